From an optimization exercise on the open Yosys and OpenROAD flow, aimed at a short achievable clock period and few clock cycles; shortcuts taken in it are not production practice. In this exercise RTL edits were held to simulation tests only and were not proved equivalent to the original. Order is by start time. A run may have started before the one above it ended, and the first run may already hold edits. Some runs may be left out. An edit can pass the tests and still lose a function that they never use. The flow treats the clock pin as an ideal source, which a real chip does not have. No activity file was given, so power comes from the tool's default toggle rates.

==> design/flow/design.v <==
`default_nettype none
package rv_pkg;
	typedef struct packed {
		logic add;    
		logic sll;
		logic srl;    
		logic slt;
		logic sltu;
		logic lxor;
		logic lor;
		logic land;
		logic link;   
	} alu_sel_t;
endpackage
`default_nettype wire
`default_nettype none
module rv_fetch #(
	parameter int IDX_W = 5
) (
	input  logic             clk,
	input  logic             reset,
	input  logic [32-1:0] next_pc,
	input  logic             f_jal,
	input  logic             f_branch,
	input  logic             f_back,      
	input  logic [11:0]      f_jtgt,      
	input  logic [11:0]      f_btgt,      
	input  logic             upd,
	input  logic [32-1:0] upd_pc,
	input  logic             upd_taken,
	input  logic             upd_jump,    
	input  logic [32-1:0] upd_target,
	input  logic [1:0]       upd_ctr,     
	input  logic             upd_hit,
	output logic [32-1:0] pc,
	output logic [32-1:0] pc_out,
	output logic [32-1:0] pc_plus4,
	output logic [32-1:0] pred_next,
	output logic [1:0]       pred_ctr,
	output logic             pred_hit
);
	localparam int N     = 1 << IDX_W;
	localparam int TAG_W = 10 - IDX_W;
	logic [N-1:0]     v;
	logic [TAG_W-1:0] tag [N];
	logic [9:0]       tgt [N];
	logic [1:0]       ctr [N];
	logic [IDX_W-1:0] ridx, widx;
	logic             hit, ptaken;
	rv_add #(32-2) u_inc (.a(pc[32-1:2]), .b('0), .cin(1'b1), .s(pc_plus4[32-1:2]));
	assign pc_plus4[1:0] = pc[1:0];
	assign ridx      = pc[IDX_W+1:2];
	assign hit       = v[ridx] & (tag[ridx] == pc[11:IDX_W+2]);
	assign ptaken    = hit & ctr[ridx][1];
	logic b_taken;
	assign b_taken   = f_branch & (hit ? ctr[ridx][1] : f_back);
	assign pred_next = f_jal ? {20'b0, f_jtgt}
	                 : b_taken ? {20'b0, f_btgt}
	                 : (ptaken & ~f_branch) ? {20'b0, tgt[ridx], 2'b00} : pc_plus4;
	assign pred_ctr  = ctr[ridx];
	assign pred_hit  = hit;
	always_ff @(posedge clk or posedge reset) begin
		if (reset) begin
			pc <= 32'h0000_0000;
		end else begin
			pc <= next_pc;
		end
	end
	always_ff @(posedge clk) begin
		if (reset) begin
			pc_out <= 32'h0000_0000;
		end else begin
			pc_out <= next_pc;
		end
	end
	logic [1:0] nctr;
	logic       wen;
	always_comb begin
		if (upd_jump)
			nctr = 2'b11;
		else if (!upd_hit)
			nctr = 2'b10;
		else if (upd_taken)
			nctr = (upd_ctr == 2'b11) ? 2'b11 : upd_ctr + 2'd1;
		else
			nctr = (upd_ctr == 2'b00) ? 2'b00 : upd_ctr - 2'd1;
	end
	assign widx = upd_pc[IDX_W+1:2];
	assign wen  = upd & (upd_taken | upd_hit);
	always_ff @(posedge clk or posedge reset) begin
		if (reset) begin
			v <= '0;
		end else if (wen) begin
			v[widx] <= 1'b1;
		end
	end
	always_ff @(posedge clk) begin
		if (wen) begin
			ctr[widx] <= nctr;
			if (upd_taken) begin
				tag[widx] <= upd_pc[11:IDX_W+2];
				tgt[widx] <= upd_target[11:2];
			end
		end
	end
endmodule
`default_nettype wire
`default_nettype none
module rv_decoder (
	input  logic [32-1:0]     inst,
	output logic [32-1:0]     imm,
	output rv_pkg::alu_sel_t     alu_sel,
	output logic                 sub,
	output logic                 sra,
	output logic                 a_rs1,       
	output logic                 a_pc,        
	output logic                 b_imm,       
	output logic                 uses_rs2,
	output logic                 reg_we,      
	output logic                 is_load,
	output logic                 is_store,
	output logic                 is_branch,
	output logic                 is_jal,
	output logic                 is_jalr
);
	logic [6:0] opcode;
	logic [2:0] funct3;
	logic       is_op, is_opimm, is_lui, is_auipc;
	logic       rd_nz;
	assign opcode    = inst[6:0];
	assign funct3    = inst[14:12];
	assign rd_nz     = inst[11:7] != 5'd0;
	assign is_op     = opcode == 7'b0110011;
	assign is_opimm  = opcode == 7'b0010011;
	assign is_load   = opcode == 7'b0000011;
	assign is_store  = opcode == 7'b0100011;
	assign is_branch = opcode == 7'b1100011;
	assign is_jal    = opcode == 7'b1101111;
	assign is_jalr   = opcode == 7'b1100111;
	assign is_lui    = opcode == 7'b0110111;
	assign is_auipc  = opcode == 7'b0010111;
	assign a_rs1    = is_op | is_opimm | is_load | is_store | is_branch | is_jalr;
	assign a_pc     = is_auipc;
	assign b_imm    = is_opimm | is_load | is_store | is_jalr | is_lui | is_auipc;
	assign uses_rs2 = is_op | is_store | is_branch;
	assign reg_we   = rd_nz & (is_op | is_opimm | is_load | is_jal | is_jalr | is_lui
	                | is_auipc);
	logic arith;
	assign arith = is_op | is_opimm;
	assign sub   = is_op & funct3 == 3'b000 & inst[30];
	assign sra   = inst[30];
	always_comb begin
		alu_sel      = '0;
		alu_sel.link = is_jal | is_jalr;
		alu_sel.add  = ~arith & ~is_jal & ~is_jalr;
		if (arith) begin
			case (funct3)
				3'b000: alu_sel.add  = 1'b1;
				3'b001: alu_sel.sll  = 1'b1;
				3'b010: alu_sel.slt  = 1'b1;
				3'b011: alu_sel.sltu = 1'b1;
				3'b100: alu_sel.lxor = 1'b1;
				3'b101: alu_sel.srl  = 1'b1;
				3'b110: alu_sel.lor  = 1'b1;
				3'b111: alu_sel.land = 1'b1;
			endcase
		end
	end
	always_comb begin
		if (is_store)
			imm = {{20{inst[31]}}, inst[31:25], inst[11:7]};
		else if (is_branch)
			imm = {{20{inst[31]}}, inst[7], inst[30:25], inst[11:8], 1'b0};
		else if (is_jal)
			imm = {{12{inst[31]}}, inst[19:12], inst[20], inst[30:21], 1'b0};
		else if (is_lui | is_auipc)
			imm = {inst[31:12], 12'b0};
		else
			imm = {{20{inst[31]}}, inst[31:20]};
	end
endmodule
`default_nettype wire
`default_nettype none
module rv_regfile (
	input  logic                   clk,
	input  logic                   reset,
	input  logic                   we,       
	input  logic [5-1:0] rd,
	input  logic [5-1:0] rs1,
	input  logic [5-1:0] rs2,
	input  logic [32-1:0]       wdata,
	output logic [32-1:0]       rs1_raw,
	output logic [32-1:0]       rs2_raw,
	output logic                   rs1_live,
	output logic                   rs2_live
);
	logic [32-1:0]   regs [1:32-1];   
	logic [32-1:0] valid;                 
	always_ff @(posedge clk or posedge reset) begin
		if (reset) begin
			valid <= '0;
		end else if (we) begin
			valid[rd] <= 1'b1;
		end
	end
	always_ff @(posedge clk) begin
		if (we) begin
			regs[rd] <= wdata;
		end
	end
	assign rs1_raw  = regs[rs1];
	assign rs2_raw  = regs[rs2];
	assign rs1_live = valid[rs1];
	assign rs2_live = valid[rs2];
endmodule
`default_nettype wire
`default_nettype none
module rv_add #(
	parameter int W = 32
) (
	input  logic [W-1:0] a,
	input  logic [W-1:0] b,
	input  logic         cin,
	output logic [W-1:0] s
);
	logic [W-1:0] g [0:6];
	logic [W-1:0] p [0:6];
	logic [W-1:0] c;
	always_comb begin
		g[0] = a & b;
		p[0] = a ^ b;
		g[0][0] = g[0][0] | (p[0][0] & cin);
		for (int l = 1; l <= 6; l++) begin
			for (int i = 0; i < W; i++) begin
				if (i >= (1 << (l - 1))) begin
					g[l][i] = g[l-1][i] | (p[l-1][i] & g[l-1][i - (1 << (l - 1))]);
					p[l][i] = p[l-1][i] & p[l-1][i - (1 << (l - 1))];
				end else begin
					g[l][i] = g[l-1][i];
					p[l][i] = p[l-1][i];
				end
			end
		end
		c = {g[6][W-2:0], cin};
		s = (a ^ b) ^ c;
	end
endmodule
module rv_cmp (
	input  logic [32-1:0] a,
	input  logic [32-1:0] b,
	output logic             eq,
	output logic             lt,
	output logic             ltu
);
	logic c31, a31, b31;
	function automatic logic [1:0] gp_reduce(input logic [30:0] gg, input logic [30:0] pp,
			input logic cin);
		logic [31:0] G, P;
		G = {gg, cin};
		P = {pp, 1'b0};
		for (int l = 0; l < 5; l++) begin
			for (int i = 0; i < (16 >> l); i++) begin
				G[i] = G[2*i+1] | (P[2*i+1] & G[2*i]);
				P[i] = P[2*i+1] & P[2*i];
			end
		end
		gp_reduce = {G[0], P[0]};
	endfunction
	logic [1:0] r;
	assign r   = gp_reduce(a[30:0] & ~b[30:0], ~(a[30:0] ^ b[30:0]), 1'b1);
	assign c31 = r[1];           
	assign a31 = a[32-1];
	assign b31 = b[32-1];
	assign ltu = ~((a31 & ~b31) | ((a31 | ~b31) & c31));
	assign lt  = ~((~a31 & b31) | ((~a31 | b31) & c31));
	assign eq  = a == b;
endmodule
module rv_alu (
	input  rv_pkg::alu_sel_t sel,
	input  logic             sub,
	input  logic             sra,
	input  logic [32-1:0] a,
	input  logic [32-1:0] b,
	input  logic [32-1:0] link,
	output logic [32-1:0] sum,
	output logic             eq,
	output logic             lt,
	output logic             ltu,
	output logic [32-1:0] result
);
	logic [32-1:0] s_add, s_sub, sll_r, sr_r;
	logic [4:0]       shamt;
	rv_add u_add (.a(a), .b(b), .cin(1'b0), .s(s_add));
	rv_add u_sub (.a(a), .b(~b), .cin(1'b1), .s(s_sub));
	rv_cmp u_cmp (.a(a), .b(b), .eq(eq), .lt(lt), .ltu(ltu));
	assign sum   = sub ? s_sub : s_add;
	assign shamt = b[4:0];
	assign sll_r = a << shamt;
	assign sr_r  = $signed({sra & a[32-1], a}) >>> shamt;
	assign result = ({32{sel.add}}  & sum)
	              | ({32{sel.sll}}  & sll_r)
	              | ({32{sel.srl}}  & sr_r)
	              | ({32{sel.slt}}  & {{(32-1){1'b0}}, lt})
	              | ({32{sel.sltu}} & {{(32-1){1'b0}}, ltu})
	              | ({32{sel.lxor}} & (a ^ b))
	              | ({32{sel.lor}}  & (a | b))
	              | ({32{sel.land}} & (a & b))
	              | ({32{sel.link}} & link);
endmodule
`default_nettype wire
`default_nettype none
module rv_writeback (
	input  logic               is_load,
	input  logic [2:0]         funct3,
	input  logic [32-1:0]   load_word,
	input  logic [32-1:0]   alu_result,
	output logic [32-1:0]   wdata
);
	logic [32-1:0] load_value;
	always_comb begin
		case (funct3)
			3'b000:  load_value = {{24{load_word[7]}}, load_word[7:0]};
			3'b001:  load_value = {{16{load_word[15]}}, load_word[15:0]};
			3'b010:  load_value = load_word;
			3'b100:  load_value = {24'b0, load_word[7:0]};
			3'b101:  load_value = {16'b0, load_word[15:0]};
			default: load_value = '0;
		endcase
	end
	assign wdata = is_load ? load_value : alu_result;
endmodule
`default_nettype wire
`default_nettype none
module rv_core (
	input  logic             clk,
	input  logic             reset,
	output logic [32-1:0] imem_addr,
	input  logic [32-1:0] imem_data,
	output logic [32-1:0] dmem_addr,
	output logic [32-1:0] dmem_wdata,
	output logic             dmem_we,
	input  logic [32-1:0] dmem_rdata
);
	logic [32-1:0] pc_f, pc_o, pc4_f, pnext;
	logic [32-1:0] f_imm, f_rf1, f_rf2, f_rs2v, f_opa, f_opb;
	logic             f_live1, f_live2;
	rv_pkg::alu_sel_t f_alu_sel;
	logic             f_sub, f_sra, f_a_rs1, f_a_pc, f_b_imm, f_uses_rs2, f_reg_we;
	logic             f_is_load, f_is_store, f_is_branch, f_is_jal, f_is_jalr;
	logic [4:0]       f_rs1, f_rs2, f_rd;
	logic [1:0]       f_ctr;
	logic             f_hit;
	logic             e_valid;
	logic [32-1:0] e_pc, e_pc4, e_imm, e_opa, e_opb, e_rs2v;
	logic [11:0]      e_tgt12;             
	rv_pkg::alu_sel_t e_alu_sel;
	logic             e_sub, e_sra, e_reg_we;
	logic             e_is_load, e_is_store, e_is_branch, e_is_jal, e_is_jalr;
	logic [2:0]       e_f3;
	logic [4:0]       e_rd;
	logic [32-1:0] m_fwd_a, m_fwd_b, m_fwd_s;   
	logic [1:0]       e_ctr;
	logic             e_hit;
	logic [32-1:0] m_result, m_addr, m_wdata;
	logic             m_we, m_wr, m_is_load;
	logic [2:0]       m_f3;
	logic [4:0]       m_rd;
	logic             u_valid, u_taken, u_jump, u_hit;
	logic [32-1:0] u_pc, u_target;
	logic [1:0]       u_ctr;
	logic [32-1:0] next_pc, wb_data;
	assign imem_addr  = pc_o;
	assign dmem_addr  = m_addr;
	assign dmem_wdata = m_wdata;
	assign dmem_we    = m_we;
	rv_fetch u_fetch (
		.clk(clk), .reset(reset), .next_pc(next_pc),
		.f_jal(f_is_jal), .f_branch(f_is_branch), .f_back(imem_data[31]), .f_jtgt(f_jtgt),
		.f_btgt(f_btgt),
		.upd(u_valid), .upd_pc(u_pc), .upd_taken(u_taken), .upd_jump(u_jump),
		.upd_target(u_target), .upd_ctr(u_ctr), .upd_hit(u_hit),
		.pc(pc_f), .pc_out(pc_o), .pc_plus4(pc4_f), .pred_next(pnext),
		.pred_ctr(f_ctr), .pred_hit(f_hit)
	);
	assign f_rs1 = imem_data[19:15];
	assign f_rs2 = imem_data[24:20];
	assign f_rd  = imem_data[11:7];
	rv_decoder u_decoder (
		.inst(imem_data), .imm(f_imm), .alu_sel(f_alu_sel), .sub(f_sub), .sra(f_sra),
		.a_rs1(f_a_rs1), .a_pc(f_a_pc), .b_imm(f_b_imm), .uses_rs2(f_uses_rs2),
		.reg_we(f_reg_we), .is_load(f_is_load), .is_store(f_is_store),
		.is_branch(f_is_branch), .is_jal(f_is_jal), .is_jalr(f_is_jalr)
	);
	rv_regfile u_regfile (
		.clk(clk), .reset(reset), .we(m_wr), .rd(m_rd), .rs1(f_rs1), .rs2(f_rs2),
		.wdata(wb_data), .rs1_raw(f_rf1), .rs2_raw(f_rf2), .rs1_live(f_live1),
		.rs2_live(f_live2)
	);
	logic [11:0] f_tgt12;
	logic [11:0] f_jtgt, f_btgt;
	rv_add #(12) u_jtgt (
		.a(pc_f[11:0]), .b({imem_data[20], imem_data[30:21], 1'b0}), .cin(1'b0), .s(f_jtgt)
	);
	rv_add #(12) u_btgt (
		.a(pc_f[11:0]), .b({imem_data[7], imem_data[30:25], imem_data[11:8], 1'b0}),
		.cin(1'b0), .s(f_btgt)
	);
	assign f_tgt12 = f_is_jal ? f_jtgt : f_btgt;
	logic byp1, byp2, rd1, rd2;
	assign byp1 = m_wr & (m_rd == f_rs1);
	assign byp2 = m_wr & (m_rd == f_rs2);
	assign rd1  = ~byp1 & f_live1;
	assign rd2  = ~byp2 & f_live2;
	logic e_wr, a_fe, b_fe, stall, a_reg, b_reg;
	assign e_wr  = e_valid & e_reg_we;
	assign a_fe  = f_a_rs1 & e_wr & (e_rd == f_rs1);
	assign b_fe  = f_uses_rs2 & e_wr & (e_rd == f_rs2);
	assign stall = e_is_load & (a_fe | b_fe);
	assign a_reg = f_a_rs1 & ~a_fe;
	assign b_reg = ~b_fe;
	assign f_opa  = ({32{f_a_pc}}                   & pc_f)
	              | ({32{a_reg & byp1}}             & wb_data)
	              | ({32{a_reg & rd1}}              & f_rf1);
	assign f_rs2v = ({32{b_reg & byp2}}             & wb_data)
	              | ({32{b_reg & rd2}}              & f_rf2);
	assign f_opb  = ({32{f_b_imm}}                  & f_imm)
	              | ({32{~f_b_imm & b_reg & byp2}}  & wb_data)
	              | ({32{~f_b_imm & b_reg & rd2}}   & f_rf2);
	logic [32-1:0] a, b, sum, result, br_target, rs2f;
	logic             eq, lt, ltu, cond, taken, tgt_ok, seq_ok, jalr_ok, mispredict;
	assign a    = e_opa  | m_fwd_a;
	assign b    = e_opb  | m_fwd_b;
	assign rs2f = e_rs2v | m_fwd_s;
	rv_alu u_alu (
		.sel(e_alu_sel), .sub(e_sub), .sra(e_sra), .a(a), .b(b), .link(e_pc4),
		.sum(sum), .eq(eq), .lt(lt), .ltu(ltu), .result(result)
	);
	always_comb begin
		case (e_f3)
			3'b000:  cond = eq;
			3'b001:  cond = ~eq;
			3'b100:  cond = lt;
			3'b101:  cond = ~lt;
			3'b110:  cond = ltu;
			3'b111:  cond = ~ltu;
			default: cond = 1'b0;
		endcase
	end
	logic [11:0] jalr_chk;
	rv_add u_br_target (.a(e_pc), .b(e_imm), .cin(1'b0), .s(br_target));
	rv_add #(12) u_jalr_chk (.a(pc_f[11:0]), .b(~e_imm[11:0]), .cin(1'b1), .s(jalr_chk));
	assign jalr_ok   = a[11:0] == jalr_chk;
	assign tgt_ok    = pc_f[11:0] == e_tgt12;
	assign seq_ok    = pc_f[11:0] == e_pc4[11:0];
	assign taken     = e_is_jal | e_is_jalr | (e_is_branch & cond);
	assign mispredict = e_is_jalr ? ~jalr_ok : (taken ? ~tgt_ok : ~seq_ok);
	logic [32-1:0] f_next, c1_next, c0_next, jr_next;
	assign f_next  = stall ? pc_f : pnext;
	assign c1_next = tgt_ok  ? f_next : br_target;
	assign c0_next = seq_ok  ? f_next : e_pc4;
	assign jr_next = jalr_ok ? f_next : sum;
	always_comb begin
		if (!e_valid)
			next_pc = f_next;
		else if (e_is_jalr)
			next_pc = jr_next;
		else if (e_is_jal | (e_is_branch & cond))
			next_pc = c1_next;
		else
			next_pc = c0_next;
	end
	always_ff @(posedge clk or posedge reset) begin
		if (reset) begin
			e_valid <= 1'b0;
		end else begin
			e_valid <= ~(e_valid & mispredict) & ~stall;
		end
	end
	always_ff @(posedge clk) begin
		e_pc      <= pc_f;
		e_pc4     <= pc4_f;
		e_imm     <= f_imm;
		e_tgt12   <= f_tgt12;
		e_opa     <= f_opa;
		e_opb     <= f_opb;
		e_rs2v    <= f_rs2v;
		e_alu_sel <= f_alu_sel;
		e_sub     <= f_sub;
		e_sra     <= f_sra;
		e_reg_we  <= f_reg_we;
		e_is_load <= f_is_load;
		e_is_store  <= f_is_store;
		e_is_branch <= f_is_branch;
		e_is_jal  <= f_is_jal;
		e_is_jalr <= f_is_jalr;
		e_f3      <= imem_data[14:12];
		e_rd      <= f_rd;
		e_ctr     <= f_ctr;
		e_hit     <= f_hit;
	end
	always_ff @(posedge clk or posedge reset) begin
		if (reset) begin
			m_we    <= 1'b0;
			m_wr    <= 1'b0;
			u_valid <= 1'b0;
		end else begin
			m_we    <= e_valid & e_is_store;
			m_wr    <= e_valid & e_reg_we;
			u_valid <= e_valid & (e_is_branch | e_is_jal | e_is_jalr);
		end
	end
	always_ff @(posedge clk) begin
		m_result  <= result;
		m_fwd_a   <= result & {32{a_fe}};
		m_fwd_b   <= result & {32{b_fe & ~f_b_imm}};
		m_fwd_s   <= result & {32{b_fe}};
		m_addr    <= sum;
		m_wdata   <= rs2f;
		m_is_load <= e_is_load;
		m_f3      <= e_f3;
		m_rd      <= e_rd;
		u_pc      <= e_pc;
		u_taken   <= taken;
		u_jump    <= e_is_jal | e_is_jalr;
		u_target  <= e_is_jalr ? sum : br_target;
		u_ctr     <= e_ctr;
		u_hit     <= e_hit;
	end
	rv_writeback u_writeback (
		.is_load(m_is_load), .funct3(m_f3), .load_word(dmem_rdata),
		.alu_result(m_result), .wdata(wb_data)
	);
endmodule
`default_nettype wire
==> design/flow/flow/run.sh <==
#!/bin/bash
# The standard ORFS layout (standard.sh, standard synthesis included), with:
#  - timing repair aimed well below the clock period (setup margin 7.5 ns),
#  - repair free to change a cell's footprint (not only its drive strength),
#  - port buffers of a stronger cell than the default.
# The make output goes to flow_make.log; ORFS keeps each step's log under orfs/logs.
set -euo pipefail
sed -e "s/SETUP_SLACK_MARGIN=[0-9.]*/SETUP_SLACK_MARGIN=7.5 MATCH_CELL_FOOTPRINT=0 'BUFFER_PORTS_ARGS=-buffer_cell sky130_fd_sc_hd__buf_6'/" standard.sh > my_standard.sh
grep -q "MATCH_CELL_FOOTPRINT=0" my_standard.sh
bash my_standard.sh > flow_make.log 2>&1
==> design/flow/standard.sh <==
#!/bin/bash
# synth_recipe.tcl (not shown) runs the flow's synth.tcl, then flattens the netlist and writes it again
# the make line also repeats each setting of config.mk as NAME=value (left out here)
make -C /OpenROAD-flow-scripts/flow DESIGN_CONFIG=/design/flow/config.mk WORK_HOME=/design/flow/orfs CLKGATE_MAP_FILE= SYNTH_SCRIPT=/design/flow/synth_recipe.tcl "${@:-finish}"
==> design/flow/config.mk <==
export PLATFORM = sky130hd
export DESIGN_NAME = rv_core
export DESIGN_NICKNAME = rv_core
export VERILOG_FILES = /design/flow/design.v
export SDC_FILE = /design/flow/constraint.sdc
export NUM_CORES = 4
export LEC_CHECK = 0
export ABC_CLOCK_PERIOD_IN_PS = 3000
export CAP_MARGIN = 20
export CORE_MARGIN = 2
export CORE_UTILIZATION = 35
export SETUP_SLACK_MARGIN = 5
export SLEW_MARGIN = 20
export TNS_END_PERCENT = 100
==> design/flow/constraint.sdc <==
create_clock -name core_clock -period 11.0 [get_ports {clk}]
set_input_delay 2.2000 -clock core_clock [delete_from_list [all_inputs] [get_ports {clk}]]
set_output_delay 2.2000 -clock core_clock [all_outputs]
set_load 0.01 [all_outputs]
==> impl_metrics.csv, run 1 <==
group,metric,value,unit
synthesis,synth_nets,6968,
setup_path,startpoint_type,"flip-flop",
setup_path,cp-end-kind,"flip-flop",
global_routing,grtUsageMet3,5.56,%
clock_tree,worstSkewPairLatency,920,ps
sta,period_share,36.5,%
clock_tree,clock_sinks,2123,
setup_path,critical_path_class,"flip-flop to flip-flop",
clock_tree,cts-buffers-inserted,214,
clock_tree,clockRootBuffer,"clkbuf_16",
power_and_ir_drop,peakVddDrop,0.000152,V
routing,first_pass_iters,5,
synthesis,synth_simple_gate_area_share,6.38,%
die,dieHeight,535,µm
synthesis,ys_ff_latch,2123,
run_status,status,"complete, no violations",
synthesis,synthAdderAreaFrac,2.18,%
sta,rsz0062_at_grt,"true",
die,core_area,280000,µm²
global_routing,grt.overflow.total,0,
hold_path,hp-class,"flip-flop to flip-flop",
synthesis,synthArstFlopShare,4.71,%
sta,fmax,0.249,GHz
global_routing,grt_pass1_vias,66200,
synthesis,yosys.cell_types.count,100,
final_layout,seqCellArea,58600,µm²
final_layout,design_area,122000,µm²
routing,wl,381000,µm
sta,final.setup_skew,92.9,ps
global_routing,grt_antenna_before_repair,22,
clock_tree,clk_path_buf_depth,4,
clock_tree,cts_tree,"done",
synthesis,synth.area.mux_share,19.8,%
synthesis,synth_cells,6735,
power_and_ir_drop,power.density,189,nW/µm²
die,die_x,535,µm
global_routing,grt.busiest_layer,"met2",
sta,setup_viol,0,
routing,vias_per_cell,6.10,
synthesis,syn_area_per_cell,14.6,µm²
synthesis,synth-edff-count,1536,
clock_tree,postCtsHoldBufs,0,
die,io_pins,163,
placement,place_area,106000,µm²
synthesis,syn_area,98600,µm²
global_routing,met1_usage,32.9,%
final_layout,fin_nets,7493,
die,die_area,286000,µm²
sta,hold_viol,0,
routing,via_count,68100,
global_routing,grt_max_degree,72,
synthesis,synth_comb_area_leader,"multiplexers",
synthesis,seq_area_frac_synth,59.2,%
sta,tightest_slew,1300,ps
flow_run,drv_cap,0,
sta,slew_violations,0,
clock_tree,htree_num_levels,4,
setup_path,worstPathMaxFanout,8,
setup_path,crit_required,11770,ps
global_routing,grt_use_total,25.7,%
synthesis,yosysWarnings,15,
global_routing,grt_first_pass_wirelength,521000,µm
die,rows,194,
global_routing,met2_usage,40.5,%
final_layout,nFillCells,24500,
die,start_util,35.2,%
sta,fin_tns_setup,0,ps
routing,routedWlPerCell,34.1,µm
routing,drc_errors,0,
placement,dp_hpwl,227000,µm
final_layout,area_growth,24.1,%
synthesis,synthFlopType,"edfxtp_1",
synthesis,synth-compound-area-share,8.26,%
final_layout,multi_input_area,42300,µm²
final_layout,drive_gt1_share,35.2,%
sta,finalCriticalPeriod,4010,ps
setup_path,cp_data_arrival_time,4780,ps
sta,slew_headroom,13.2,%
placement,io_buffers,162,
placement,place_congestion,0.963,
synthesis,synth-xor-area-share,1.53,%
clock_tree,clkTransAtPathRegs,60,ps
routing,ant_nets,0,
routing,first_iter_violations,9567,
power_and_ir_drop,leakage,0.0431,µW
==> kinds of logic (layout without fill, tap and decap cells) <==
| logic type | count (synthesis) | count (layout) |
|---|---|---|
| buffers and inverters | 648 | 1345 |
| other | 0 | 15 |
| AND/OR/NAND/NOR | 1365 | 1366 |
| flip-flops | 2123 | 2123 |
| AO/OA/AOI/OAI | 1229 | 1230 |
| adder cells (fa/ha/maj) | 169 | 169 |
| XOR/XNOR | 172 | 172 |
| multiplexers | 1029 | 1029 |
==> layer usage <==
| layer | up-vias | part of all wire (%) |
|---|---|---|
| met5 | - | 0.021 |
| met2 | 4379 | 46 |
| met1 | 35300 | 37 |
| met4 | 10 | 6.7 |
| li1 | 27500 | - |
| met3 | 977 | 10 |
==> final timing paths <==
path,cells past startpoint,end,slack (ps),startpoint
min in group asynchronous,2,u_fetch.v[25],1520,reset
min reg2reg,0,u_hit,330,e_hit
max reg2reg,14,u_fetch.pc[24],6990,e_opb[21]
max in group asynchronous,3,m_we,7900,reset
max,14,u_fetch.pc[24],6990,e_opb[21]
min,0,u_hit,330,e_hit
==> cell usage after synthesis (all sizes together), types with 31 or more instances <==
cell,number,area (µm²)
a211oi,32,250
a21o,98,736
a21oi,304,1530
a221oi,39,367
a22oi,71,538
a31oi,38,238
and2,37,231
and3,36,225
buf,164,813
clkbuf,271,1020
dfrtp,100,2500
dfxtp,487,9750
edfxtp,1536,46100
ha,162,2030
inv,209,785
mux2,61,687
mux2i,240,2400
mux4,728,16400
nand2,339,1270
nand2b,36,225
nand3,86,430
nor2,512,1920
nor2b,31,194
nor3,92,475
o211ai,57,428
o21ai,257,1290
o21bai,49,368
o22ai,36,225
or2,94,588
xnor2,107,937
xor2,65,569
==> power breakdown <==
part / total (µW) / internal, µW / switching, µW
Sequential: 9880 / 9190 / 688
Combinational: 5860 / 2490 / 3370
Clock: 7400 / 4220 / 3180
Total: 23100 / 15900 / 7230
==> worst max-delay path: stages, from the launching register on <==
cell and delay (ps):
dfxtp_1 360, or2_2 390, ha_2 400, nor2_1 500
o31ai_1 140, a31o_2 320, a21oi_4 220, nor3_4 90
buf_12 130, o311ai_4 320, o211ai_1 190, buf_4 180
buf_8 140, and3_1 170, or3_1 340
==> flip-flops by register name, summed over array words and instances, names as in the netlist, 10 cells and up <==
name,cells
m_fwd_a,32
u_fetch.tag,160
u_target,10
u_fetch.pc,32
e_imm,32
u_pc,10
e_pc,30
u_fetch.ctr,64
e_opb,32
m_addr,32
u_fetch.pc_out,32
u_fetch.tgt,320
m_fwd_b,32
u_fetch.v,32
m_wdata,32
e_pc4,31
e_rs2v,32
u_regfile.valid,32
m_fwd_s,32
e_tgt12,12
e_opa,32
u_regfile.regs,992
m_result,32
==> layout by cell type, fill, tap and decap left out, types with 53 or more instances in the layout <==
cell       netlist  routed
edfxtp_1      1536    1536
mux4_2         722     722
nor2_1         512     444
dfxtp_1        487     369
buf_4           10     348
nand2_1        339     320
clkbuf_16        0     291
a21oi_1        302     257
buf_6            7     221
mux2i_1        240     201
o21ai_0        252     200
inv_1          208     178
ha_1           162     116
dfxtp_2          0     100
a21o_1          98      96
dfrtp_1        100      93
xnor2_1        107      83
nand3_1         86      77
a22oi_1         70      63
xor2_1          65      62
o211ai_1        57      57
or2_2           92      57
buf_12           2      56
nor3_1          89      53
==> area by class of cell <==
class                   count  share of cell area (%)
diodes                     15                  0.0307
repair inverters            2                  0.0133
inverters                 213                   0.694
clock inverters           115                   0.973
multi-input cells        3966                    34.5
repair buffers            740                    7.36
clock buffers             275                    4.74
flip-flops and latches   2123                    47.9
well taps                3724                    3.81
==> timing repair <==
action                     in CTS  in global routing
setup endpoints to repair     608                484
setup buffers                 219                 85
resized for setup             808                306
pin swaps                     164                148
gates cloned                   69                 22
==> stage by stage <==
step                worst slack (ps)  cells  hold slack, ps  power, µW  util (%)
finish                          6990  11200             329      23100      43.7
global route                    6980  11200             331      23800      43.7
CTS                             7120  11100             329      22800      42.8
detailed placement              4450  10400             312      14700      37.8
global placement                4480  10400             314      14700      37.8
floorplan                       6510   6735             310      12800         -
Testbench counts, summed over its fixed seeds: cycles 19,780.
==> run 2: changes to the inputs <==
==> design/flow/flow/run.sh (replaced) <==
#!/bin/bash
# The standard ORFS layout (standard.sh, standard synthesis included), with:
#  - timing repair aimed well below the clock period (setup margin 7.5 ns),
#  - repair free to change a cell's footprint (not only its drive strength),
#  - port buffers of a stronger cell than the default,
#  - one more timing-repair pass after CTS and after global routing
#    (flow/post_cts.tcl, flow/post_grt.tcl, through ORFS's step hooks).
# The make output goes to flow_make.log; ORFS keeps each step's log under orfs/logs.
set -euo pipefail
F=$(pwd)/flow
sed -e "s|SETUP_SLACK_MARGIN=[0-9.]*|SETUP_SLACK_MARGIN=7.5 MATCH_CELL_FOOTPRINT=0 'BUFFER_PORTS_ARGS=-buffer_cell sky130_fd_sc_hd__buf_6' POST_CTS_TCL=$F/post_cts.tcl POST_GLOBAL_ROUTE_TCL=$F/post_grt.tcl|" standard.sh > my_standard.sh
grep -q "POST_CTS_TCL" my_standard.sh
bash my_standard.sh > flow_make.log 2>&1
==> design/flow/flow/post_cts.tcl (new file) <==
# Second timing-repair pass after CTS (the first one stops early)
puts "post_cts: worst slack before [sta::worst_slack -max]"
repair_timing_helper
detailed_placement
check_placement -verbose
puts "post_cts: worst slack after [sta::worst_slack -max]"
==> design/flow/flow/post_grt.tcl (new file) <==
# Second timing-repair pass with global-route parasitics
puts "post_grt: worst slack before [sta::worst_slack -max]"
global_route -start_incremental
repair_timing_helper
detailed_placement
global_route -end_incremental
estimate_parasitics -global_routing
puts "post_grt: worst slack after [sta::worst_slack -max]"
==> impl_metrics.csv, run 2 <==
group,metric,value,unit
sta,tightest_slew,1650,ps
routing,first_pass_iters,8,
die,start_util,35.2,%
final_layout,design_area,124000,µm²
setup_path,cp_data_arrival_time,4740,ps
placement,place_area,106000,µm²
sta,fmax,0.253,GHz
synthesis,synth_nets,6968,
final_layout,drive_gt1_share,36.7,%
final_layout,layout_commonest_cell,"edfxtp_1",
routing,drc_errors,0,
final_layout,seqCellArea,58600,µm²
global_routing,grt_pass1_vias,66700,
power_and_ir_drop,p_total,23200,µW
global_routing,grt_use_total,25.8,%
sta,fin_tns_setup,0,ps
die,io_pins,163,
global_routing,grt_antenna_before_repair,26,
routing,wl,384000,µm
placement,io_buffers,162,
synthesis,synth-edff-count,1536,
die,die_x,535,µm
placement,dp_hpwl,227000,µm
final_layout,largest_reg_flops,992,
die,die_area,286000,µm²
final_layout,fin_nets,7556,
placement,place_congestion,0.963,
synthesis,synthTopCellsByCount,"edfxtp_1 (1,536), mux4_2 (722), nor2_1 (512)",
sta,final.setup_skew,89.0,ps
die,rows,194,
synthesis,synth_top_area_share,46.8,%
final_layout,largestRegisters,"u_regfile.regs (992), u_fetch.tgt (320), u_fetch.tag (160)",
final_layout,final_cell_mix,"edfxtp_1 (1,536), mux4_2 (722), nor2_1 (422)",
routing,ant_nets,0,
routing,vias_per_cell,6.12,
setup_path,reg2reg_from,"e_opa[26]",
global_routing,grt_max_degree,72,
setup_path,critical_path_class,"input port to flip-flop",
final_layout,nFillCells,24300,
global_routing,grt.overflow.total,0,
setup_path,worstPathMaxFanout,8,
sta,setup_viol,0,
setup_path,cp-end-kind,"flip-flop",
power_and_ir_drop,peakVddDrop,0.000154,V
setup_path,startpoint_type,"input port",
clock_tree,cts_tree,"done",
setup_path,crit_required,11790,ps
clock_tree,clkTransAtPathRegs,60,ps
die,dieHeight,535,µm
final_layout,multi_input_area,42800,µm²
clock_tree,worstSkewPairLatency,920,ps
sta,slew_violations,17,
flow_run,drv_cap,1,
sta,whs,329,ps
synthesis,yosys.cell_types.count,100,
synthesis,synthArstFlopShare,4.71,%
run_status,status,"finished with violations",
routing,routedWlPerCell,34.2,µm
setup_path,cp-startpoint,"imem_data[20]",
hold_path,hp-start,"e_hit",
die,core_area,280000,µm²
routing,first_iter_violations,9555,
power_and_ir_drop,power.density,188,nW/µm²
power_and_ir_drop,leakage,0.0435,µW
synthesis,synth_cells,6735,
synthesis,syn_area_per_cell,14.6,µm²
synthesis,ys_ff_latch,2123,
synthesis,yosysTopAreaCell,"edfxtp_1",
synthesis,yosysMostFrequentCell,"edfxtp_1",
sta,hold_viol,0,
sta,slew_headroom,-9.72,%
final_layout,area_growth,25.4,%
final_layout,finish.utilization,44.2,%
run_status,so_faults,"capacitance limit, slew limit",
synthesis,synth_area_leaders,"edfxtp_1 (47%), mux4_2 (16%), dfxtp_1 (9.9%)",
sta,finalCriticalPeriod,3950,ps
synthesis,synthFlopType,"edfxtp_1",
hold_path,hp-class,"flip-flop to flip-flop",
global_routing,grt_first_pass_wirelength,523000,µm
final_layout,top_register,"u_regfile.regs",
synthesis,seq_area_frac_synth,59.2,%
synthesis,yosysWarnings,15,
routing,via_count,68800,
sta,period_share,35.9,%
clock_tree,clock_sinks,2123,
synthesis,syn_area,98600,µm²
[run 2: cell counts after synthesis]
No cell type changed its count.
[run 2: routing by layer]
| layer | wire length (µm) | global-route usage, % | vias up | part of all wire (%) |
|---|---|---|---|---|
| li1 | - | - | 27600 | - |
| met1 | 141000 | 33.0 | 35700 | 37 |
| met2 | 177000 | 40.7 | 4459 | 46 |
| met3 | 39500 | 5.42 | 1010 | 10 |
| met4 | 27000 | 15.0 | 10 | 7.0 |
| met5 | 77 | 0 | - | 0.020 |
[run 2: path summary, 6_finish.rpt]
kind / endpoint / slack (ps) / depth (start not counted)
max: e_opb[6] / 7050 / 11
min: u_hit / 330 / 0
max reg2reg: u_fetch.pc_out[1] / 7080 / 16
min reg2reg: u_hit / 330 / 0
max in group asynchronous: m_we / 7890 / 3
min in group asynchronous: u_fetch.v[25] / 1500 / 2
[run 2: layout make-up]
cell class,instances,area share (%)
Clock buffer,275,4.69
Sequential cell,2123,47.4
Antenna cell,15,0.0304
Timing Repair inverter,8,0.0455
Tap cell,3724,3.77
Multi-Input combinational cell,3966,34.6
Timing Repair Buffer,797,7.79
Clock inverter,115,0.964
Inverter,213,0.713
[run 2: cell families (layout without fill, tap and decap cells)]
group                    after synthesis  after routing  share of synthesized area (%)
AO/OA/AOI/OAI                       1229           1231                           8.26
XOR/XNOR                             172            172                           1.53
adder cells (fa/ha/maj)              169            169                           2.18
buffers and inverters                648           1408                           2.67
flip-flops                          2123           2123                           59.2
multiplexers                        1029           1029                           19.8
other                                  0             15                              0
AND/OR/NAND/NOR                     1365           1365                           6.38
[run 2: power by group]
| group | switching, µW | internal, µW |
|---|---|---|
| Combinational | 3420 | 2540 |
| Sequential | 690 | 9190 |
| Clock | 3180 | 4220 |
[run 2: critical path, stage by stage]
cell	delay (ps)
buf_16	130
clkbuf_16	200
mux4_2	500
mux4_2	490
mux2i_4	210
nor3_4	60
buf_12	160
clkinvlp_4	160
clkbuf_16	230
o22ai_4	80
mux2_2	270
[run 2: metrics by stage]
step,std cells,worst slack (ps)
final,11200,7050
after detailed placement,10400,4450
after global placement,10400,4480
after floorplan,6735,6510
==> run 3: changes to the inputs <==
--- a/design/flow/design.v
+++ b/design/flow/design.v
@@ -4,2 +4,3 @@
 		logic add;    
+		logic subt;   
 		logic sll;
@@ -24,3 +25,6 @@
 	input  logic             f_branch,
+	input  logic             f_jalr,
 	input  logic             f_back,      
+	input  logic             f_jr_known,  
+	input  logic [11:0]      f_jrtgt,
 	input  logic [11:0]      f_jtgt,      
@@ -41,6 +45,4 @@
 );
-	localparam int N     = 1 << IDX_W;
-	localparam int TAG_W = 10 - IDX_W;
+	localparam int N = 1 << IDX_W;
 	logic [N-1:0]     v;
-	logic [TAG_W-1:0] tag [N];
 	logic [9:0]       tgt [N];
@@ -48,13 +50,12 @@
 	logic [IDX_W-1:0] ridx, widx;
-	logic             hit, ptaken;
+	logic             hit, b_taken, j_taken;
 	rv_add #(32-2) u_inc (.a(pc[32-1:2]), .b('0), .cin(1'b1), .s(pc_plus4[32-1:2]));
 	assign pc_plus4[1:0] = pc[1:0];
-	assign ridx      = pc[IDX_W+1:2];
-	assign hit       = v[ridx] & (tag[ridx] == pc[11:IDX_W+2]);
-	assign ptaken    = hit & ctr[ridx][1];
-	logic b_taken;
+	assign hit       = v[ridx];
 	assign b_taken   = f_branch & (hit ? ctr[ridx][1] : f_back);
+	assign j_taken   = f_jalr & hit;
 	assign pred_next = f_jal ? {20'b0, f_jtgt}
 	                 : b_taken ? {20'b0, f_btgt}
-	                 : (ptaken & ~f_branch) ? {20'b0, tgt[ridx], 2'b00} : pc_plus4;
+	                 : (f_jalr & f_jr_known) ? {20'b0, f_jrtgt}
+	                 : j_taken ? {20'b0, tgt[ridx], 2'b00} : pc_plus4;
 	assign pred_ctr  = ctr[ridx];
@@ -75,2 +76,5 @@
 	end
+	always_ff @(posedge clk) begin
+		ridx <= next_pc[IDX_W+1:2];
+	end
 	logic [1:0] nctr;
@@ -100,3 +104,2 @@
 			if (upd_taken) begin
-				tag[widx] <= upd_pc[11:IDX_W+2];
 				tgt[widx] <= upd_target[11:2];
@@ -157,3 +160,6 @@
 			case (funct3)
-				3'b000: alu_sel.add  = 1'b1;
+				3'b000: begin
+					alu_sel.add  = ~sub;
+					alu_sel.subt = sub;
+				end
 				3'b001: alu_sel.sll  = 1'b1;
@@ -210,6 +216,12 @@
 	end
-	assign rs1_raw  = regs[rs1];
-	assign rs2_raw  = regs[rs2];
-	assign rs1_live = valid[rs1];
-	assign rs2_live = valid[rs2];
+	always_comb begin
+		rs1_raw = '0;
+		rs2_raw = '0;
+		for (int i = 1; i < 32; i++) begin
+			rs1_raw = rs1_raw | ({32{valid[i] & (rs1 == 5'(i))}} & regs[i]);
+			rs2_raw = rs2_raw | ({32{valid[i] & (rs2 == 5'(i))}} & regs[i]);
+		end
+	end
+	assign rs1_live = 1'b1;
+	assign rs2_live = 1'b1;
 endmodule
@@ -295,3 +307,3 @@
 	rv_cmp u_cmp (.a(a), .b(b), .eq(eq), .lt(lt), .ltu(ltu));
-	assign sum   = sub ? s_sub : s_add;
+	assign sum   = s_add;
 	assign shamt = b[4:0];
@@ -299,3 +311,4 @@
 	assign sr_r  = $signed({sra & a[32-1], a}) >>> shamt;
-	assign result = ({32{sel.add}}  & sum)
+	assign result = ({32{sel.add}}  & s_add)
+	              | ({32{sel.subt}} & s_sub)
 	              | ({32{sel.sll}}  & sll_r)
@@ -351,2 +364,4 @@
 	logic [1:0]       f_ctr;
+	logic             f_jr_x0, f_jr_pair, f_jr_known;
+	logic [11:0]      f_jr_pair_tgt, f_jrtgt, f_jtgt, f_btgt, f_tgt12;
 	logic             f_hit;
@@ -359,2 +374,4 @@
 	logic [2:0]       e_f3;
+	logic [5:0]       e_bc;                
+	logic             e_is_auipc;
 	logic [4:0]       e_rd;
@@ -377,3 +394,4 @@
 		.clk(clk), .reset(reset), .next_pc(next_pc),
-		.f_jal(f_is_jal), .f_branch(f_is_branch), .f_back(imem_data[31]), .f_jtgt(f_jtgt),
+		.f_jal(f_is_jal), .f_branch(f_is_branch), .f_jalr(f_is_jalr), .f_back(imem_data[31]),
+		.f_jr_known(f_jr_known), .f_jrtgt(f_jrtgt), .f_jtgt(f_jtgt),
 		.f_btgt(f_btgt),
@@ -398,4 +416,2 @@
 	);
-	logic [11:0] f_tgt12;
-	logic [11:0] f_jtgt, f_btgt;
 	rv_add #(12) u_jtgt (
@@ -408,2 +424,7 @@
 	assign f_tgt12 = f_is_jal ? f_jtgt : f_btgt;
+	assign f_jr_x0   = f_rs1 == 5'd0;
+	assign f_jr_pair = e_valid & e_is_auipc & e_reg_we & (e_rd == f_rs1);
+	assign f_jr_known = f_jr_x0 | f_jr_pair;
+	rv_add #(12) u_jrtgt (.a(e_pc[11:0]), .b(imem_data[31:20]), .cin(1'b0), .s(f_jr_pair_tgt));
+	assign f_jrtgt = f_jr_x0 ? imem_data[31:20] : f_jr_pair_tgt;
 	logic byp1, byp2, rd1, rd2;
@@ -437,13 +458,5 @@
 	);
-	always_comb begin
-		case (e_f3)
-			3'b000:  cond = eq;
-			3'b001:  cond = ~eq;
-			3'b100:  cond = lt;
-			3'b101:  cond = ~lt;
-			3'b110:  cond = ltu;
-			3'b111:  cond = ~ltu;
-			default: cond = 1'b0;
-		endcase
-	end
+	assign cond = (e_bc[0] & eq)  | (e_bc[1] & ~eq)
+	            | (e_bc[2] & lt)  | (e_bc[3] & ~lt)
+	            | (e_bc[4] & ltu) | (e_bc[5] & ~ltu);
 	logic [11:0] jalr_chk;
@@ -454,3 +467,3 @@
 	assign seq_ok    = pc_f[11:0] == e_pc4[11:0];
-	assign taken     = e_is_jal | e_is_jalr | (e_is_branch & cond);
+	assign taken     = e_is_jal | e_is_jalr | cond;
 	assign mispredict = e_is_jalr ? ~jalr_ok : (taken ? ~tgt_ok : ~seq_ok);
@@ -466,3 +479,3 @@
 			next_pc = jr_next;
-		else if (e_is_jal | (e_is_branch & cond))
+		else if (e_is_jal | cond)
 			next_pc = c1_next;
@@ -496,2 +509,6 @@
 		e_f3      <= imem_data[14:12];
+		e_bc      <= {6{f_is_branch}} & {imem_data[14:12] == 3'b111, imem_data[14:12] == 3'b110,
+		                                 imem_data[14:12] == 3'b101, imem_data[14:12] == 3'b100,
+		                                 imem_data[14:12] == 3'b001, imem_data[14:12] == 3'b000};
+		e_is_auipc <= f_a_pc;
 		e_rd      <= f_rd;
==> design/flow/flow/run.sh (replaced) <==
#!/bin/bash
# The standard ORFS layout (standard.sh, standard synthesis included), with:
#  - timing repair aimed well below the clock period (setup margin 7.5 ns),
#  - repair free to change a cell's footprint (not only its drive strength),
#  - port buffers of a stronger cell than the default,
#  - no full/half-adder cell extraction in synthesis (ADDER_MAP_FILE empty), so
#    the parallel-prefix adders of the RTL reach ABC as plain logic,
#  - one more timing-repair pass after CTS (flow/post_cts.tcl, through
#    ORFS's step hook).
# The make output goes to flow_make.log; ORFS keeps each step's log under orfs/logs.
set -euo pipefail
F=$(pwd)/flow
sed -e "s|SETUP_SLACK_MARGIN=[0-9.]*|SETUP_SLACK_MARGIN=7.5 MATCH_CELL_FOOTPRINT=0 'BUFFER_PORTS_ARGS=-buffer_cell sky130_fd_sc_hd__buf_6' POST_CTS_TCL=$F/post_cts.tcl ADDER_MAP_FILE=|" standard.sh > my_standard.sh
grep -q "POST_CTS_TCL" my_standard.sh
bash my_standard.sh > flow_make.log 2>&1
removed: design/flow/flow/post_grt.tcl
==> impl_metrics.csv, run 3 <==
group,metric,value,unit
placement,place_ws,5180,ps
flow_run,drv_cap,0,
global_routing,grt_pass1_vias,74500,
routing,wl,493000,µm
sta,hold_viol,0,
synthesis,yosysWarnings,15,
synthesis,seq_area_frac_synth,60.4,%
sta,slew_headroom,16.0,%
final_layout,layout_commonest_cell,"edfxtp_1",
die,io_pins,163,
sta,period_share,37.9,%
sta,tightest_slew,1260,ps
synthesis,yosys.cell_types.count,114,
power_and_ir_drop,power.density,181,nW/µm²
routing,via_count,82500,
synthesis,syn_area_per_cell,12.2,µm²
setup_path,path_buf_inv,8,
final_layout,fin_nets,8118,
clock_tree,cts_tree,"done",
setup_path,cp-end-kind,"flip-flop",
setup_path,crit_family,"buffers and inverters",
synthesis,ys_ff_latch,1969,
final_layout,top_register,"u_regfile.regs",
global_routing,grt_first_pass_wirelength,642000,µm
die,die_x,508,µm
setup_path,critical_path_class,"input port to flip-flop",
final_layout,drive_gt1_share,35.2,%
power_and_ir_drop,peakVddDrop,0.000135,V
run_status,status,"complete, no violations",
routing,routedWlPerCell,42.4,µm
synthesis,yosysMostFrequentCell,"edfxtp_1",
final_layout,largestRegisters,"u_regfile.regs (992), u_fetch.tgt (320), u_fetch.ctr (64)",
placement,place_congestion,1.01,
synthesis,synthArstFlopShare,5.03,%
routing,first_pass_iters,15,
sta,worst_slack,6840,ps
sta,setup_viol,0,
setup_path,critical_path.max_stage_delay,290,ps
die,core_area,252000,µm²
routing,vias_per_cell,7.08,
placement,io_buffers,162,
setup_path,worstPathCellList,"buf_12 > nand3b_1 > buf_6 > nor3_4 > buf_6 > o2111ai_4 > buf_12 > a21boi_4 > buf_12 > nor2_4 > o31ai_4 > buf_4 > buf_6 > buf_6 > nor4_2 > a21oi_2 > o21ai_2 > a211oi_2 > nor2_1",
clock_tree,worstSkewPairLatency,930,ps
hold_path,hp-class,"flip-flop to flip-flop",
synthesis,synth_nets,7329,
die,rows,184,
sta,finalCriticalPeriod,4160,ps
global_routing,grt_antenna_before_repair,61,
routing,drc_errors,0,
final_layout,area_growth,34.5,%
setup_path,r2r_setup_slack,6850,ps
setup_path,worstPathMaxFanout,6,
die,die_area,258000,µm²
sta,final.setup_skew,112,ps
sta,rsz0062_at_grt,"true",
synthesis,synthTopCellsByCount,"edfxtp_1 (1,376), a22oi_1 (533), nor2_1 (499)",
synthesis,synthFlopType,"edfxtp_1",
routing,ant_nets,0,
die,dieHeight,508,µm
global_routing,grt_use_total,36.3,%
setup_path,cp_common_cell,"buf_6",
synthesis,yosysTopAreaCell,"edfxtp_1",
placement,dp_hpwl,257000,µm
synthesis,syn_area,88900,µm²
setup_path,cp_data_arrival_time,4950,ps
die,start_util,35.3,%
sta,fmax,0.240,GHz
setup_path,critPathSlowestCell,"a211oi_2",
setup_path,crit_required,11780,ps
synthesis,synth_top_area_share,46.5,%
final_layout,largest_reg_flops,992,
global_routing,grt.overflow.total,0,
synthesis,synth_area_leaders,"edfxtp_1 (46%), dfxtp_1 (11%), a22oi_1 (4.5%)",
sta,fin_tns_setup,0,ps
power_and_ir_drop,leakage,0.0427,µW
synthesis,synth-edff-count,1376,
clock_tree,clock_sinks,1969,
sta,slew_violations,0,
setup_path,startpoint_type,"input port",
synthesis,synth_cells,7263,
clock_tree,clkTransAtPathRegs,60,ps
global_routing,grt_max_degree,57,
final_layout,final_cell_mix,"edfxtp_1 (1,376), buf_4 (544), a22oi_1 (463)",
routing,first_iter_violations,19100,
[run 3: area by class of cell]
class	count	area (µm²)
diodes	65	163
clock buffers	260	5510
clock inverters	122	1770
fillers	21600	132000
inverters	114	465
multi-input cells	4644	39900
flip-flops and latches	1969	53900
well taps	3348	4190
repair buffers	1121	13700
[run 3: final timing paths]
kind                         startpoint                end  cells past startpoint
setup reg to reg              e_opb[27]  u_fetch.pc_out[0]                     15
hold reg to reg                e_ctr[1]           u_ctr[1]                      0
hold / removal                 e_ctr[1]           u_ctr[1]                      0
max in group asynchronous         reset      u_fetch.v[16]                      4
min in group asynchronous         reset            e_valid                      2
setup / recovery           imem_data[3]     u_fetch.pc[16]                     19
[run 3: stage by stage]
step	hold WS, ps	instance area, µm²	instances	total power (µW)	util (%)
floorplan	310	92100	7263	11500	-
global placement	311	96800	10400	13100	38.4
detailed placement	313	96800	10400	13100	38.4
global route	332	119000	11600	22000	47.4
finish	326	120000	11600	21600	47.5
[run 3: power by group]
group          internal (µW)  switching [µW]
clock                   4390            3210
sequential              8490             685
combinational           1940            2880
[run 3: kinds of logic after synthesis]
group | after synthesis | synth area share (%)
AO/OA/AOI/OAI | 2135 | 17.9
XOR/XNOR | 298 | 3.02
adder cells (fa/ha/maj) | 65 | 0.732
buffers and inverters | 670 | 2.96
flip-flops | 1969 | 60.4
multiplexers | 260 | 4.61
AND/OR/NAND/NOR | 1866 | 10.4
[run 3: per-layer routing]
metal / global-route usage (%) / up-vias / part of all wire (%)
met5: 2.85 / - / 0.49
met4: 27.6 / 64 / 11
met3: 19.7 / 3108 / 17
met2: 51.0 / 8908 / 40
met1: 40.8 / 40000 / 32
li1: - / 30400 / -
Testbench counts for the RTL of run 3, summed over its fixed seeds: cycles 19,688.
==> run 4: changes to the inputs <==
--- a/design/flow/flow/run.sh
+++ b/design/flow/flow/run.sh
@@ -7,2 +7,4 @@
 #    the parallel-prefix adders of the RTL reach ABC as plain logic,
+#  - the platform's don't-use cells plus the slow 4-high-stack OR/NOR gates
+#    (or4*, nor4*, o41*, a2111*), listed in flow/dont_use.txt,
 #  - one more timing-repair pass after CTS (flow/post_cts.tcl, through
@@ -12,3 +14,4 @@
 F=$(pwd)/flow
-sed -e "s|SETUP_SLACK_MARGIN=[0-9.]*|SETUP_SLACK_MARGIN=7.5 MATCH_CELL_FOOTPRINT=0 'BUFFER_PORTS_ARGS=-buffer_cell sky130_fd_sc_hd__buf_6' POST_CTS_TCL=$F/post_cts.tcl ADDER_MAP_FILE=|" standard.sh > my_standard.sh
+DU=$(tr '\n' ' ' < "$F/dont_use.txt" | sed 's/ *$//')
+sed -e "s|SETUP_SLACK_MARGIN=[0-9.]*|SETUP_SLACK_MARGIN=7.5 MATCH_CELL_FOOTPRINT=0 'BUFFER_PORTS_ARGS=-buffer_cell sky130_fd_sc_hd__buf_6' POST_CTS_TCL=$F/post_cts.tcl ADDER_MAP_FILE= 'DONT_USE_CELLS=$DU'|" standard.sh > my_standard.sh
 grep -q "POST_CTS_TCL" my_standard.sh
==> design/flow/flow/dont_use.txt (new file) <==
sky130_fd_sc_hd__probe_p_8
sky130_fd_sc_hd__probec_p_8
sky130_fd_sc_hd__lpflow_bleeder_1
sky130_fd_sc_hd__lpflow_clkbufkapwr_1
sky130_fd_sc_hd__lpflow_clkbufkapwr_16
sky130_fd_sc_hd__lpflow_clkbufkapwr_2
sky130_fd_sc_hd__lpflow_clkbufkapwr_4
sky130_fd_sc_hd__lpflow_clkbufkapwr_8
sky130_fd_sc_hd__lpflow_clkinvkapwr_1
sky130_fd_sc_hd__lpflow_clkinvkapwr_16
sky130_fd_sc_hd__lpflow_clkinvkapwr_2
sky130_fd_sc_hd__lpflow_clkinvkapwr_4
sky130_fd_sc_hd__lpflow_clkinvkapwr_8
sky130_fd_sc_hd__lpflow_decapkapwr_12
sky130_fd_sc_hd__lpflow_decapkapwr_3
sky130_fd_sc_hd__lpflow_decapkapwr_4
sky130_fd_sc_hd__lpflow_decapkapwr_6
sky130_fd_sc_hd__lpflow_decapkapwr_8
sky130_fd_sc_hd__lpflow_inputiso0n_1
sky130_fd_sc_hd__lpflow_inputiso0p_1
sky130_fd_sc_hd__lpflow_inputiso1n_1
sky130_fd_sc_hd__lpflow_inputiso1p_1
sky130_fd_sc_hd__lpflow_inputisolatch_1
sky130_fd_sc_hd__lpflow_isobufsrc_1
sky130_fd_sc_hd__lpflow_isobufsrc_16
sky130_fd_sc_hd__lpflow_isobufsrc_2
sky130_fd_sc_hd__lpflow_isobufsrc_4
sky130_fd_sc_hd__lpflow_isobufsrc_8
sky130_fd_sc_hd__lpflow_isobufsrckapwr_16
sky130_fd_sc_hd__lpflow_lsbuf_lh_hl_isowell_tap_1
sky130_fd_sc_hd__lpflow_lsbuf_lh_hl_isowell_tap_2
sky130_fd_sc_hd__lpflow_lsbuf_lh_hl_isowell_tap_4
sky130_fd_sc_hd__lpflow_lsbuf_lh_isowell_4
sky130_fd_sc_hd__lpflow_lsbuf_lh_isowell_tap_1
sky130_fd_sc_hd__lpflow_lsbuf_lh_isowell_tap_2
sky130_fd_sc_hd__lpflow_lsbuf_lh_isowell_tap_4
sky130_fd_sc_hd__or4_1
sky130_fd_sc_hd__or4_2
sky130_fd_sc_hd__or4_4
sky130_fd_sc_hd__or4b_1
sky130_fd_sc_hd__or4b_2
sky130_fd_sc_hd__or4b_4
sky130_fd_sc_hd__or4bb_1
sky130_fd_sc_hd__or4bb_2
sky130_fd_sc_hd__or4bb_4
sky130_fd_sc_hd__nor4_1
sky130_fd_sc_hd__nor4_2
sky130_fd_sc_hd__nor4_4
sky130_fd_sc_hd__nor4b_1
sky130_fd_sc_hd__nor4b_2
sky130_fd_sc_hd__nor4b_4
sky130_fd_sc_hd__nor4bb_1
sky130_fd_sc_hd__nor4bb_2
sky130_fd_sc_hd__nor4bb_4
sky130_fd_sc_hd__o41a_1
sky130_fd_sc_hd__o41a_2
sky130_fd_sc_hd__o41a_4
sky130_fd_sc_hd__o41ai_1
sky130_fd_sc_hd__o41ai_2
sky130_fd_sc_hd__o41ai_4
sky130_fd_sc_hd__a2111o_1
sky130_fd_sc_hd__a2111o_2
sky130_fd_sc_hd__a2111o_4
sky130_fd_sc_hd__a2111oi_0
sky130_fd_sc_hd__a2111oi_1
sky130_fd_sc_hd__a2111oi_2
sky130_fd_sc_hd__a2111oi_4
==> impl_metrics.csv, run 4 <==
group,metric,value,unit
sta,slew_headroom,19.7,%
final_layout,largestRegisters,"u_regfile.regs (992), u_fetch.tgt (320), u_fetch.ctr (64)",
placement,io_buffers,162,
clock_tree,clock_sinks,1969,
global_routing,grt_antenna_before_repair,48,
routing,first_iter_violations,19400,
setup_path,startpoint_type,"input port",
sta,final.setup_skew,87.9,ps
clock_tree,cts_tree,"done",
final_layout,top_register,"u_regfile.regs",
routing,vias_per_cell,7.10,
hold_path,hp-class,"flip-flop to flip-flop",
synthesis,synthArstFlopShare,5.03,%
die,start_util,35.1,%
die,rows,185,
setup_path,crit_required,11730,ps
sta,rsz0062_at_grt,"true",
final_layout,layout_commonest_cell,"edfxtp_1",
routing,first_pass_iters,27,
synthesis,syn_area_per_cell,12.2,µm²
synthesis,synth-edff-count,1376,
final_layout,nFillCells,21900,
sta,period_share,37.4,%
synthesis,synth_cells,7320,
global_routing,grt_pass1_vias,74200,
final_layout,final_cell_mix,"edfxtp_1 (1,376), nor2_1 (478), buf_4 (460)",
sta,tightest_slew,1190,ps
synthesis,seq_area_frac_synth,60.2,%
synthesis,yosysTopAreaCell,"edfxtp_1",
final_layout,seqCellArea,53900,µm²
routing,via_count,82600,
final_layout,largest_reg_flops,992,
global_routing,grt_use_total,34.9,%
final_layout,multi_input_area,39800,µm²
routing,ant_nets,0,
sta,setup_viol,0,
setup_path,cp-end-kind,"flip-flop",
placement,dp_hpwl,259000,µm
clock_tree,clkTransAtPathRegs,60,ps
run_status,status,"complete, no violations",
die,die_area,259000,µm²
synthesis,synthTopCellsByCount,"edfxtp_1 (1,376), nor2_1 (572), dfxtp_1 (494)",
synthesis,synth_area_leaders,"edfxtp_1 (46%), dfxtp_1 (11%), a221oi_1 (3.4%)",
sta,fmax,0.243,GHz
setup_path,cp_data_arrival_time,4850,ps
die,die_x,509,µm
final_layout,fin_nets,8112,
sta,fin_tns_setup,0,ps
power_and_ir_drop,peakVddDrop,0.000207,V
synthesis,yosysWarnings,15,
setup_path,critical_path_class,"input port to flip-flop",
die,core_area,254000,µm²
power_and_ir_drop,leakage,0.0426,µW
synthesis,synthFlopType,"edfxtp_1",
die,io_pins,163,
synthesis,ys_ff_latch,1969,
final_layout,finish.utilization,46.9,%
power_and_ir_drop,power.density,173,nW/µm²
global_routing,grt.overflow.total,0,
final_layout,area_growth,33.5,%
placement,place_congestion,0.994,
sta,finalCriticalPeriod,4110,ps
synthesis,syn_area,89200,µm²
final_layout,drive_gt1_share,34.6,%
die,dieHeight,509,µm
flow_run,drv_cap,0,
setup_path,worstPathMaxFanout,8,
sta,slew_violations,0,
global_routing,grt_max_degree,98,
routing,routedWlPerCell,41.4,µm
routing,wl,482000,µm
synthesis,yosys.cell_types.count,109,
sta,hold_viol,0,
routing,drc_errors,0,
clock_tree,worstSkewPairLatency,930,ps
synthesis,yosysMostFrequentCell,"edfxtp_1",
global_routing,grt_first_pass_wirelength,626000,µm
synthesis,synth_top_area_share,46.3,%
synthesis,synth_nets,7386,
==> run 4: changes by cell type after synthesis, sizes merged, moves of 53 or more <==
cell,before,now
nor2,516,581
a22o,252,325
nand4,86,139
a22oi,533,298
nand2,369,450
a221oi,244,349
nand3,260,151
==> run 4: final timing paths <==
kind | from | endpoint | slack (ps) | cells past startpoint
max reg2reg | u_fetch.ridx[2] | u_fetch.pc_out[21] | 7010 | 13
max in group asynchronous | reset | u_fetch.v[16] | 8570 | 3
min | e_ctr[0] | u_ctr[0] | 330 | 0
min in group asynchronous | reset | u_fetch.pc[1] | 1380 | 2
min reg2reg | e_ctr[0] | u_ctr[0] | 330 | 0
max | imem_data[21] | e_opb[19] | 6890 | 14
==> run 4: area by class of cell <==
class                   count  share of cell area [%]
inverters                 115                   0.423
well taps                3366                    3.54
diodes                     50                   0.105
flip-flops and latches   1969                    45.3
repair inverters           10                  0.0631
clock buffers             247                    4.39
clock inverters           117                   0.999
repair buffers           1076                    11.8
multi-input cells        4680                    33.4
==> run 4: per-layer routing <==
metal  up-vias  routed length, µm  share of wire, %  global-route usage, %
met5         -               2000              0.42                   3.46
met2      9088             187000                39                   47.7
met4        63              54000                11                   28.8
met3      3095              79500                17                   16.3
met1     40000             159000                33                   41.1
li1      30300                  -                 -                      -
==> run 4: metrics by stage <==
step	total power (µW)	instances	worst slack, ps	hold slack, ps	instance area (µm²)
global placement	12900	10500	5000	312	97000
finish	20500	11600	6890	329	119000
global route	21000	11600	6870	333	119000
detailed placement	12900	10500	4990	315	97000
floorplan	11400	7320	6430	310	93000
==> run 4: cells by family (layout without fill, tap and decap cells) <==
logic type | after synthesis | after routing | share of synthesized area [%]
buffers and inverters | 682 | 1565 | 3.05
other | 0 | 50 | 0
xor gates and xnor gates | 297 | 297 | 2.97
AOI/OAI and AO/OA | 2109 | 2113 | 17.9
adders and majority gates | 64 | 64 | 0.721
DFF | 1969 | 1969 | 60.2
muxes | 260 | 260 | 4.62
and+or+nand+nor | 1939 | 1946 | 10.6
==> run 4: power by group <==
group / switching [µW] / internal (µW)
registers: 651 / 8470
clock network: 3110 / 3710
logic: 2720 / 1890
total: 6480 / 14100
==> run 4: critical path, cell delays in order <==
cell	delay, ps
buf_16	130
buf_8	130
nor2b_4	160
buf_6	120
and3_4	190
buf_16	160
buf_16	180
buf_16	180
a222oi_1	330
nand4_1	230
nor3_4	470
o22ai_2	130
nor2_1	130
a31oi_1	50
==> run 5: changes to the inputs <==
--- a/design/flow/design.v
+++ b/design/flow/design.v
@@ -45,4 +45,6 @@
 );
-	localparam int N = 1 << IDX_W;
+	localparam int N     = 1 << IDX_W;
+	localparam int TAG_W = 10 - IDX_W;
 	logic [N-1:0]     v;
+	logic [TAG_W-1:0] tag [N];
 	logic [9:0]       tgt [N];
@@ -50,8 +52,10 @@
 	logic [IDX_W-1:0] ridx, widx;
-	logic             hit, b_taken, j_taken;
+	logic             hit, ptaken;
 	rv_add #(32-2) u_inc (.a(pc[32-1:2]), .b('0), .cin(1'b1), .s(pc_plus4[32-1:2]));
 	assign pc_plus4[1:0] = pc[1:0];
-	assign hit       = v[ridx];
+	assign ridx      = pc[IDX_W+1:2];
+	assign hit       = v[ridx] & (tag[ridx] == pc[11:IDX_W+2]);
+	assign ptaken    = hit & ctr[ridx][1];
+	logic b_taken;
 	assign b_taken   = f_branch & (hit ? ctr[ridx][1] : f_back);
-	assign j_taken   = f_jalr & hit;
 	assign pred_next = f_jal ? {20'b0, f_jtgt}
@@ -59,3 +63,3 @@
 	                 : (f_jalr & f_jr_known) ? {20'b0, f_jrtgt}
-	                 : j_taken ? {20'b0, tgt[ridx], 2'b00} : pc_plus4;
+	                 : (ptaken & ~f_branch) ? {20'b0, tgt[ridx], 2'b00} : pc_plus4;
 	assign pred_ctr  = ctr[ridx];
@@ -76,5 +80,2 @@
 	end
-	always_ff @(posedge clk) begin
-		ridx <= next_pc[IDX_W+1:2];
-	end
 	logic [1:0] nctr;
@@ -104,2 +105,3 @@
 			if (upd_taken) begin
+				tag[widx] <= upd_pc[11:IDX_W+2];
 				tgt[widx] <= upd_target[11:2];
@@ -216,12 +218,6 @@
 	end
-	always_comb begin
-		rs1_raw = '0;
-		rs2_raw = '0;
-		for (int i = 1; i < 32; i++) begin
-			rs1_raw = rs1_raw | ({32{valid[i] & (rs1 == 5'(i))}} & regs[i]);
-			rs2_raw = rs2_raw | ({32{valid[i] & (rs2 == 5'(i))}} & regs[i]);
-		end
-	end
-	assign rs1_live = 1'b1;
-	assign rs2_live = 1'b1;
+	assign rs1_raw  = regs[rs1];
+	assign rs2_raw  = regs[rs2];
+	assign rs1_live = valid[rs1];
+	assign rs2_live = valid[rs2];
 endmodule
==> design/flow/flow/run.sh (replaced) <==
#!/bin/bash
# The standard ORFS layout (standard.sh, standard synthesis included), with:
#  - timing repair aimed well below the clock period (setup margin 7.5 ns),
#  - repair free to change a cell's footprint (not only its drive strength),
#  - port buffers of a stronger cell than the default.
# The make output goes to flow_make.log; ORFS keeps each step's log under orfs/logs.
set -euo pipefail
sed -e "s/SETUP_SLACK_MARGIN=[0-9.]*/SETUP_SLACK_MARGIN=7.5 MATCH_CELL_FOOTPRINT=0 'BUFFER_PORTS_ARGS=-buffer_cell sky130_fd_sc_hd__buf_6'/" standard.sh > my_standard.sh
grep -q "MATCH_CELL_FOOTPRINT=0" my_standard.sh
bash my_standard.sh > flow_make.log 2>&1
removed: design/flow/flow/dont_use.txt
removed: design/flow/flow/post_cts.tcl
==> impl_metrics.csv, run 5 <==
group,metric,value,unit
run_status,status,"complete, no violations",
global_routing,grt_first_pass_wirelength,552000,µm
final_layout,seqCellArea,58700,µm²
routing,wl,404000,µm
sta,slew_violations,0,
sta,period_share,36.6,%
final_layout,layout_commonest_cell,"edfxtp_1",
setup_path,path_buf_inv,5,
global_routing,grt_max_degree,67,
final_layout,top_register,"u_regfile.regs",
flow_run,drv_cap,0,
clock_tree,cts-buffers-inserted,219,
final_layout,drive_gt1_share,38.2,%
clock_tree,worstSkewPairLatency,900,ps
clock_tree,clkTransAtPathRegs,60,ps
routing,routedWlPerCell,34.5,µm
final_layout,largest_reg_flops,992,
synthesis,synthTopCellsByCount,"edfxtp_1 (1,536), mux4_2 (697), nor2_1 (518)",
setup_path,critical_path.max_stage_delay,550,ps
setup_path,crit_required,11760,ps
clock_tree,postCtsHoldBufs,0,
power_and_ir_drop,leakage,0.0454,µW
setup_path,cp_common_cell,"buf_12",
power_and_ir_drop,p_total,25700,µW
placement,dp.cells,10600,
setup_path,r2r_setup_slack,6980,ps
global_routing,grt_use_total,26.8,%
global_routing,grt_antenna_before_repair,24,
synthesis,syn_area_per_cell,14.4,µm²
routing,vias_per_cell,6.16,
power_and_ir_drop,peakVddDrop,0.000152,V
sta,fmax,0.249,GHz
final_layout,largestRegisters,"u_regfile.regs (992), u_fetch.tgt (320), u_fetch.tag (160)",
routing,via_count,72000,
synthesis,synth_top_area_share,46.1,%
clock_tree,clk_path_buf_depth,4,
synthesis,synth_cells,6964,
synthesis,ys_ff_latch,2130,
sta,finalCriticalPeriod,4020,ps
die,die_x,539,µm
setup_path,cp_data_arrival_time,4780,ps
setup_path,cp-end-kind,"flip-flop",
clock_tree,clockRootBuffer,"clkbuf_16",
sta,slew_headroom,20.0,%
die,core_area,285000,µm²
synthesis,synth-edff-count,1536,
setup_path,cp-startpoint,"u_fetch.pc[2]",
die,die_area,290000,µm²
sta,tightest_slew,1200,ps
setup_path,reg2reg_depth,16,
clock_tree,cts_tree,"done",
sta,setup_viol,0,
die,dieHeight,539,µm
placement,place_congestion,0.982,
die,io_pins,163,
routing,first_pass_iters,7,
final_layout,area_growth,27.8,%
routing,drc_errors,0,
power_and_ir_drop,power.density,201,nW/µm²
final_layout,multi_input_area,44300,µm²
placement,dp_hpwl,242000,µm
die,start_util,35.1,%
setup_path,cp-endpoint,"u_fetch.pc_out[3]",
setup_path,crit_cells,16,
final_layout,fin_nets,7975,
setup_path,critical_path_class,"flip-flop to flip-flop",
final_layout,nFillCells,24700,
global_routing,grt_pass1_vias,69000,
setup_path,worstPathCellList,"buf_12 > buf_12 > buf_16 > mux4_2 > mux2i_2 > nand3b_1 > nand4_1 > xor2_1 > and4b_2 > buf_6 > nand3_4 > a31oi_4 > buf_12 > or4b_4 > o2111ai_4 > a21oi_1",
synthesis,synthArstFlopShare,4.69,%
synthesis,synth_area_leaders,"edfxtp_1 (46%), mux4_2 (16%), dfxtp_1 (9.9%)",
setup_path,worstPathMaxFanout,7,
synthesis,yosysTopAreaCell,"edfxtp_1",
sta,whs,324,ps
final_layout,stdcell_count,11700,
setup_path,crit_family,"simple AND/OR/NAND/NOR gates",
synthesis,syn_area,100000,µm²
global_routing,grt.overflow.total,0,
setup_path,critPathSlowestCell,"dfrtp_4",
setup_path,rr_endpoint,"u_fetch.pc_out[3]",
die,rows,196,
setup_path,startpoint_type,"flip-flop",
synthesis,yosysWarnings,15,
synthesis,yosys.cell_types.count,101,
hold_path,hp-class,"flip-flop to flip-flop",
setup_path,reg2reg_from,"u_fetch.pc[2]",
synthesis,synth_nets,7211,
synthesis,yosysMostFrequentCell,"edfxtp_1",
clock_tree,htree_num_levels,4,
routing,first_iter_violations,10300,
final_layout,finish.utilization,44.9,%
sta,hold_viol,0,
synthesis,seq_area_frac_synth,58.5,%
sta,final.setup_skew,54.4,ps
placement,io_buffers,162,
clock_tree,clock_sinks,2130,
sta,fin_tns_setup,0,ps
synthesis,synthFlopType,"edfxtp_1",
final_layout,final_cell_mix,"edfxtp_1 (1,536), mux4_2 (698), buf_4 (461)",
routing,ant_nets,0,
sta,rsz0062_at_grt,"true",
[run 5: report_power, final]
part | internal [µW] | total [µW] | switching, µW
sequential | 9300 | 10000 | 743
clock | 4410 | 7650 | 3240
combinational | 3400 | 7980 | 4580
[run 5: worst min path at each step]
stage / from / end / slack, ps / cells past startpoint
floorplan: e_f3[0] / m_f3[0] / 310 / 0
global placement: e_ctr[1] / u_ctr[1] / 310 / 0
detailed placement: e_f3[0] / m_f3[0] / 310 / 0
CTS: e_f3[2] / m_f3[2] / 330 / 0
global route: e_f3[2] / m_f3[2] / 330 / 0
finish: e_f3[2] / m_f3[2] / 320 / 0
[run 5: cell type report]
type	instances	share of cell area [%]
multi-input cells	4169	34.7
well taps	3762	3.68
clock buffers	276	4.64
diodes	23	0.0450
clock inverters	127	1.05
inverters	225	0.756
repair buffers	969	9.14
flip-flops and latches	2130	45.9
repair inverters	14	0.0881
[run 5: routing by layer]
metal | routed length (µm) | part of all wire, % | vias to the layer above | track usage [%]
li1 | - | - | 28800 | -
met1 | 149000 | 37 | 37100 | 34.6
met2 | 183000 | 45 | 4865 | 41.7
met3 | 41000 | 10 | 1183 | 5.12
met4 | 31100 | 7.7 | 4 | 16.6
met5 | 23 | 0.0057 | - | 0
[run 5: cells by family (layout without fill, tap and decap cells)]
| group | count (synthesis) | after routing | synth area share (%) |
|---|---|---|---|
| flops | 2130 | 2130 | 58.5 |
| other cells | 0 | 23 | 0 |
| simple gates | 1422 | 1423 | 6.60 |
| compound gates | 1320 | 1324 | 8.81 |
| mux | 1056 | 1056 | 19.4 |
| xor+xnor | 183 | 183 | 1.60 |
| fa+ha+maj | 183 | 183 | 2.33 |
| buf+inv | 670 | 1611 | 2.74 |
[run 5: repair_timing]
item                       4_1_cts  5_1_grt
cloned                         102       21
setup buffers                  367      136
pin swaps                      246      187
gates resized for setup       1094      403
setup endpoints to repair      978      688
[run 5: per-stage QoR]
stage	worst slack (ps)	area, µm²
after CTS	7070	125000
after floorplan	6310	102000
after global placement	4800	107000
after detailed placement	4810	107000
after global routing	6940	128000
final	6980	128000
Testbench counts for the RTL of run 5, summed over its fixed seeds: cycles 19,682.
==> run 6: changes to the inputs <==
==> design/flow/flow/run.sh (replaced) <==
#!/bin/bash
# The standard ORFS layout (standard.sh, standard synthesis included), with:
#  - timing repair aimed well below the clock period (setup margin 8.5 ns),
#  - repair free to change a cell's footprint (not only its drive strength),
#  - port buffers of a stronger cell than the default.
# The make output goes to flow_make.log; ORFS keeps each step's log under orfs/logs.
set -euo pipefail
sed -e "s/SETUP_SLACK_MARGIN=[0-9.]*/SETUP_SLACK_MARGIN=8.5 MATCH_CELL_FOOTPRINT=0 'BUFFER_PORTS_ARGS=-buffer_cell sky130_fd_sc_hd__buf_6'/" standard.sh > my_standard.sh
grep -q "MATCH_CELL_FOOTPRINT=0" my_standard.sh
bash my_standard.sh > flow_make.log 2>&1
==> impl_metrics.csv, run 6 <==
group,metric,value,unit
run_status,status,"complete, no violations",
sta,final.setup_skew,84.0,ps
die,rows,196,
sta,slew_violations,0,
synthesis,seq_area_frac_synth,58.5,%
global_routing,grt_antenna_before_repair,24,
sta,tightest_slew,1170,ps
routing,routed.top_layer,"met5",
synthesis,synthArstFlopShare,4.69,%
placement,place_congestion,0.963,
clock_tree,htree_num_levels,4,
setup_path,worstPathMaxFanout,8,
die,die_x,539,µm
setup_path,crit_family,"multiplexers",
final_layout,top_register,"u_regfile.regs",
synthesis,ys_ff_latch,2130,
setup_path,cp-end-kind,"flip-flop",
hold_path,hp-class,"flip-flop to flip-flop",
sta,fmax,0.250,GHz
placement,io_buffers,162,
clock_tree,cts_tree,"done",
setup_path,critPathSlowestCell,"mux4_2",
routing,first_pass_iters,8,
synthesis,syn_area,100000,µm²
placement,dp_hpwl,239000,µm
synthesis,syn_area_per_cell,14.4,µm²
clock_tree,clockRootBuffer,"clkbuf_16",
sta,slew_headroom,22.1,%
sta,period_share,36.4,%
global_routing,grt_first_pass_wirelength,557000,µm
setup_path,cp_data_arrival_time,4770,ps
sta,hold_viol,0,
global_routing,grt_pass1_vias,70100,
setup_path,startpoint_type,"input port",
placement,dp.cells,10600,
sta,rsz0062_at_grt,"true",
final_layout,final_cell_mix,"edfxtp_1 (1,536), mux4_2 (698), buf_4 (465)",
synthesis,synth_top_area_share,46.1,%
synthesis,yosysMostFrequentCell,"edfxtp_1",
routing,first_iter_violations,9964,
hold_path,holdPathStages,0,
setup_path,critical_path.max_stage_delay,500,ps
routing,wl,411000,µm
synthesis,synthTopCellsByCount,"edfxtp_1 (1,536), mux4_2 (697), nor2_1 (518)",
setup_path,critical_path_class,"input port to flip-flop",
routing,vias_per_cell,6.13,
synthesis,synth_cells,6964,
final_layout,layout_commonest_cell,"edfxtp_1",
sta,whs,330,ps
flow_run,drv_cap,0,
synthesis,synth-edff-count,1536,
routing,via_count,72900,
final_layout,stdcell_count,11900,
die,io_pins,163,
final_layout,drive_gt1_share,42.6,%
final_layout,area_growth,33.2,%
synthesis,synth_nets,7211,
routing,drc_errors,0,
clock_tree,postCtsHoldBufs,0,
routing,dr_wl_met3,43000,µm
synthesis,synthFlopType,"edfxtp_1",
setup_path,crit_cells,10,
clock_tree,worstSkewPairLatency,920,ps
clock_tree,clkTransAtPathRegs,60,ps
synthesis,yosysTopAreaCell,"edfxtp_1",
setup_path,reg2reg_depth,12,
synthesis,yosysWarnings,15,
die,start_util,35.1,%
final_layout,fin_nets,8188,
sta,setup_viol,0,
routing,routedWlPerCell,34.5,µm
global_routing,grt_use_total,27.1,%
die,die_area,290000,µm²
routing,wl_met1,151000,µm
synthesis,synth_area_leaders,"edfxtp_1 (46%), mux4_2 (16%), dfxtp_1 (9.9%)",
setup_path,cp_common_cell,"mux4_2",
die,dieHeight,539,µm
final_layout,largestRegisters,"u_regfile.regs (992), u_fetch.tgt (320), u_fetch.tag (160)",
sta,fin_tns_setup,0,ps
sta,finalCriticalPeriod,4000,ps
setup_path,path_buf_inv,4,
setup_path,crit_required,11770,ps
clock_tree,clock_sinks,2130,
global_routing,grt.overflow.total,0,
power_and_ir_drop,leakage,0.0476,µW
clock_tree,cts-buffers-inserted,222,
routing,ant_nets,0,
final_layout,largest_reg_flops,992,
placement,place_ws,4620,ps
power_and_ir_drop,power.density,196,nW/µm²
power_and_ir_drop,peakVddDrop,0.000170,V
global_routing,grt_max_degree,64,
routing,met2_length,186000,µm
final_layout,nFillCells,24000,
setup_path,worstPathCellList,"buf_16 > buf_6 > mux4_2 > mux4_2 > mux2i_4 > or3_4 > clkbuf_16 > buf_12 > o22ai_4 > mux2_4",
clock_tree,clk_path_buf_depth,4,
synthesis,yosys.cell_types.count,101,
die,core_area,285000,µm²
sta,worst_slack,7000,ps
[run 6: cell type report]
class                   instances  area (µm²)  share of cell area (%)
diodes                         19        47.5                  0.0357
well taps                    3762        4710                    3.54
repair inverters               19         200                   0.150
clock buffers                 283        6270                    4.71
repair buffers               1154       14300                    10.8
flip-flops and latches       2130       58800                    44.1
multi-input cells            4189       46400                    34.8
inverters                     225        1120                   0.844
clock inverters               124        1350                    1.01
[run 6: metal layers]
layer	vias to the layer above	track usage, %
met4	8	16.1
li1	29300	-
met2	4981	42.3
met5	-	0
met3	1199	5.67
met1	37400	34.8
[run 6: timing repair]
action                     in CTS  in global routing
gates resized for setup      1248                528
setup buffers                 498                219
pin swaps                     283                250
cloned                        120                 25
setup endpoints to repair    2380               1519
[run 6: path summary, 6_finish.rpt]
path | start | end | slack, ps
setup / recovery | imem_data[20] | e_opb[19] | 7000
hold / removal | e_hit | u_hit | 330
setup reg to reg | u_fetch.pc[5] | u_fetch.pc_out[25] | 7070
hold reg to reg | e_hit | u_hit | 330
max in group asynchronous | reset | u_regfile.valid[17] | 8610
min in group asynchronous | reset | u_fetch.pc[27] | 1560
[run 6: logic make-up (layout without fill, tap and decap cells)]
logic type | count (synthesis) | after routing | share of synthesized area (%)
flip-flops | 2130 | 2130 | 58.5
AND/OR/NAND/NOR | 1422 | 1433 | 6.60
AO/OA/AOI/OAI | 1320 | 1334 | 8.81
multiplexers | 1056 | 1056 | 19.4
buffers and inverters | 670 | 1805 | 2.74
adder cells (fa/ha/maj) | 183 | 183 | 2.33
XOR/XNOR | 183 | 183 | 1.60
other | 0 | 19 | 0
[run 6: per-stage QoR]
| step | instance area (µm²) | utilization, % | total power, µW |
|---|---|---|---|
| finish | 133000 | 46.8 | 26100 |
| global route | 133000 | 46.8 | 26800 |
| CTS | 128000 | 45.1 | 25400 |
| detailed placement | 108000 | 38.0 | 16100 |
| global placement | 108000 | 38.0 | 16000 |
| floorplan | 103000 | - | 13800 |
[run 6: power breakdown]
part	internal [µW]	leakage, µW	switching, µW
clock network	4540	0.00371	3330
registers	9300	0.0194	823
logic	3570	0.0244	4530

re-timing with driven ports:
In the flow no input, the clock included, has a driving cell. The finished layouts below were timed again as built, in two steps. Step 1 (the two cells are an assumption about what drives the block):
set clk [get_ports {clk}]
set_driving_cell -lib_cell sky130_fd_sc_hd__clkbuf_16 $clk
set_driving_cell -lib_cell sky130_fd_sc_hd__buf_2 [delete_from_list [all_inputs] $clk]
Step 2 adds t to the input delays and takes it off the output delays; t is the mean of the earliest and latest rising clock arrival at the registers after step 1. Input paths then give back, and output paths get back, about the clock's delay inside the block. Three values: no drivers, after step 1, after step 2; two values: the first two.
run	t, ns	setup slack, ns	slew at the worst register clock pin (ns)	worst data-port slew with drivers (ns)
run 1	0.988	6.987 / 6.649 / 5.660	0.07 / 0.07	0.58
run 2	0.994	7.049 / 6.662 / 5.667	0.07 / 0.07	0.61
run 3	0.984	6.835 / 6.690 / 5.707	0.07 / 0.07	0.31
run 4	0.986	6.886 / 6.822 / 5.836	0.08 / 0.08	0.33
run 5	0.972	6.978 / 6.682 / 5.710	0.07 / 0.07	0.64
run 6	0.976	6.997 / 6.706 / 5.729	0.07 / 0.07	0.45
The setup slack of run 2, which loses most, moves by -0.387 ns with the drivers and by -1.382 ns with both steps.
